This design comes from an exercise in tuning for small area on the open sky130 flow, not from production work. RTL that was checked went through simulation tests only; none was proved equivalent to the original. The runs stand in the order in which they began. Some may have run side by side, so a run need not build on the results above it, and the first need not be the original design. Not every run is shown, and edits may drop behaviour that the tests do not exercise. No functional check of the RTL was part of runs 3 to 5. Power figures rest on the tool's default switching activity, not on a simulated workload.

**design/flow/design.v**
```verilog
package opfwd_pkg;
  localparam int NUM_REGS = 32;
  typedef logic [4:0]  reg_addr_t;   
  typedef logic [31:0] xlen_t;       
  typedef logic [1:0]  fwd_sel_t;    
  typedef logic [1:0]  op_t;         
  localparam fwd_sel_t FWD_NONE = 2'd0;   
  localparam fwd_sel_t FWD_E    = 2'd1;
  localparam fwd_sel_t FWD_M    = 2'd2;
  localparam fwd_sel_t FWD_W    = 2'd3;
  localparam op_t OP_ADD = 2'd0;
  localparam op_t OP_XOR = 2'd1;
  localparam op_t OP_LDI = 2'd2;   
  typedef struct packed {
    logic      valid;
    op_t       op;
    reg_addr_t rs1;
    reg_addr_t rs2;
    logic      use_rs1;
    logic      use_rs2;
    reg_addr_t rd;
    logic      writes_rd;
    xlen_t     imm;
  } issue_req_t;
  typedef struct packed {
    reg_addr_t addr;
    xlen_t     data;
  } fwd_port_t;
  typedef struct packed {
    logic      valid;
    reg_addr_t rd;
    xlen_t     data;
  } wb_port_t;
  typedef struct packed {
    logic      valid;
    op_t       op;
    reg_addr_t rd;
    logic      writes_rd;
    xlen_t     op1;
    xlen_t     op2;
    xlen_t     imm;
  } stage_t;
endpackage
`timescale 1ns/1ps
module reg_file (
  input  logic                clk,
  input  logic                arst_n,
  input  opfwd_pkg::reg_addr_t rs1_addr,
  input  opfwd_pkg::reg_addr_t rs2_addr,
  output opfwd_pkg::xlen_t    rs1_data,
  output opfwd_pkg::xlen_t    rs2_data,
  input  opfwd_pkg::wb_port_t wb
);
  opfwd_pkg::xlen_t regs [1:opfwd_pkg::NUM_REGS-1];   
  always_ff @(posedge clk or negedge arst_n) begin
    if (!arst_n) begin
      for (int i = 1; i < opfwd_pkg::NUM_REGS; i++) begin
        regs[i] <= '0;
      end
    end else if (wb.valid && (wb.rd != '0)) begin
      regs[wb.rd] <= wb.data;   
    end
  end
  always_comb begin
    rs1_data = (rs1_addr == '0) ? '0 : regs[rs1_addr];
    rs2_data = (rs2_addr == '0) ? '0 : regs[rs2_addr];
  end
endmodule
`timescale 1ns/1ps
module reg_scoreboard (
  input  logic                  clk,
  input  logic                  arst_n,
  input  opfwd_pkg::issue_req_t req,
  input  logic                  accept,
  input  opfwd_pkg::wb_port_t   wb,
  output logic                  op1_ready,
  output logic                  op2_ready
);
  logic [opfwd_pkg::NUM_REGS-1:0] pending;
  opfwd_pkg::reg_addr_t set_rd;   
  opfwd_pkg::reg_addr_t e_rd;     
  opfwd_pkg::reg_addr_t m_rd;
  logic                 clr_ok;
  assign set_rd = (accept && req.writes_rd) ? req.rd : '0;
  assign clr_ok = wb.valid && (wb.rd != '0) && (wb.rd != e_rd) && (wb.rd != m_rd);
  always_ff @(posedge clk or negedge arst_n) begin
    if (!arst_n) begin
      pending <= '0;
      e_rd    <= '0;
      m_rd    <= '0;
    end else begin
      e_rd <= set_rd;
      m_rd <= e_rd;
      if (clr_ok) begin
        pending[wb.rd] <= 1'b0;
      end
      if (set_rd != '0) begin
        pending[set_rd] <= 1'b1;   
      end
    end
  end
  assign op1_ready = !req.use_rs1 || !pending[req.rs1];
  assign op2_ready = !req.use_rs2 || !pending[req.rs2];
endmodule
`timescale 1ns/1ps
module forward_arbiter (
  input  logic                 op1_ready,
  input  logic                 op2_ready,
  input  opfwd_pkg::reg_addr_t rs1_addr,
  input  opfwd_pkg::reg_addr_t rs2_addr,
  input  opfwd_pkg::reg_addr_t fwd_e_addr,
  input  opfwd_pkg::reg_addr_t fwd_m_addr,
  input  opfwd_pkg::reg_addr_t fwd_w_addr,
  output logic                 is_data_hazard,
  output opfwd_pkg::fwd_sel_t  rs1_forward_selector,
  output opfwd_pkg::fwd_sel_t  rs2_forward_selector
);
  logic op1_data_hazard;
  logic op2_data_hazard;
  assign is_data_hazard = op1_data_hazard || op2_data_hazard;
  always_comb begin
    rs1_forward_selector = opfwd_pkg::FWD_NONE;
    op1_data_hazard      = 1'b0;
    if (!op1_ready) begin
      case (rs1_addr)
        fwd_e_addr: rs1_forward_selector = opfwd_pkg::FWD_E;
        fwd_m_addr: rs1_forward_selector = opfwd_pkg::FWD_M;
        fwd_w_addr: rs1_forward_selector = opfwd_pkg::FWD_W;
        default: begin
          op1_data_hazard = 1'b1;   
        end
      endcase
    end
  end
  always_comb begin
    rs2_forward_selector = opfwd_pkg::FWD_NONE;
    op2_data_hazard      = 1'b0;
    if (!op2_ready) begin
      case (rs2_addr)
        fwd_e_addr: rs2_forward_selector = opfwd_pkg::FWD_E;
        fwd_m_addr: rs2_forward_selector = opfwd_pkg::FWD_M;
        fwd_w_addr: rs2_forward_selector = opfwd_pkg::FWD_W;
        default: begin
          op2_data_hazard = 1'b1;
        end
      endcase
    end
  end
endmodule
`timescale 1ns/1ps
module operand_issue (
  input  logic                  clk,
  input  logic                  arst_n,
  input  opfwd_pkg::issue_req_t req,
  input  logic                  op1_ready,
  input  logic                  op2_ready,
  input  opfwd_pkg::xlen_t      rs1_data,
  input  opfwd_pkg::xlen_t      rs2_data,
  input  opfwd_pkg::fwd_port_t  fwd_e,
  input  opfwd_pkg::fwd_port_t  fwd_m,
  input  opfwd_pkg::fwd_port_t  fwd_w,
  output logic                  stall,
  output logic                  accept,
  output opfwd_pkg::stage_t     e_entry
);
  logic                is_data_hazard;
  opfwd_pkg::fwd_sel_t rs1_sel;
  opfwd_pkg::fwd_sel_t rs2_sel;
  opfwd_pkg::xlen_t    op1_val;
  opfwd_pkg::xlen_t    op2_val;
  opfwd_pkg::stage_t   e_next;
  forward_arbiter i_forward_arbiter (
    .op1_ready            (op1_ready),
    .op2_ready            (op2_ready),
    .rs1_addr             (req.rs1),
    .rs2_addr             (req.rs2),
    .fwd_e_addr           (fwd_e.addr),
    .fwd_m_addr           (fwd_m.addr),
    .fwd_w_addr           (fwd_w.addr),
    .is_data_hazard       (is_data_hazard),
    .rs1_forward_selector (rs1_sel),
    .rs2_forward_selector (rs2_sel)
  );
  assign stall  = req.valid && is_data_hazard;
  assign accept = req.valid && !is_data_hazard;
  always_comb begin
    case (rs1_sel)
      opfwd_pkg::FWD_E: op1_val = fwd_e.data;
      opfwd_pkg::FWD_M: op1_val = fwd_m.data;
      opfwd_pkg::FWD_W: op1_val = fwd_w.data;
      default:          op1_val = rs1_data;
    endcase
    case (rs2_sel)
      opfwd_pkg::FWD_E: op2_val = fwd_e.data;
      opfwd_pkg::FWD_M: op2_val = fwd_m.data;
      opfwd_pkg::FWD_W: op2_val = fwd_w.data;
      default:          op2_val = rs2_data;
    endcase
  end
  always_comb begin
    e_next.valid     = accept;   
    e_next.op        = req.op;
    e_next.rd        = req.rd;
    e_next.writes_rd = req.writes_rd;
    e_next.op1       = op1_val;
    e_next.op2       = op2_val;
    e_next.imm       = req.imm;
  end
  always_ff @(posedge clk or negedge arst_n) begin
    if (!arst_n) begin
      e_entry <= '0;
    end else begin
      e_entry <= e_next;
    end
  end
endmodule
`timescale 1ns/1ps
module exec_pipe (
  input  logic                 clk,
  input  logic                 arst_n,
  input  opfwd_pkg::stage_t    e_entry,
  output opfwd_pkg::fwd_port_t fwd_e,
  output opfwd_pkg::fwd_port_t fwd_m,
  output opfwd_pkg::fwd_port_t fwd_w,
  output opfwd_pkg::wb_port_t  wb
);
  opfwd_pkg::xlen_t     alu_res;
  opfwd_pkg::reg_addr_t e_rd;       
  opfwd_pkg::reg_addr_t e_ldi_rd;   
  logic                 m_valid;
  opfwd_pkg::op_t       m_op;
  opfwd_pkg::reg_addr_t m_rd;       
  opfwd_pkg::xlen_t     m_alu;
  opfwd_pkg::xlen_t     m_imm;
  opfwd_pkg::xlen_t     m_res;
  opfwd_pkg::wb_port_t  w_q;
  always_comb begin
    case (e_entry.op)
      opfwd_pkg::OP_XOR: alu_res = e_entry.op1 ^ e_entry.op2;
      default:           alu_res = e_entry.op1 + e_entry.op2;
    endcase
  end
  assign e_rd     = (e_entry.valid && e_entry.writes_rd) ? e_entry.rd : '0;
  assign e_ldi_rd = (e_entry.op == opfwd_pkg::OP_LDI) ? e_rd : '0;
  always_ff @(posedge clk or negedge arst_n) begin
    if (!arst_n) begin
      m_valid <= 1'b0;
      m_op    <= opfwd_pkg::OP_ADD;
      m_rd    <= '0;
    end else begin
      m_valid <= e_entry.valid;
      m_op    <= e_entry.op;
      m_rd    <= e_rd;
    end
  end
  always_ff @(posedge clk) begin
    m_alu <= alu_res;
    m_imm <= e_entry.imm;
  end
  assign m_res = (m_op == opfwd_pkg::OP_LDI) ? m_imm : m_alu;   
  always_ff @(posedge clk or negedge arst_n) begin
    if (!arst_n) begin
      w_q <= '0;
    end else begin
      w_q.valid <= m_valid;
      w_q.rd    <= m_rd;
      w_q.data  <= m_res;
    end
  end
  always_comb begin
    fwd_e.addr = (e_entry.op == opfwd_pkg::OP_LDI) ? '0 : e_rd;
    fwd_e.data = alu_res;
    fwd_m.addr = (m_rd == e_ldi_rd) ? '0 : m_rd;
    fwd_m.data = m_res;
    fwd_w.addr = (w_q.rd == e_ldi_rd) ? '0 : w_q.rd;
    fwd_w.data = w_q.data;
  end
  assign wb = w_q;   
endmodule
`timescale 1ns/1ps
module opfwd_core (
  input  logic                  clk,
  input  logic                  arst_n,
  input  opfwd_pkg::issue_req_t req,
  output logic                  stall,
  output opfwd_pkg::wb_port_t   retire
);
  logic                 op1_ready;
  logic                 op2_ready;
  logic                 accept;
  opfwd_pkg::xlen_t     rs1_data;
  opfwd_pkg::xlen_t     rs2_data;
  opfwd_pkg::fwd_port_t fwd_e;
  opfwd_pkg::fwd_port_t fwd_m;
  opfwd_pkg::fwd_port_t fwd_w;
  opfwd_pkg::wb_port_t  wb;
  opfwd_pkg::stage_t    e_entry;
  reg_file i_reg_file (
    .clk      (clk),
    .arst_n   (arst_n),
    .rs1_addr (req.rs1),
    .rs2_addr (req.rs2),
    .rs1_data (rs1_data),
    .rs2_data (rs2_data),
    .wb       (wb)
  );
  reg_scoreboard i_reg_scoreboard (
    .clk       (clk),
    .arst_n    (arst_n),
    .req       (req),
    .accept    (accept),
    .wb        (wb),
    .op1_ready (op1_ready),
    .op2_ready (op2_ready)
  );
  operand_issue i_operand_issue (
    .clk       (clk),
    .arst_n    (arst_n),
    .req       (req),
    .op1_ready (op1_ready),
    .op2_ready (op2_ready),
    .rs1_data  (rs1_data),
    .rs2_data  (rs2_data),
    .fwd_e     (fwd_e),
    .fwd_m     (fwd_m),
    .fwd_w     (fwd_w),
    .stall     (stall),
    .accept    (accept),
    .e_entry   (e_entry)
  );
  exec_pipe i_exec_pipe (
    .clk     (clk),
    .arst_n  (arst_n),
    .e_entry (e_entry),
    .fwd_e   (fwd_e),
    .fwd_m   (fwd_m),
    .fwd_w   (fwd_w),
    .wb      (wb)
  );
  assign retire = wb;
endmodule
`timescale 1ns/1ps
module opfwd_top (
  input  logic        clk,
  input  logic        arst_n,
  input  logic        req_valid,
  input  logic [1:0]  req_op,
  input  logic [4:0]  req_rs1,
  input  logic [4:0]  req_rs2,
  input  logic        req_use_rs1,
  input  logic        req_use_rs2,
  input  logic [4:0]  req_rd,
  input  logic        req_writes_rd,
  input  logic [31:0] req_imm,
  output logic        stall,
  output logic        retire_valid,
  output logic [4:0]  retire_rd,
  output logic [31:0] retire_data
);
  opfwd_pkg::issue_req_t req;
  opfwd_pkg::wb_port_t   retire;
  always_comb begin
    req           = '0;
    req.valid     = req_valid;
    req.op        = req_op;
    req.rs1       = req_rs1;
    req.rs2       = req_rs2;
    req.use_rs1   = req_use_rs1;
    req.use_rs2   = req_use_rs2;
    req.rd        = req_rd;
    req.writes_rd = req_writes_rd;
    req.imm       = req_imm;
  end
  opfwd_core i_opfwd_core (
    .clk    (clk),
    .arst_n (arst_n),
    .req    (req),
    .stall  (stall),
    .retire (retire)
  );
  assign retire_valid = retire.valid;
  assign retire_rd    = retire.rd;
  assign retire_data  = retire.data;
endmodule
```
**design/flow/run.sh**
```bash
#!/bin/bash
# synth_recipe.tcl (not shown) runs the flow's synth.tcl, then flattens the netlist and writes it again
# the make line also repeats each setting of config.mk as NAME=value (left out here)
make -C /OpenROAD-flow-scripts/flow DESIGN_CONFIG=/design/flow/config.mk WORK_HOME=/design/flow/orfs CLKGATE_MAP_FILE= SYNTH_SCRIPT=/design/flow/synth_recipe.tcl finish
```
**design/flow/config.mk**
```make
export PLATFORM = sky130hd
export DESIGN_NAME = opfwd_top
export DESIGN_NICKNAME = opfwd_top
export VERILOG_FILES = /design/flow/design.v
export SDC_FILE = /design/flow/constraint.sdc
export NUM_CORES = 4
export LEC_CHECK = 0
export CAP_MARGIN = 20
export CORE_MARGIN = 2
export CORE_UTILIZATION = 40
export SLEW_MARGIN = 20
```
**design/flow/constraint.sdc**
```tcl
create_clock -name core_clock -period 5.0 [get_ports {clk}]
set_input_delay 1.0000 -clock core_clock [delete_from_list [all_inputs] [get_ports {clk}]]
set_output_delay 1.0000 -clock core_clock [all_outputs]
set_load 0.01 [all_outputs]
```
==> impl_metrics.csv, run 1 <==
group,metric,value,unit
routing,highest_layer,"met5",
cts,clock_sink_count,1249,
power_and_ir_drop,power_density,316,nW/µm²
yosys,synth_flop_cell,"sky130_fd_sc_hd__dfrtp_1",
job,drv_cap,0,
floorplanning,io-pin-count,94,
power_and_ir_drop,worst_ir_drop_vdd,0.000359,V
cts,path_clk_slew,0.06,ns
yosys,yosysUniqueCellTypes,79,
yosys,syn-instance-count,5033,
sta,fmax,208,MHz
global_route,grt_overflow_total,0,
global_route,gr-usage-all-layers,35.5,%
sta,rsz_0062_raised_after_global_routing,"false",
finish,net_count_final,5243,
cts,cts_hold_repair.buffers,0,
routing,viasPerCell,7.15,
setup_path,rr_worst_depth,16,
sta,totalNegativeSetupSlack,0,ns
floorplanning,fp.coreArea,150000,µm²
sta,post_route_skew,0.0307,ns
cts,cts_tree,"built",
yosys,synth_nets,5131,
global_route,vias_in_the_first_global_route,50700,
power_and_ir_drop,p_total,0.0223,W
cts,clk_root_buffer_cell,"sky130_fd_sc_hd__clkbuf_16",
cts,htree_levels,4,
setup_path,r2r-end,"i_opfwd_core.i_reg_scoreboard.pending[25]$_DFF_PN0_",
yosys,synth-async-reset-ratio,94.9,%
yosys,synth_compound_gate_area_share,17.3,%
routing,wl_met1,104,mm
cts,number_of_buffers_inserted_during_clock_tree_synthesis,135,
global_route,number_of_antenna_violations_at_the_first_check_in_global_routing,9,
routing,post_drt_wl_per_cell,38.2,µm
setup_path,critical_path_fanout_max,7,
global_route,global_route_wire_length_before_repair,388,mm
run_status,result_of_the_run,"timing/DRC/antenna clean",
cts,cts_buffer_depth,3,
finish,most_common_library_cell_in_the_layout_ignoring_fill_and_taps,"sky130_fd_sc_hd__dfrtp_1",
routing,detail_route.wirelength,278,mm
finish,final_design_area_no_fill,70600,µm²
floorplanning,floorplan.die_area,154000,µm²
finish,num-fill-cells,13500,
routing,detail_route.iter0.violations,8777,
yosys,syn-mean-instance-area,12.0,µm²
setup_path,worst_r2r_startpoint,"i_opfwd_core.i_operand_issue.e_entry[100]$_DFF_PN0_",
yosys,synth-seq-area-share,51.2,%
yosys,post_synth_xor_area_fraction,0.971,%
floorplanning,die_height,393,µm
floorplanning,floorplan.rows,142,
yosys,synth-adder-area-share,0.903,%
sta,slew_headroom,11.8,%
routing,first_pass_iters,14,
hold_path,worst_hold_path_type,"input pin to async pin",
sta,min_period_over_period,96.3,%
setup_path,worstSetupEndpointType,"output port",
routing,wire_length_on_met2,111,mm
sta,worst_slew_pin_slew,1.32,ns
routing,detail_route.drc_violations,0,
placed_design,placed_area,66000,µm²
floorplanning,die_x,393,µm
sta,setup-violations-final,0,
finish,final_layout_size_suffix_gt1_share,33.0,%
cts,clk_latency,0.82,ns
floorplanning,starting_density_of_the_core,40.3,%
sta,fin_crit,4.81,ns
sta,maxSlewViolCount,0,
routing,route.vias.total,52000,
setup_path,critical_path_arrival,3.81,ns
setup_path,startpoint_type,"register",
yosys,synth-seq-cells,1249,
setup_path,endpoint,"stall",
power_and_ir_drop,leakage,32.5,nW
finish,syn2layout_area_growth,16.9,%
yosys,synth_comb_area_leader,"multiplexers",
finish,most-common-layout-cells,"sky130_fd_sc_hd__dfrtp_1 (1179), sky130_fd_sc_hd__mux2_2 (1014), sky130_fd_sc_hd__a22oi_1 (352)",
setup_path,worstSetupPathType,"register to output port",
setup_path,critPathLaunch,"i_opfwd_core.i_operand_issue.e_entry[102]$_DFF_PN0_",
placed_design,hpwlAfterDp,166,mm
routing,detail-route-antenna-nets,0,
sta,final_hold_violation_count,0,
setup_path,setup.reg_to_reg.worst_slack,0.73,ns
setup_path,worstPathRequired,4.00,ns
yosys,synth.cell_area,60400,µm²
yosys,count_of_flip_flops_with_a_built_in_enable_after_synthesis,0,
yosys,synth-simple-area-share,6.49,%
global_route,grt_start_max_net_pins,129,
yosys,multiplexer_area_fraction_after_synthesis,19.9,%
yosys,synth_warnings,7,
placed_design,buffer_ports.inserted,93,
placed_design,routability_cong,0.981,
routing,met3_wirelength,40.4,mm
[routing by layer]
layer  GRT usage (%)  vias to the layer above
met3            14.3                     1312
li1                -                    19900
met4            22.0                        9
met2            49.2                     4426
met1            46.0                    26400
met5               0                        -
[how the worst min path moves through the flow]
stage                                                             from                                                  end  slack (ns)  depth (start not counted)
floorplan            i_opfwd_core.i_operand_issue.e_entry[0]$_DFF_PN0_            i_opfwd_core.i_exec_pipe.m_imm[0]$_DFF_P_        0.32                          0
global placement    i_opfwd_core.i_operand_issue.e_entry[23]$_DFF_PN0_           i_opfwd_core.i_exec_pipe.m_imm[23]$_DFF_P_        0.33                          0
detailed placement  i_opfwd_core.i_operand_issue.e_entry[14]$_DFF_PN0_           i_opfwd_core.i_exec_pipe.m_imm[14]$_DFF_P_        0.33                          0
CTS                                                             arst_n  i_opfwd_core.i_reg_scoreboard.pending[12]$_DFF_PN0_        0.29                          1
global route                                                    arst_n  i_opfwd_core.i_reg_scoreboard.pending[12]$_DFF_PN0_        0.25                          1
finish                                                          arst_n  i_opfwd_core.i_reg_scoreboard.pending[12]$_DFF_PN0_        0.14                          1
[stage by stage]
step | util, % | instances | setup slack, ns | hold WS (ns)
2_1_floorplan | - | 5033 | 0.00760 | 0.324
3_3_place_gp | 44.0 | 7016 | 0.0372 | 0.326
3_5_place_dp | 44.0 | 7018 | -0.0175 | 0.327
4_1_cts | 47.0 | 7260 | 0.0114 | 0.285
5_1_grt | 47.1 | 7267 | 0.00180 | 0.250
6_report | 47.1 | 7274 | 0.186 | 0.136
[cells by family (layout without fill, tap and decap cells)]
kind of cell / count (synthesis) / after routing
buffers and inverters: 517 / 734
multiplexers: 1048 / 1048
other: 0 / 8
adder cells (fa/ha/maj): 43 / 43
AO/OA/AOI/OAI: 1344 / 1344
XOR/XNOR: 67 / 67
flip-flops: 1249 / 1249
AND/OR/NAND/NOR: 765 / 765
[power breakdown]
group          leakage, nW  switching, W  internal (W)
sequential            16.8      0.000185        0.0103
combinational         13.5       0.00114      0.000441
clock                 2.20       0.00441       0.00589
total                 32.5       0.00574        0.0166
[registers in the layout, indices dropped and copies added, names as in the netlist]
register / count
i_opfwd_core.i_exec_pipe.m_alu: 32
i_opfwd_core.i_exec_pipe.m_imm: 32
i_opfwd_core.i_exec_pipe.m_op: 2
i_opfwd_core.i_exec_pipe.m_rd: 5
i_opfwd_core.i_exec_pipe.m_valid: 1
i_opfwd_core.i_exec_pipe.w_q: 38
i_opfwd_core.i_operand_issue.e_entry: 105
i_opfwd_core.i_reg_file.regs: 992
i_opfwd_core.i_reg_scoreboard.e_rd: 5
i_opfwd_core.i_reg_scoreboard.m_rd: 5
i_opfwd_core.i_reg_scoreboard.pending: 32
[cell type report]
cell class	count	area (µm²)	share of cell area, %
Inverter	46	173	0.244
Sequential cell	1249	30900	43.8
Clock buffer	198	3970	5.62
Antenna cell	8	20.0	0.0283
Tap cell	2016	2520	3.57
Clock inverter	44	493	0.698
Timing Repair Buffer	446	4420	6.25
Multi-Input combinational cell	3267	28100	39.8
[worst max-delay path: stages, from the launching register on]
cell and delay (ns):
sky130_fd_sc_hd__dfrtp_1 0.43, sky130_fd_sc_hd__nand4b_1 0.20, sky130_fd_sc_hd__buf_4 0.19, sky130_fd_sc_hd__buf_4 0.14, sky130_fd_sc_hd__nor3b_1 0.23, sky130_fd_sc_hd__nor4_2 0.09, sky130_fd_sc_hd__nand4_2 0.06, sky130_fd_sc_hd__buf_4 0.17
sky130_fd_sc_hd__mux2i_1 0.23, sky130_fd_sc_hd__a221oi_2 0.10, sky130_fd_sc_hd__or2_4 0.29, sky130_fd_sc_hd__o21a_1 0.21, sky130_fd_sc_hd__nor2b_1 0.12, sky130_fd_sc_hd__clkdlybuf4s50_1 0.54
[synthesized netlist by cell type (5+ instances only)]
| library cell | count | area, µm² |
|---|---|---|
| sky130_fd_sc_hd__mux2_2 | 1014 | 11400 |
| sky130_fd_sc_hd__nand4_1 | 138 | 863 |
| sky130_fd_sc_hd__and3_1 | 16 | 100 |
| sky130_fd_sc_hd__nor2b_1 | 16 | 100 |
| sky130_fd_sc_hd__buf_2 | 17 | 85.1 |
| sky130_fd_sc_hd__a21oi_1 | 166 | 831 |
| sky130_fd_sc_hd__o211ai_1 | 11 | 82.6 |
| sky130_fd_sc_hd__mux2i_1 | 14 | 140 |
| sky130_fd_sc_hd__or3_1 | 40 | 250 |
| sky130_fd_sc_hd__nand2b_1 | 15 | 93.8 |
| sky130_fd_sc_hd__o21ai_1 | 5 | 25.0 |
| sky130_fd_sc_hd__o21a_1 | 8 | 60.1 |
| sky130_fd_sc_hd__a31oi_1 | 19 | 119 |
| sky130_fd_sc_hd__nor4b_1 | 5 | 43.8 |
| sky130_fd_sc_hd__o32ai_1 | 6 | 52.6 |
| sky130_fd_sc_hd__buf_1 | 117 | 439 |
| sky130_fd_sc_hd__nand3b_1 | 9 | 67.6 |
| sky130_fd_sc_hd__a221oi_1 | 263 | 2300 |
| sky130_fd_sc_hd__nor3_1 | 93 | 465 |
| sky130_fd_sc_hd__clkbuf_1 | 332 | 1250 |
| sky130_fd_sc_hd__o22ai_1 | 5 | 31.3 |
| sky130_fd_sc_hd__inv_1 | 46 | 173 |
| sky130_fd_sc_hd__ha_1 | 42 | 526 |
| sky130_fd_sc_hd__or2_2 | 6 | 37.5 |
| sky130_fd_sc_hd__a21o_1 | 20 | 150 |
| sky130_fd_sc_hd__nor2_1 | 129 | 484 |
| sky130_fd_sc_hd__a222oi_1 | 92 | 921 |
| sky130_fd_sc_hd__a22oi_1 | 352 | 2640 |
| sky130_fd_sc_hd__o21ai_0 | 79 | 395 |
| sky130_fd_sc_hd__nand3_1 | 103 | 515 |
| sky130_fd_sc_hd__dfrtp_1 | 1185 | 29700 |
| sky130_fd_sc_hd__xor2_1 | 25 | 219 |
| sky130_fd_sc_hd__nor4_1 | 9 | 56.3 |
| sky130_fd_sc_hd__dfxtp_1 | 64 | 1280 |
| sky130_fd_sc_hd__and2_1 | 9 | 56.3 |
| sky130_fd_sc_hd__nand2_1 | 154 | 578 |
| sky130_fd_sc_hd__o31ai_1 | 18 | 135 |
| sky130_fd_sc_hd__nand4b_1 | 6 | 52.6 |
| sky130_fd_sc_hd__a22o_1 | 252 | 2210 |
| sky130_fd_sc_hd__o2111ai_1 | 7 | 61.3 |
| sky130_fd_sc_hd__mux4_2 | 20 | 450 |
| sky130_fd_sc_hd__xnor2_1 | 42 | 368 |
[repair_timing]
action | 4_1_cts | 5_1_grt
endpoints found under the setup margin | 1 | 1
setup buffers | 0 | 3
pin swaps | 0 | 2
resized for setup | 1 | 5
gates cloned | 0 | 0
==> run 2: changes to the inputs <==
==> design/flow/design.v (replaced) <==
package opfwd_pkg;
  localparam int NUM_REGS = 32;
  typedef logic [4:0]  reg_addr_t;   
  typedef logic [31:0] xlen_t;       
  typedef logic [1:0]  fwd_sel_t;    
  typedef logic [1:0]  op_t;         
  localparam fwd_sel_t FWD_NONE = 2'd0;   
  localparam fwd_sel_t FWD_E    = 2'd1;
  localparam fwd_sel_t FWD_M    = 2'd2;
  localparam fwd_sel_t FWD_W    = 2'd3;
  localparam op_t OP_ADD = 2'd0;
  localparam op_t OP_XOR = 2'd1;
  localparam op_t OP_LDI = 2'd2;   
  typedef struct packed {
    logic      valid;
    op_t       op;
    reg_addr_t rs1;
    reg_addr_t rs2;
    logic      use_rs1;
    logic      use_rs2;
    reg_addr_t rd;
    logic      writes_rd;
    xlen_t     imm;
  } issue_req_t;
  typedef struct packed {
    reg_addr_t addr;
    xlen_t     data;
  } fwd_port_t;
  typedef struct packed {
    logic      valid;
    reg_addr_t rd;
    xlen_t     data;
  } wb_port_t;
  typedef struct packed {
    logic      valid;
    op_t       op;
    reg_addr_t rd;
    logic      writes_rd;
    xlen_t     op1;
    xlen_t     op2;
    xlen_t     imm;
  } stage_t;
endpackage
`timescale 1ns/1ps
module opfwd_top (
  input  logic        clk,
  input  logic        arst_n,
  input  logic        req_valid,
  input  logic [1:0]  req_op,
  input  logic [4:0]  req_rs1,
  input  logic [4:0]  req_rs2,
  input  logic        req_use_rs1,
  input  logic        req_use_rs2,
  input  logic [4:0]  req_rd,
  input  logic        req_writes_rd,
  input  logic [31:0] req_imm,
  output logic        stall,
  output logic        retire_valid,
  output logic [4:0]  retire_rd,
  output logic [31:0] retire_data
);
  logic [31:0] regs [1:31];
  logic [31:1] written;
  logic [4:0]  ldi_rd;
  logic        accept;
  logic        wen;
  logic [31:0] op1, op2, res;
  logic        s1_valid, s2_valid, s3_valid;
  logic [4:0]  s1_rd, s2_rd, s3_rd;
  logic [31:0] s1_data, s2_data, s3_data;
  assign stall  = req_valid && (ldi_rd != 5'd0) &&
                  ((req_use_rs1 && (req_rs1 == ldi_rd)) ||
                   (req_use_rs2 && (req_rs2 == ldi_rd)));
  assign accept = req_valid && !stall;
  assign wen    = accept && req_writes_rd && (req_rd != 5'd0);
  always_comb begin
    op1 = '0;
    op2 = '0;
    for (int i = 1; i < 32; i++) begin
      if (req_rs1 == i[4:0] && written[i]) op1 = regs[i];
      if (req_rs2 == i[4:0] && written[i]) op2 = regs[i];
    end
  end
  always_comb begin
    case (req_op)
      2'd1:    res = op1 ^ op2;
      2'd2:    res = req_imm;
      default: res = op1 + op2;
    endcase
  end
  always_ff @(posedge clk) begin
    for (int i = 1; i < 32; i++) begin
      if (wen && req_rd == i[4:0]) regs[i] <= res;
    end
  end
  always_ff @(posedge clk or negedge arst_n) begin
    if (!arst_n) begin
      written  <= '0;
      ldi_rd   <= '0;
      s1_valid <= 1'b0;
      s2_valid <= 1'b0;
      s3_valid <= 1'b0;
    end else begin
      for (int i = 1; i < 32; i++) begin
        if (wen && req_rd == i[4:0]) written[i] <= 1'b1;
      end
      ldi_rd   <= (accept && req_op == 2'd2 && req_writes_rd) ? req_rd : 5'd0;
      s1_valid <= accept;
      s2_valid <= s1_valid;
      s3_valid <= s2_valid;
    end
  end
  always_ff @(posedge clk) begin
    s1_rd   <= req_writes_rd ? req_rd : 5'd0;
    s1_data <= res;
    s2_rd   <= s1_rd;
    s2_data <= s1_data;
    s3_rd   <= s2_rd;
    s3_data <= s2_data;
  end
  assign retire_valid = s3_valid;
  assign retire_rd    = s3_rd;
  assign retire_data  = s3_data;
endmodule
==> run 2 against run 1 <==
Now fails the layout checks on setup timing; setup slack worse by 1.3 ns; sequential power is 9% higher; clock skew is 0.0022 ns higher; area after synthesis is 21% lower; critical path depth is 14 higher; register-to-register slack worse by 1.5 ns; critical endpoint is now regs[31][31]$_DFFE_PP_; highest routed layer unchanged.
==> impl_metrics.csv, run 2 <==
group,metric,value,unit
routing,detail_route.wirelength,257,mm
yosys,post_synth_main_area_contributors,"sky130_fd_sc_hd__edfxtp_1 (62%), sky130_fd_sc_hd__a22oi_1 (5.7%), sky130_fd_sc_hd__dfxtp_1 (4.7%)",
finish,number_of_flip_flops_under_the_largest_register_name,992,
finish,final_core_util,53.4,%
finish,final-instance-count-excl-fill,5814,
sta,final_hold_violation_count,0,
power_and_ir_drop,power.combinational.fraction,14.3,%
setup_path,cell_repeated_most_along_the_worst_path,"sky130_fd_sc_hd__buf_4",
placed_design,hpwlAfterDp,173,mm
sta,maxSlewViolCount,0,
finish,final_layout_size_suffix_gt1_share,31.0,%
floorplanning,die_x,349,µm
setup_path,critical-path-max-stage-delay,0.45,ns
yosys,yosysMostFrequentCell,"sky130_fd_sc_hd__edfxtp_1",
yosys,syn-instance-count,3381,
job,drv_cap,0,
floorplanning,die_height,349,µm
yosys,synth-seq-cells,1142,
setup_path,worstSetupEndpointType,"register",
global_route,vias_in_the_first_global_route,39300,
yosys,synth_area_leader_cell,"sky130_fd_sc_hd__edfxtp_1",
routing,route.vias.total,41800,
cts,clk_latency,0.76,ns
finish,net_count_final,4260,
sta,setup-violations-final,732,
setup_path,critical-path-slowest-cell,"sky130_fd_sc_hd__a211oi_2",
run_status,failed_layout_checks,"setup timing",
sta,fin_crit,6.13,ns
floorplanning,starting_density_of_the_core,40.4,%
power_and_ir_drop,p_int,0.0184,W
sta,fin_hold_ws,0.152,ns
cts,cts_hold_repair.buffers,0,
power_and_ir_drop,share_clk_of_total_power,40.0,%
cts,cts_tree,"built",
yosys,synth-seq-area-share,69.1,%
sta,setup_ws,-1.13,ns
global_route,grt_start_max_net_pins,40,
floorplanning,io-pin-count,94,
routing,viasPerCell,7.20,
power_and_ir_drop,power_density,392,nW/µm²
setup_path,critical_path_fanout_max,8,
power_and_ir_drop,leakage,22.8,nW
setup_path,startpoint_type,"input pin",
setup_path,worstPathBufferInverterCount,9,
finish,syn2layout_area_growth,32.4,%
cts,clk_root_buffer_cell,"sky130_fd_sc_hd__clkbuf_16",
placed_design,routability_cong,1.05,
yosys,synth.cell_area,47700,µm²
cts,cts_buffer_depth,3,
hold_path,worst_hold_path_type,"input pin to async pin",
yosys,synth_nets,3470,
yosys,synth_warnings,2,
run_status,result_of_the_run,"finished with violations",
floorplanning,floorplan.rows,126,
power_and_ir_drop,power_switching_share,25.8,%
yosys,synth-async-reset-ratio,3.42,%
floorplanning,fp.coreArea,118000,µm²
global_route,grt_overflow_total,0,
routing,detail_route.drc_violations,0,
sta,fmax,163,MHz
cts,htree_levels,3,
finish,num-fill-cells,9833,
sta,worst_slew_pin_slew,0.862,ns
power_and_ir_drop,net-switching-power,0.00637,W
yosys,syn-mean-instance-area,14.1,µm²
routing,detail-route-antenna-nets,0,
yosys,synth_flop_cell,"sky130_fd_sc_hd__edfxtp_1",
floorplanning,floorplan.die_area,122000,µm²
yosys,synth_largest_type_area_fraction,62.4,%
placed_design,buffer_ports.inserted,93,
global_route,global_route_wire_length_before_repair,340,mm
finish,largest-register,"regs",
yosys,count_of_flip_flops_with_a_built_in_enable_after_synthesis,992,
yosys,ys_top_cells_by_count,"sky130_fd_sc_hd__edfxtp_1 (992), sky130_fd_sc_hd__a22oi_1 (365), sky130_fd_sc_hd__clkbuf_1 (218), sky130_fd_sc_hd__a221oi_1 (192), sky130_fd_sc_hd__a22o_1 (145)",
global_route,number_of_antenna_violations_at_the_first_check_in_global_routing,14,
setup_path,cp_delay_by_family_top,"compound AO/OA/AOI/OAI gates",
routing,detail_route.iter0.violations,9440,
placed_design,post-place-cells,5547,
power_and_ir_drop,worst_ir_drop_vdd,0.000306,V
cts,path_clk_slew,0.07,ns
routing,first_pass_iters,13,
sta,slew_headroom,42.4,%
sta,rsz_0062_raised_after_global_routing,"true",
cts,clock_sink_count,1142,
sta,post_route_skew,0.0329,ns
setup_path,worstPathRequired,5.60,ns
setup_path,critical_path_arrival,6.73,ns
finish,most-common-layout-cells,"sky130_fd_sc_hd__edfxtp_1 (992), sky130_fd_sc_hd__buf_4 (693), sky130_fd_sc_hd__a22oi_1 (363)",
setup_path,worstSetupPathType,"input pin to register",
routing,post_drt_wl_per_cell,44.3,µm
power_and_ir_drop,seq_power_share,45.8,%
yosys,yosysUniqueCellTypes,77,
sta,min_period_over_period,123,%
cts,number_of_buffers_inserted_during_clock_tree_synthesis,121,
finish,most_common_library_cell_in_the_layout_ignoring_fill_and_taps,"sky130_fd_sc_hd__edfxtp_1",
global_route,gr-usage-all-layers,41.1,%
placed_design,pre_cts_slack,-2.92,ns
[run 2: per-layer routing]
layer	global-route usage (%)	wire length, µm
met5	0	113
met4	24.4	20100
met3	15.6	42200
met2	59.2	106000
met1	52.5	89300
[run 2: power by group through the flow]
stage	Clock, W	Combinational, W	Sequential, W
after global routing	0.0103	0.00362	0.0113
after CTS	0.00991	0.00319	0.0113
final	0.00989	0.00353	0.0113
after global placement	0	0.00306	0.0115
after detailed placement	0	0.00308	0.0115
after floorplan	0	0.00111	0.0115
[run 2: logic make-up after synthesis]
kind of cell / synth area share (%)
DFF: 69.1
buffers and inverters: 2.59
muxes: 0.149
xor gates and xnor gates: 0.257
adders and majority gates: 0.907
and+or+nand+nor: 7.41
AOI/OAI and AO/OA: 19.6
[run 2: metrics by stage]
step                      cell area [µm²]  setup TNS [ns]  total power, W
after floorplan                     48100         -281.16          0.0126
after global placement              57700        -1812.07          0.0146
after detailed placement            57700        -1788.59          0.0146
after CTS                           62500         -378.69          0.0244
after global routing                63200         -459.51          0.0252
final                               63200         -380.84          0.0247
[run 2: final cells by class]
cell class | instances | area, µm² | share of cell area, %
flip-flops and latches | 1142 | 33000 | 52.2
clock inverters | 89 | 1060 | 1.67
well taps | 1536 | 1920 | 3.04
clock buffers | 139 | 3300 | 5.22
repair buffers | 940 | 9050 | 14.3
inverters | 31 | 116 | 0.184
multi-input cells | 1935 | 14700 | 23.3
diodes | 2 | 5.00 | 0.00792
[run 2: worst paths after layout]
kind                            slack (ns)              startpoint                      to  depth (start not counted)
min in group core_clock               0.32      s2_data[3]$_DFF_P_      s3_data[3]$_DFF_P_                          0
worst min-delay path                  0.15                  arst_n  written[2]$_DFFE_PN0P_                          1
worst max register to register       -0.80  written[4]$_DFFE_PN0P_  regs[31][31]$_DFFE_PP_                         25
max in group asynchronous             4.32                  arst_n      s3_valid$_DFF_PN0_                          2
worst max-delay path                 -1.13              req_rs1[3]  regs[31][31]$_DFFE_PP_                         27
worst min register to register        0.32      s2_data[3]$_DFF_P_      s3_data[3]$_DFF_P_                          0
[run 2: what timing repair did]
item / in CTS / in global routing
gates cloned: 3 / 8
pin swaps: 34 / 63
setup endpoints to repair: 927 / 856
hold endpoints to repair: 0 / 0
setup buffers: 12 / 16
resized for setup: 113 / 87
==> run 3: changes to the inputs <==
--- a/design/flow/design.v
+++ b/design/flow/design.v
@@ -64,61 +64,72 @@
   logic [4:0]  ldi_rd;
   logic        accept;
-  logic        wen;
+  logic        e_valid;
+  logic [4:0]  e_rs1, e_rs2;
+  logic        e_xor, e_ldi;
+  logic [4:0]  e_rd;        
+  logic [31:0] e_imm;
+  logic [31:1] sel1, sel2, we;
   logic [31:0] op1, op2, res;
-  logic        s1_valid, s2_valid, s3_valid;
-  logic [4:0]  s1_rd, s2_rd, s3_rd;
-  logic [31:0] s1_data, s2_data, s3_data;
+  logic        m_valid, w_valid;
+  logic [4:0]  m_rd, w_rd;
+  logic [31:0] m_data, w_data;
   assign stall  = req_valid && (ldi_rd != 5'd0) &&
                   ((req_use_rs1 && (req_rs1 == ldi_rd)) ||
                    (req_use_rs2 && (req_rs2 == ldi_rd)));
   assign accept = req_valid && !stall;
-  assign wen    = accept && req_writes_rd && (req_rd != 5'd0);
+  always_ff @(posedge clk) begin
+    e_rs1 <= req_use_rs1 ? req_rs1 : 5'd0;
+    e_rs2 <= req_use_rs2 ? req_rs2 : 5'd0;
+    e_xor <= (req_op == 2'd1);
+    e_ldi <= (req_op == 2'd2);
+    e_rd  <= req_writes_rd ? req_rd : 5'd0;
+    e_imm <= req_imm;
+  end
   always_comb begin
+    for (int i = 1; i < 32; i++) begin
+      sel1[i] = (e_rs1 == i[4:0]) && written[i];
+      sel2[i] = (e_rs2 == i[4:0]) && written[i];
+      we[i]   = e_valid && (e_rd == i[4:0]);
+    end
     op1 = '0;
     op2 = '0;
     for (int i = 1; i < 32; i++) begin
-      if (req_rs1 == i[4:0] && written[i]) op1 = regs[i];
-      if (req_rs2 == i[4:0] && written[i]) op2 = regs[i];
+      op1 = op1 | (regs[i] & {32{sel1[i]}});
+      op2 = op2 | (regs[i] & {32{sel2[i]}});
     end
   end
   always_comb begin
-    case (req_op)
-      2'd1:    res = op1 ^ op2;
-      2'd2:    res = req_imm;
-      default: res = op1 + op2;
-    endcase
+    if (e_ldi)      res = e_imm;
+    else if (e_xor) res = op1 ^ op2;
+    else            res = op1 + op2;
   end
   always_ff @(posedge clk) begin
     for (int i = 1; i < 32; i++) begin
-      if (wen && req_rd == i[4:0]) regs[i] <= res;
+      if (we[i]) regs[i] <= res;
     end
   end
   always_ff @(posedge clk or negedge arst_n) begin
     if (!arst_n) begin
-      written  <= '0;
-      ldi_rd   <= '0;
-      s1_valid <= 1'b0;
-      s2_valid <= 1'b0;
-      s3_valid <= 1'b0;
+      written <= '0;
+      ldi_rd  <= '0;
+      e_valid <= 1'b0;
+      m_valid <= 1'b0;
+      w_valid <= 1'b0;
     end else begin
-      for (int i = 1; i < 32; i++) begin
-        if (wen && req_rd == i[4:0]) written[i] <= 1'b1;
-      end
-      ldi_rd   <= (accept && req_op == 2'd2 && req_writes_rd) ? req_rd : 5'd0;
-      s1_valid <= accept;
-      s2_valid <= s1_valid;
-      s3_valid <= s2_valid;
+      written <= written | we;
+      ldi_rd  <= (accept && req_op == 2'd2 && req_writes_rd) ? req_rd : 5'd0;
+      e_valid <= accept;
+      m_valid <= e_valid;
+      w_valid <= m_valid;
     end
   end
   always_ff @(posedge clk) begin
-    s1_rd   <= req_writes_rd ? req_rd : 5'd0;
-    s1_data <= res;
-    s2_rd   <= s1_rd;
-    s2_data <= s1_data;
-    s3_rd   <= s2_rd;
-    s3_data <= s2_data;
+    m_rd   <= e_rd;
+    m_data <= res;
+    w_rd   <= m_rd;
+    w_data <= m_data;
   end
-  assign retire_valid = s3_valid;
-  assign retire_rd    = s3_rd;
-  assign retire_data  = s3_data;
+  assign retire_valid = w_valid;
+  assign retire_rd    = w_rd;
+  assign retire_data  = w_data;
 endmodule
==> design/flow/flow/run.sh (new file) <==
#!/bin/bash
# The standard layout (standard.sh: the standard flow's synthesis and ORFS flow) with a
# lighter clock tree (no dummy loads), single-drive port buffers and
# power recovery (downsizing of gates with positive slack) after global
# routing. make's output goes to flow_make.log; every ORFS step keeps its
# own log under orfs/logs.
set -euo pipefail
bash standard.sh \
  "CTS_ARGS=-sink_clustering_enable -repair_clock_nets -dont_use_dummy_load -buf_list sky130_fd_sc_hd__clkbuf_8" \
  "BUFFER_PORTS_ARGS=-buffer_cell sky130_fd_sc_hd__buf_1" \
  "RECOVER_POWER=100" \
  finish > flow_make.log 2>&1
==> design/flow/standard.sh (new file) <==
#!/bin/bash
# synth_recipe.tcl (not shown) runs the flow's synth.tcl, then flattens the netlist and writes it again
# the make line also repeats each setting of config.mk as NAME=value (left out here)
make -C /OpenROAD-flow-scripts/flow DESIGN_CONFIG=/design/flow/config.mk WORK_HOME=/design/flow/orfs CLKGATE_MAP_FILE= SYNTH_SCRIPT=/design/flow/synth_recipe.tcl "${@:-finish}"
--- a/design/flow/config.mk
+++ b/design/flow/config.mk
@@ -6,6 +6,6 @@
 export NUM_CORES = 4
 export LEC_CHECK = 0
-export CAP_MARGIN = 20
+export CAP_MARGIN = 0
 export CORE_MARGIN = 2
-export CORE_UTILIZATION = 40
-export SLEW_MARGIN = 20
+export CORE_UTILIZATION = 50
+export SLEW_MARGIN = 0
removed: design/flow/run.sh
==> run 3 against run 2 <==
The layout fails its checks (capacitance limit, slew limit, setup timing); critical path depth is 23 lower; routed wire length down 6.4%; synthesized cell count down 3.2%; via count shrank 2.5%; clock power is 33% lower; sequential power barely moved; utilization up 7.0 points; die area down 20%; maximum frequency is 20% higher; largest cell class unchanged; largest power group unchanged.
==> impl_metrics.csv, run 3 <==
group,metric,value,unit
yosys,syn-mean-instance-area,14.5,µm²
sta,fin_hold_ws,0.199,ns
yosys,post_synth_main_area_contributors,"sky130_fd_sc_hd__edfxtp_1 (63%), sky130_fd_sc_hd__a22oi_1 (7.9%), sky130_fd_sc_hd__dfxtp_1 (5.2%)",
cts,number_of_buffers_inserted_during_clock_tree_synthesis,182,
yosys,yosysMostFrequentCell,"sky130_fd_sc_hd__edfxtp_1",
global_route,number_of_antenna_violations_at_the_first_check_in_global_routing,7,
run_status,failed_layout_checks,"capacitance limit, slew limit, setup timing",
sta,slew_headroom,-189,%
sta,rsz_0062_raised_after_global_routing,"true",
routing,detail_route.iter0.violations,10400,
global_route,grt_util_met3,23.1,%
finish,syn2layout_area_growth,20.1,%
sta,fin_crit,5.11,ns
setup_path,r2r-end,"regs[15][16]$_DFFE_PP_",
yosys,synth_warnings,2,
power_and_ir_drop,power_density,368,nW/µm²
finish,most_common_library_cell_in_the_layout_ignoring_fill_and_taps,"sky130_fd_sc_hd__edfxtp_1",
routing,post_drt_wl_per_cell,47.4,µm
setup_path,worstSetupEndpointType,"register",
hold_path,worst_hold_path_type,"input pin to register",
setup_path,critical_path_arrival,5.59,ns
cts,clk_latency,0.94,ns
sta,setup_ws,-0.113,ns
yosys,synth-seq-cells,1154,
power_and_ir_drop,worst_ir_drop_vdd,0.000258,V
global_route,gr-usage-all-layers,48.3,%
sta,min_period_over_period,102,%
hold_path,whs_path_depth,1,
floorplanning,fp.coreArea,94600,µm²
cts,clock_sink_count,1154,
setup_path,rr_worst_depth,4,
setup_path,critical-path-slowest-cell,"sky130_fd_sc_hd__nor2_1",
placed_design,hpwlAfterDp,149,mm
finish,most-common-layout-cells,"sky130_fd_sc_hd__edfxtp_1 (992), sky130_fd_sc_hd__a22oi_1 (500), sky130_fd_sc_hd__buf_4 (341)",
setup_path,critical-path-max-stage-delay,2.57,ns
yosys,count_of_flip_flops_with_a_built_in_enable_after_synthesis,992,
sta,post_route_skew,0.0885,ns
yosys,synth.cell_area,47600,µm²
yosys,synth-seq-area-share,69.8,%
setup_path,worst_r2r_startpoint,"e_valid$_DFF_PN0_",
sta,worst_slew_pin_slew,4.32,ns
global_route,gr-usage-met2,66.4,%
placed_design,pre_cts_slack,-0.315,ns
routing,detail_route.wirelength,241,mm
setup_path,startpoint_type,"register",
power_and_ir_drop,p_total,0.0210,W
global_route,global_route_wire_length_before_repair,320,mm
cts,htree_levels,4,
yosys,ys_top_cells_by_count,"sky130_fd_sc_hd__edfxtp_1 (992), sky130_fd_sc_hd__a22oi_1 (501), sky130_fd_sc_hd__a221oi_1 (188), sky130_fd_sc_hd__a22o_1 (188), sky130_fd_sc_hd__clkbuf_1 (185)",
routing,detail_route.drc_violations,0,
yosys,yosysUniqueCellTypes,72,
cts,clk_root_buffer_cell,"sky130_fd_sc_hd__clkbuf_8",
global_route,vias_in_the_first_global_route,39100,
sta,maxSlewViolCount,869,
setup_path,worstSetupPathType,"register to register",
finish,final-instance-count-excl-fill,5084,
power_and_ir_drop,leakage,19.8,nW
setup_path,critical_path_fanout_max,18,
floorplanning,die_x,312,µm
sta,setup-violations-final,50,
yosys,synth-async-reset-ratio,3.38,%
sta,fmax,196,MHz
floorplanning,floorplan.rows,113,
hold_path,endpoint_of_the_worst_hold_timing_path,"e_imm[21]$_DFF_P_",
global_route,grt_overflow_total,0,
placed_design,routability_cong,1.08,
routing,detail-route-antenna-nets,0,
finish,largest-register,"regs",
floorplanning,starting_density_of_the_core,50.3,%
setup_path,worstPathRequired,5.48,ns
sta,totalNegativeSetupSlack,-1.93,ns
setup_path,setup.reg_to_reg.worst_slack,-0.11,ns
run_status,result_of_the_run,"finished with violations",
hold_path,holdCritStartpoint,"req_imm[21]",
cts,cts_tree,"built",
job,drv_cap,41,
yosys,synth_area_leader_cell,"sky130_fd_sc_hd__edfxtp_1",
floorplanning,floorplan.die_area,97600,µm²
yosys,synth_largest_type_area_fraction,62.6,%
global_route,grt_start_max_net_pins,40,
cts,cts_hold_repair.buffers,0,
sta,final_hold_violation_count,0,
global_route,grt.met1_usage,61.6,%
finish,number_of_flip_flops_under_the_largest_register_name,992,
routing,viasPerCell,8.02,
yosys,synth_nets,3361,
yosys,synth_flop_cell,"sky130_fd_sc_hd__edfxtp_1",
cts,path_clk_slew,0.06,ns
finish,net_count_final,3897,
finish,num-fill-cells,7297,
cts,cts_buffer_depth,3,
routing,first_pass_iters,15,
global_route,grt.busiest_layer,"met2",
yosys,syn-instance-count,3274,
routing,route.vias.total,40800,
placed_design,buffer_ports.inserted,93,
floorplanning,io-pin-count,94,
setup_path,cell_chain_of_the_critical_path,"nor2b_1, nand3_1, nor2_1, clkbuf_2",
placed_design,post-place-cells,4886,
finish,final_layout_size_suffix_gt1_share,24.3,%
floorplanning,die_height,312,µm
[run 3: changes by cell type after synthesis, sizes merged, moves of 30 or more]
cell | before | now
nand3 | 92 | 177
a22o | 145 | 188
or4 | 2 | 32
clkbuf | 219 | 185
a222oi | 95 | 60
nand2 | 131 | 98
nand4 | 122 | 72
o21ai | 75 | 38
nor2 | 116 | 71
a22oi | 365 | 501
o22ai | 47 | 3
a21oi | 119 | 35
[run 3: cell families after synthesis]
group / count (synthesis) / share of synthesized area (%)
buffers and inverters: 259 / 2.15
xor gates and xnor gates: 40 / 0.736
adders and majority gates: 32 / 0.857
AOI/OAI and AO/OA: 1091 / 18.2
and+or+nand+nor: 683 / 7.84
DFF: 1154 / 69.8
muxes: 15 / 0.352
[run 3: layout make-up]
type                            count  area, µm²  area share [%]
Sequential cell                  1154      33200            58.2
Timing Repair Buffer              600       5420            9.49
Antenna cell                       11       27.5          0.0482
Clock buffer                      182       2500            4.38
Tap cell                         1265       1580            2.77
Inverter                           11       41.3          0.0723
Multi-Input combinational cell   1861      14300            25.1
[run 3: critical path: cells and delay by family (launching register included)]
kind,cells,cell delay [ns]
AND/OR/NAND/NOR,3,3.06
buffers and inverters,1,1.15
flip-flops,1,0.47
[run 3: layer usage]
| metal | share of wire (%) | routed length, µm |
|---|---|---|
| met2 | 40 | 95800 |
| met4 | 8.1 | 19500 |
| met1 | 33 | 79600 |
| met3 | 19 | 45800 |
| met5 | 0.057 | 137 |
[run 3: worst max-delay path by stage]
stage / from / end
5_1_grt: e_rs1[1]$_SDFF_PN0_ / regs[11][29]$_DFFE_PP_
3_3_place_gp: e_rs2[1]$_SDFF_PN0_ / regs[31][31]$_DFFE_PP_
4_1_cts: e_rs2[1]$_SDFF_PN0_ / regs[25][26]$_DFFE_PP_
2_1_floorplan: e_rs2[2]$_SDFF_PN0_ / regs[10][22]$_DFFE_PP_
3_5_place_dp: e_rs2[1]$_SDFF_PN0_ / regs[7][31]$_DFFE_PP_
6_report: e_valid$_DFF_PN0_ / regs[15][16]$_DFFE_PP_
[run 3: report_power, final]
group | leakage, nW | internal [W] | switching, W
Clock | 1.31 | 0.00319 | 0.00345
Combinational | 7.90 | 0.000995 | 0.00184
Sequential | 10.5 | 0.0114 | 0.000189
[run 3: per-stage QoR]
| step | instance area, µm² | utilization, % |
|---|---|---|
| 6_report | 57100 | 60.4 |
| 5_1_grt | 57100 | 60.4 |
| 4_1_cts | 56700 | 60.0 |
| 3_5_place_dp | 54100 | 57.1 |
| 3_3_place_gp | 54100 | 57.1 |
| 2_1_floorplan | 47600 | - |
[run 3: what timing repair did]
action / CTS / global route
gates resized for setup: 47 / 132
setup endpoints to repair: 460 / 598
setup buffers: 1 / 3
pin swaps: 4 / 18
==> run 4: changes to the inputs <==
--- a/design/flow/design.v
+++ b/design/flow/design.v
@@ -64,10 +64,12 @@
   logic [4:0]  ldi_rd;
   logic        accept;
+  logic        fwd1_nxt, fwd2_nxt;
   logic        e_valid;
   logic [4:0]  e_rs1, e_rs2;
-  logic        e_xor, e_ldi;
+  logic        e_fwd1, e_fwd2;
+  logic        e_xor;
   logic [4:0]  e_rd;        
   logic [31:0] e_imm;
-  logic [31:1] sel1, sel2, we;
+  logic [31:1] sel1, sel2, we, keep;
   logic [31:0] op1, op2, res;
   logic        m_valid, w_valid;
@@ -78,33 +80,69 @@
                    (req_use_rs2 && (req_rs2 == ldi_rd)));
   assign accept = req_valid && !stall;
+  assign fwd1_nxt = req_use_rs1 && e_valid && (e_rd != 5'd0) && (req_rs1 == e_rd);
+  assign fwd2_nxt = req_use_rs2 && e_valid && (e_rd != 5'd0) && (req_rs2 == e_rd);
   always_ff @(posedge clk) begin
-    e_rs1 <= req_use_rs1 ? req_rs1 : 5'd0;
-    e_rs2 <= req_use_rs2 ? req_rs2 : 5'd0;
-    e_xor <= (req_op == 2'd1);
-    e_ldi <= (req_op == 2'd2);
-    e_rd  <= req_writes_rd ? req_rd : 5'd0;
-    e_imm <= req_imm;
+    e_rs1  <= (req_use_rs1 && !fwd1_nxt) ? req_rs1 : 5'd0;
+    e_rs2  <= (req_use_rs2 && !fwd2_nxt) ? req_rs2 : 5'd0;
+    e_fwd1 <= fwd1_nxt;
+    e_fwd2 <= fwd2_nxt;
+    e_xor  <= (req_op == 2'd1);
+    e_rd   <= req_writes_rd ? req_rd : 5'd0;
+    e_imm  <= (req_op == 2'd2) ? req_imm : 32'd0;
   end
   always_comb begin
     for (int i = 1; i < 32; i++) begin
+      we[i]   = m_valid && (m_rd == i[4:0]);
+      keep[i] = ~we[i];
       sel1[i] = (e_rs1 == i[4:0]) && written[i];
       sel2[i] = (e_rs2 == i[4:0]) && written[i];
-      we[i]   = e_valid && (e_rd == i[4:0]);
-    end
-    op1 = '0;
-    op2 = '0;
-    for (int i = 1; i < 32; i++) begin
-      op1 = op1 | (regs[i] & {32{sel1[i]}});
-      op2 = op2 | (regs[i] & {32{sel2[i]}});
-    end
-  end
+    end
+  end
+  logic [31:1] col [32];
   always_comb begin
-    if (e_ldi)      res = e_imm;
-    else if (e_xor) res = op1 ^ op2;
-    else            res = op1 + op2;
+    for (int b = 0; b < 32; b++) begin
+      for (int i = 1; i < 32; i++) col[b][i] = regs[i][b];
+    end
+  end
+  for (genvar b = 0; b < 32; b++) begin : g_rd
+    rf_rd_bit i_rd1 (.sel(sel1), .d(col[b]), .fwd(e_fwd1), .fwd_d(m_data[b]), .y(op1[b]));
+    rf_rd_bit i_rd2 (.sel(sel2), .d(col[b]), .fwd(e_fwd2), .fwd_d(m_data[b]), .y(op2[b]));
+  end
+  logic [31:0] p, g;
+  logic [31:0] pg_g [6];
+  logic [31:0] pg_p [6];
+  always_comb begin
+    p = op1 ^ op2;
+    g = op1 & op2 & {32{~e_xor}};
+    pg_g[0] = g;
+    pg_p[0] = p;
+    for (int l = 0; l < 5; l++) begin
+      for (int i = 0; i < 32; i++) begin
+        if (((i >> l) & 1) == 1) begin
+          pg_g[l+1][i] = pg_g[l][i] | (pg_p[l][i] & pg_g[l][((i >> l) << l) - 1]);
+          pg_p[l+1][i] = pg_p[l][i] & pg_p[l][((i >> l) << l) - 1];
+        end else begin
+          pg_g[l+1][i] = pg_g[l][i];
+          pg_p[l+1][i] = pg_p[l][i];
+        end
+      end
+    end
+    res = p ^ {pg_g[5][30:0], 1'b0} ^ e_imm;
+  end
+  logic [31:0] regs_nxt [1:31];
+  for (genvar i = 1; i < 32; i++) begin : g_hold
+    for (genvar b = 0; b < 32; b++) begin : g_bit
+      rf_hold i_hold (
+        .we   (we[i]),
+        .keep (keep[i]),
+        .d    (m_data[b]),
+        .q    (regs[i][b]),
+        .nxt  (regs_nxt[i][b])
+      );
+    end
   end
   always_ff @(posedge clk) begin
     for (int i = 1; i < 32; i++) begin
-      if (we[i]) regs[i] <= res;
+      regs[i] <= regs_nxt[i];
     end
   end
@@ -134,2 +172,45 @@
   assign retire_data  = w_data;
 endmodule
+module rf_hold (
+  input  logic we,
+  input  logic keep,
+  input  logic d,
+  input  logic q,
+  output logic nxt
+);
+  assign nxt = (d & we) | (q & keep);
+endmodule
+module rf_rd_bit (
+  input  logic [31:1] sel,
+  input  logic [31:1] d,
+  input  logic        fwd,
+  input  logic        fwd_d,
+  output logic        y
+);
+  logic [10:0] grp_n;
+  for (genvar g = 0; g < 10; g++) begin : g_grp
+    rf_aoi3 i_aoi3 (.s(sel[3*g+3:3*g+1]), .d(d[3*g+3:3*g+1]), .y_n(grp_n[g]));
+  end
+  rf_aoi2 i_aoi2 (.s({fwd, sel[31]}), .d({fwd_d, d[31]}), .y_n(grp_n[10]));
+  rf_rd_join i_join (.grp_n(grp_n), .y(y));
+endmodule
+module rf_aoi3 (
+  input  logic [2:0] s,
+  input  logic [2:0] d,
+  output logic       y_n
+);
+  assign y_n = ~|(s & d);
+endmodule
+module rf_aoi2 (
+  input  logic [1:0] s,
+  input  logic [1:0] d,
+  output logic       y_n
+);
+  assign y_n = ~|(s & d);
+endmodule
+module rf_rd_join (
+  input  logic [10:0] grp_n,
+  output logic        y
+);
+  assign y = ~&grp_n;
+endmodule
==> design/flow/flow/run.sh (replaced) <==
#!/bin/bash
# The standard layout (standard.sh: the standard flow's synthesis and the ORFS flow)
# with three changes: the clock tree is built from larger sink clusters
# (at most 16 flip-flops within 100 um per leaf buffer) without dummy
# loads; the port buffers start as the smallest buffer (the resizer
# upsizes them where needed); and the repairs that timing-driven global
# placement makes at its early, still overlapping iterations are not kept
# (the resizer step after placement repairs the final placement instead).
# make's output goes to flow_make.log; each ORFS step keeps its own log
# under orfs/logs.
set -euo pipefail
bash standard.sh \
  "CTS_ARGS=-sink_clustering_enable -repair_clock_nets -dont_use_dummy_load -buf_list sky130_fd_sc_hd__clkbuf_8 -sink_clustering_size 16 -sink_clustering_max_diameter 100" \
  "BUFFER_PORTS_ARGS=-buffer_cell sky130_fd_sc_hd__buf_1" \
  "GPL_KEEP_OVERFLOW=0" \
  finish > flow_make.log 2>&1
--- a/design/flow/config.mk
+++ b/design/flow/config.mk
@@ -6,6 +6,7 @@
 export NUM_CORES = 4
 export LEC_CHECK = 0
-export CAP_MARGIN = 0
+export CAP_MARGIN = 10
 export CORE_MARGIN = 2
 export CORE_UTILIZATION = 50
-export SLEW_MARGIN = 0
+export SLEW_MARGIN = 10
+export SYNTH_HIERARCHICAL = 1
==> run 4 against run 3 <==
Fails layout checks on setup timing; flip-flop and latch count up 1; clock skew is 0.0060 ns lower; global-route usage decreased by 3.0 points; non-clock buffer count fell by 371; via count increased by 6.4%; design area decreased by 11%; register-to-register slack gained 0.11 ns; combinational power fell by 18%; count of clock-buffer cells in the layout shrank 100; critical path depth increased by 12; clock power down 32%; largest cell class unchanged; highest routed layer unchanged.
==> impl_metrics.csv, run 4 <==
group,metric,value,unit
run_status,result_of_the_run,"finished with violations",
run_status,failed_layout_checks,"setup timing",
yosys,synth_warnings,16,
global_route,gr-usage-all-layers,45.3,%
yosys,synth-seq-area-share,52.4,%
finish,number_of_flip_flops_under_the_largest_register_name,992,
finish,num-fill-cells,7212,
yosys,syn-mean-instance-area,12.1,µm²
floorplanning,die_height,302,µm
finish,syn2layout_area_growth,13.9,%
setup_path,startpoint_type,"register",
hold_path,worst_hold_path_type,"input pin to async pin",
global_route,global_route_wire_length_before_repair,302,mm
job,drv_cap,0,
cts,clk_latency,0.79,ns
floorplanning,starting_density_of_the_core,50.4,%
cts,clk_root_buffer_cell,"sky130_fd_sc_hd__clkbuf_8",
cts,cts_buffer_depth,3,
yosys,synth-async-reset-ratio,3.38,%
sta,worst_slew_pin_slew,1.08,ns
finish,most_common_library_cell_in_the_layout_ignoring_fill_and_taps,"sky130_fd_sc_hd__dfxtp_1",
sta,setup-violations-final,1,
sta,slew_headroom,28.1,%
cts,path_clk_slew,0.12,ns
placed_design,placed_area,49400,µm²
setup_path,worstSetupEndpointType,"register",
global_route,vias_in_the_first_global_route,40900,
yosys,count_of_flip_flops_with_a_built_in_enable_after_synthesis,0,
yosys,post_synth_main_area_contributors,"sky130_fd_sc_hd__dfxtp_1 (50%), sky130_fd_sc_hd__a22o_1 (20%), sky130_fd_sc_hd__a222oi_1 (14%)",
cts,htree_levels,3,
yosys,yosysMostFrequentCell,"sky130_fd_sc_hd__dfxtp_1",
global_route,grt_overflow_total,0,
sta,post_route_skew,0.0826,ns
cts,cts_hold_repair.buffers,0,
power_and_ir_drop,power_density,361,nW/µm²
routing,route.vias.total,43400,
cts,number_of_buffers_inserted_during_clock_tree_synthesis,82,
sta,final_hold_violation_count,0,
floorplanning,floorplan.die_area,91500,µm²
power_and_ir_drop,leakage,19.0,nW
setup_path,critical_path_fanout_max,19,
setup_path,critical-path-max-stage-delay,0.55,ns
routing,detail-route-antenna-nets,0,
floorplanning,io-pin-count,94,
finish,most-common-layout-cells,"sky130_fd_sc_hd__dfxtp_1 (1079), sky130_fd_sc_hd__a22o_1 (992), sky130_fd_sc_hd__a222oi_1 (640)",
placed_design,routability_cong,0.977,
routing,viasPerCell,8.42,
routing,first_pass_iters,17,
yosys,synth_area_leader_cell,"sky130_fd_sc_hd__dfxtp_1",
setup_path,critical-path-slowest-cell,"sky130_fd_sc_hd__nand4_1",
power_and_ir_drop,p_total,0.0183,W
setup_path,critical_path_arrival,5.67,ns
global_route,grt_start_max_net_pins,35,
finish,largest-register,"regs",
yosys,synth.cell_area,44500,µm²
floorplanning,floorplan.rows,109,
sta,min_period_over_period,100,%
yosys,synth_largest_type_area_fraction,50.2,%
sta,maxSlewViolCount,0,
sta,fin_crit,5.00,ns
sta,fmax,200,MHz
finish,final_layout_size_suffix_gt1_share,11.9,%
placed_design,hpwlAfterDp,138,mm
yosys,synth_flop_cell,"sky130_fd_sc_hd__dfxtp_1",
routing,detail_route.iter0.violations,10900,
routing,post_drt_wl_per_cell,41.7,µm
placed_design,buffer_ports.inserted,93,
sta,setup_ws,-0.000650,ns
power_and_ir_drop,worst_ir_drop_vdd,0.000298,V
floorplanning,fp.coreArea,88400,µm²
yosys,yosysUniqueCellTypes,60,
yosys,synth_nets,3775,
routing,detail_route.wirelength,215,mm
setup_path,rr_worst_depth,16,
routing,detail_route.drc_violations,0,
setup_path,cell_chain_of_the_critical_path,"nor2b_1, nor2b_1, and3_4, buf_16, a222oi_1, nand4_1, or3_1, ha_1, nand2_1, nor3_2, o21ai_4, buf_4, buf_4, a31o_4, and2_4, a211oi_1",
yosys,syn-instance-count,3684,
setup_path,worstSetupPathType,"register to register",
finish,final_design_area_no_fill,50700,µm²
sta,rsz_0062_raised_after_global_routing,"true",
cts,clock_sink_count,1155,
floorplanning,die_x,302,µm
yosys,synth-seq-cells,1155,
yosys,ys_top_cells_by_count,"sky130_fd_sc_hd__dfxtp_1 (1116), sky130_fd_sc_hd__a22o_1 (992), sky130_fd_sc_hd__a222oi_1 (640), sky130_fd_sc_hd__nand4_1 (136), sky130_fd_sc_hd__nand3_1 (72)",
finish,net_count_final,4076,
setup_path,worstPathRequired,5.67,ns
cts,cts_tree,"built",
global_route,number_of_antenna_violations_at_the_first_check_in_global_routing,26,
-- run 4: final timing paths --
| kind | startpoint | to | slack, ns |
|---|---|---|---|
| max | e_rs2[0]$_SDFF_PN0_ | m_data[25]$_DFF_P_ | -0.0007 |
| min | arst_n | ldi_rd[1]$_DFF_PN0_ | 0.08 |
| max reg2reg | e_rs2[0]$_SDFF_PN0_ | m_data[25]$_DFF_P_ | -0.0007 |
| min reg2reg | e_imm[1]$_SDFF_PP0_ | m_data[1]$_DFF_P_ | 0.35 |
| max in group asynchronous | arst_n | written[11]$_DFF_PN0_ | 4.45 |
| min in group core_clock | e_imm[1]$_SDFF_PP0_ | m_data[1]$_DFF_P_ | 0.35 |
-- run 4: stage by stage --
stage | TNS (ns) | hold slack [ns] | setup slack (ns) | instances | utilization, %
2_1_floorplan | 0 | 0.343 | 0.862 | 3684 | -
3_3_place_gp | -19.25 | 0.372 | -1.08 | 4930 | 52.4
3_5_place_dp | -2.08 | 0.373 | -0.375 | 5061 | 55.9
4_1_cts | 0 | 0.0334 | 0.0143 | 5144 | 57.3
5_1_grt | -0.0187 | 0.0466 | -0.0144 | 5152 | 57.4
6_report | -0.000650 | 0.0758 | -0.000650 | 5158 | 57.4
-- run 4: cell families after synthesis --
logic type               share of synthesized area, %
adder cells (fa/ha/maj)                          1.01
buffers and inverters                           0.455
XOR/XNOR                                         1.34
AND/OR/NAND/NOR                                  7.53
flip-flops                                       52.4
multiplexers                                   0.0253
AO/OA/AOI/OAI                                    37.3
-- run 4: per-layer routing --
layer,GRT usage (%),share of wire [%]
met5,0,0.046
met4,26.8,7.6
met3,14.9,16
met2,63.3,40
met1,60.9,37
-- run 4: what timing repair did --
action                                  in CTS  in global routing
setup buffers                                1                  4
pin swaps                                    8                 21
resized for setup                            7                 17
cloned                                       0                  0
endpoints found under the setup margin      15                 11
-- run 4: final cells by class --
cell class | count | area, µm² | area share [%]
sequential | 1155 | 23400 | 46.1
antenna | 10 | 25.0 | 0.0493
tap | 1165 | 1460 | 2.87
inverter | 38 | 143 | 0.281
timing repair buffer | 229 | 3350 | 6.61
multi-input combinational | 2479 | 21300 | 41.9
clock buffer | 82 | 1130 | 2.22
-- run 4: Yosys stat by module, one instance, submodules excluded, a selection --
module	cell area, µm²	flip-flops and latches
rf_aoi3	10.0	0
rf_rd_join	23.8	0
rf_hold	8.76	0
rf_aoi2	12.5	0
opfwd_top	27100	1155
-- run 4: worst max-delay path, delay by kind of cell (launching register included) --
family	cells	cell delay, ns
AOI/OAI and AO/OA	4	1.04
adders and majority gates	1	0.35
buffers and inverters	3	0.54
DFF	1	0.36
and+or+nand+nor	8	2.59
-- run 4: power by group --
part | switching [W] | internal (W) | total (W)
sequential | 0.00131 | 0.0102 | 0.0115
clock | 0.00306 | 0.00148 | 0.00454
combinational | 0.00128 | 0.00104 | 0.00233
==> run 5: changes to the inputs <==
==> design/flow/flow/run.sh (replaced) <==
#!/bin/bash
# The standard layout (standard.sh: the standard flow's synthesis and the ORFS flow)
# with two changes: the clock tree is built from larger sink clusters
# (at most 16 flip-flops within 100 um per leaf buffer) without dummy
# loads, and the port buffers start as the smallest buffer (the resizer
# upsizes them where needed). make's output goes to flow_make.log; each
# ORFS step keeps its own log under orfs/logs.
set -euo pipefail
bash standard.sh \
  "CTS_ARGS=-sink_clustering_enable -repair_clock_nets -dont_use_dummy_load -buf_list sky130_fd_sc_hd__clkbuf_8 -sink_clustering_size 16 -sink_clustering_max_diameter 100" \
  "BUFFER_PORTS_ARGS=-buffer_cell sky130_fd_sc_hd__buf_1" \
  finish > flow_make.log 2>&1
==> run 5 against run 4 <==
The layout still fails its checks (setup timing); first-iteration DRC count is 5.3% lower; combinational power is 8% higher; setup slack worse by 0.14 ns; final cell count is 2.0% higher; via count is 0.80% higher; routed wire length is 0.74% lower; sequential power hardly changed.
==> impl_metrics.csv, run 5 <==
group,metric,value,unit
finish,multi_input_comb_area,21100,µm²
placed_design,routability_cong,1.01,
setup_path,worstSetupPathType,"register to register",
yosys,synth_nets,3775,
routing,detail_route.drc_violations,0,
run_status,result_of_the_run,"finished with violations",
setup_path,worstPathRequired,5.71,ns
cts,cts_buffer_depth,3,
sta,slew_headroom,7.24,%
cts,post_cts_buffers,0,
yosys,count_of_flip_flops_with_a_built_in_enable_after_synthesis,0,
global_route,grt_overflow_total,0,
setup_path,cp_delay_by_family_top,"simple AND/OR/NAND/NOR gates",
yosys,synth-seq-cells,1155,
routing,first_pass_iters,14,
finish,final_core_util,55.9,%
yosys,synth.cell_area,44500,µm²
sta,maxSlewViolCount,0,
sta,min_period_over_period,103,%
routing,route.vias.total,43800,
setup_path,critical_path_arrival,5.84,ns
yosys,syn-mean-instance-area,12.1,µm²
sta,fmax,195,MHz
power_and_ir_drop,leakage,19.0,nW
setup_path,cell_repeated_most_along_the_worst_path,"sky130_fd_sc_hd__or3_1",
global_route,grt_start_max_net_pins,40,
sta,fin_hold_ws,0.287,ns
setup_path,rr_worst_depth,13,
setup_path,r2r-end,"m_data[29]$_DFF_P_",
finish,register_area,23300,µm²
cts,clock_sink_count,1155,
routing,post_drt_wl_per_cell,40.6,µm
cts,cts_tree,"built",
setup_path,critical-path-max-stage-delay,1.13,ns
cts,clk_root_buffer_cell,"sky130_fd_sc_hd__clkbuf_8",
setup_path,startpoint_type,"register",
yosys,post_synth_xor_area_fraction,1.34,%
floorplanning,io-pin-count,94,
routing,detail_route.wirelength,213,mm
floorplanning,die_height,302,µm
yosys,yosysUniqueCellTypes,60,
global_route,global_route_wire_length_before_repair,301,mm
finish,final_layout_size_suffix_gt1_share,11.4,%
cts,number_of_buffers_inserted_during_clock_tree_synthesis,82,
finish,num-fill-cells,7536,
yosys,synth_flop_cell,"sky130_fd_sc_hd__dfxtp_1",
yosys,synth_warnings,16,
sta,setup_ws,-0.137,ns
setup_path,worstSetupEndpointType,"register",
routing,detail_route.iter0.violations,10300,
yosys,synth_area_leader_cell,"sky130_fd_sc_hd__dfxtp_1",
placed_design,pre_cts_slack,0.0412,ns
cts,path_clk_slew,0.11,ns
yosys,synth-async-reset-ratio,3.38,%
yosys,ys_top_cells_by_count,"sky130_fd_sc_hd__dfxtp_1 (1116), sky130_fd_sc_hd__a22o_1 (992), sky130_fd_sc_hd__a222oi_1 (640), sky130_fd_sc_hd__nand4_1 (136), sky130_fd_sc_hd__nand3_1 (72)",
sta,post_route_skew,0.0474,ns
setup_path,worstPathBufferInverterCount,1,
floorplanning,die_x,302,µm
sta,fin_crit,5.14,ns
yosys,synth_compound_gate_area_share,37.3,%
floorplanning,starting_density_of_the_core,50.4,%
sta,worst_slew_pin_slew,1.39,ns
cts,htree_levels,3,
yosys,syn-instance-count,3684,
yosys,multiplexer_area_fraction_after_synthesis,0.0253,%
yosys,yosysMostFrequentCell,"sky130_fd_sc_hd__dfxtp_1",
setup_path,cell_chain_of_the_critical_path,"nor2b_1, and4_1, buf_4, a222oi_1, nand3_1, or3_1, ha_1, nand2_1, or3_1, a21oi_2, a21oi_4, and2_4, a311oi_2",
placed_design,hpwlAfterDp,134,mm
floorplanning,floorplan.rows,109,
job,drv_cap,0,
setup_path,worst_r2r_startpoint,"e_rs1[4]$_SDFF_PN0_",
yosys,synth_largest_type_area_fraction,50.2,%
finish,most_common_library_cell_in_the_layout_ignoring_fill_and_taps,"sky130_fd_sc_hd__dfxtp_1",
routing,viasPerCell,8.32,
power_and_ir_drop,p_total,0.0183,W
placed_design,buffer_ports.inserted,93,
sta,final_hold_violation_count,0,
sta,setup-violations-final,8,
setup_path,critical_path_fanout_max,15,
setup_path,crit_cells,13,
yosys,synth-simple-area-share,7.53,%
finish,number_of_flip_flops_under_the_largest_register_name,992,
setup_path,setup.reg_to_reg.worst_slack,-0.14,ns
finish,most-common-layout-cells,"sky130_fd_sc_hd__dfxtp_1 (1109), sky130_fd_sc_hd__a22o_1 (992), sky130_fd_sc_hd__a222oi_1 (640)",
floorplanning,floorplan.die_area,91500,µm²
finish,largest-register,"regs",
global_route,vias_in_the_first_global_route,41600,
run_status,failed_layout_checks,"setup timing",
yosys,synth-seq-area-share,52.4,%
power_and_ir_drop,power_density,369,nW/µm²
routing,detail-route-antenna-nets,0,
cts,clk_latency,0.77,ns
yosys,synth_comb_area_leader,"compound AO/OA/AOI/OAI gates",
finish,net_count_final,4180,
finish,syn2layout_area_growth,11.0,%
hold_path,worst_hold_path_type,"input pin to async pin",
yosys,post_synth_main_area_contributors,"sky130_fd_sc_hd__dfxtp_1 (50%), sky130_fd_sc_hd__a22o_1 (20%), sky130_fd_sc_hd__a222oi_1 (14%)",
power_and_ir_drop,worst_ir_drop_vdd,0.000442,V
setup_path,critical-path-slowest-cell,"sky130_fd_sc_hd__and4_1",
floorplanning,fp.coreArea,88400,µm²
yosys,synth-adder-area-share,1.01,%
global_route,gr-usage-all-layers,45.0,%
global_route,number_of_antenna_violations_at_the_first_check_in_global_routing,26,
## run 5: layer usage
layer / up-vias / track usage [%] / wire length (µm)
met5: - / 0 / 111
met4: 18 / 32.3 / 18400
met3: 965 / 16.3 / 33600
met2: 4215 / 61.3 / 83400
met1: 21300 / 58.4 / 77900
li1: 17300 / - / -
## run 5: Yosys stat by module (local to each module, per instance), excerpt
module / times used / flops+latches
rf_hold: 992 / 0
opfwd_top: 1 / 1155
rf_rd_join: 64 / 0
rf_aoi2: 64 / 0
rf_aoi3: 640 / 0
## run 5: area by class of cell
type                    instances  share of cell area (%)
diodes                          9                  0.0456
clock buffers                  82                    2.28
inverters                      38                   0.289
multi-input cells            2479                    42.7
flip-flops and latches       1155                    47.2
well taps                    1165                    2.95
repair buffers                333                    4.51
## run 5: where the power goes
part / switching, W / internal (W)
Sequential: 0.00107 / 0.0101
Clock: 0.00306 / 0.00148
Combinational: 0.00158 / 0.000939
Total: 0.00571 / 0.0126
## run 5: per-stage QoR
stage	TNS, ns	instance area, µm²	cells
floorplan	0	44500	3684
global placement	0	48200	5170
detailed placement	0	48200	5170
CTS	0	49400	5252
global route	-0.0233	49400	5255
finish	-0.762	49400	5261
## run 5: what timing repair did
item / 4_1_cts / 5_1_grt
setup endpoints to repair: 0 / 19
hold buffers: 0 / 0
resized for setup: 0 / 16
## run 5: how the worst max path moves through the flow
stage / startpoint / endpoint
2_1_floorplan: e_rs1[1]$_SDFF_PN0_ / m_data[16]$_DFF_P_
3_3_place_gp: e_rs2[0]$_SDFF_PN0_ / m_data[17]$_DFF_P_
3_5_place_dp: e_rs1[1]$_SDFF_PN0_ / m_data[11]$_DFF_P_
4_1_cts: e_rs1[1]$_SDFF_PN0_ / m_data[11]$_DFF_P_
5_1_grt: e_rs2[3]$_SDFF_PN0_ / m_data[28]$_DFF_P_
6_report: e_rs1[4]$_SDFF_PN0_ / m_data[29]$_DFF_P_
## run 5: logic make-up after synthesis
kind of cell / Yosys count
AOI/OAI and AO/OA: 1793
xor gates and xnor gates: 68
adders and majority gates: 36
buffers and inverters: 50
DFF: 1155
muxes: 1
and+or+nand+nor: 581
==> run 6: changes to the inputs <==
--- a/design/flow/design.v
+++ b/design/flow/design.v
@@ -66,5 +66,6 @@
   logic        fwd1_nxt, fwd2_nxt;
   logic        e_valid;
-  logic [4:0]  e_rs1, e_rs2;
+  logic [3:0]  e_hi1, e_hi2;    
+  logic [7:0]  e_lo1, e_lo2;    
   logic        e_fwd1, e_fwd2;
   logic        e_xor;
@@ -83,6 +84,8 @@
   assign fwd2_nxt = req_use_rs2 && e_valid && (e_rd != 5'd0) && (req_rs2 == e_rd);
   always_ff @(posedge clk) begin
-    e_rs1  <= (req_use_rs1 && !fwd1_nxt) ? req_rs1 : 5'd0;
-    e_rs2  <= (req_use_rs2 && !fwd2_nxt) ? req_rs2 : 5'd0;
+    e_hi1  <= (req_use_rs1 && !fwd1_nxt) ? (4'd1 << req_rs1[4:3]) : 4'd0;
+    e_hi2  <= (req_use_rs2 && !fwd2_nxt) ? (4'd1 << req_rs2[4:3]) : 4'd0;
+    e_lo1  <= 8'd1 << req_rs1[2:0];
+    e_lo2  <= 8'd1 << req_rs2[2:0];
     e_fwd1 <= fwd1_nxt;
     e_fwd2 <= fwd2_nxt;
@@ -95,6 +98,6 @@
       we[i]   = m_valid && (m_rd == i[4:0]);
       keep[i] = ~we[i];
-      sel1[i] = (e_rs1 == i[4:0]) && written[i];
-      sel2[i] = (e_rs2 == i[4:0]) && written[i];
+      sel1[i] = e_hi1[i / 8] && e_lo1[i % 8] && written[i];
+      sel2[i] = e_hi2[i / 8] && e_lo2[i % 8] && written[i];
     end
   end
@@ -112,22 +115,26 @@
   logic [31:0] pg_g [6];
   logic [31:0] pg_p [6];
-  always_comb begin
-    p = op1 ^ op2;
-    g = op1 & op2 & {32{~e_xor}};
-    pg_g[0] = g;
-    pg_p[0] = p;
-    for (int l = 0; l < 5; l++) begin
-      for (int i = 0; i < 32; i++) begin
-        if (((i >> l) & 1) == 1) begin
-          pg_g[l+1][i] = pg_g[l][i] | (pg_p[l][i] & pg_g[l][((i >> l) << l) - 1]);
-          pg_p[l+1][i] = pg_p[l][i] & pg_p[l][((i >> l) << l) - 1];
-        end else begin
-          pg_g[l+1][i] = pg_g[l][i];
-          pg_p[l+1][i] = pg_p[l][i];
+  assign p = op1 ^ op2;
+  assign g = op1 & op2 & {32{~e_xor}};
+  assign pg_g[0] = g;
+  assign pg_p[0] = p;
+  for (genvar l = 0; l < 5; l++) begin : g_lvl
+    for (genvar i = 0; i < 32; i++) begin : g_pos
+      if (((i >> l) & 1) == 1) begin : g_node
+        localparam int J = ((i >> l) << l) - 1;
+        if (i < (1 << (l + 1)) || i == 31) begin : g_gonly
+          rf_pfx_g i_node (.gh(pg_g[l][i]), .ph(pg_p[l][i]), .gl(pg_g[l][J]), .g(pg_g[l+1][i]));
+          assign pg_p[l+1][i] = 1'b0;
+        end else begin : g_gp
+          rf_pfx_gp i_node (.gh(pg_g[l][i]), .ph(pg_p[l][i]), .gl(pg_g[l][J]), .pl(pg_p[l][J]),
+                            .g(pg_g[l+1][i]), .p(pg_p[l+1][i]));
         end
+      end else begin : g_pass
+        assign pg_g[l+1][i] = pg_g[l][i];
+        assign pg_p[l+1][i] = pg_p[l][i];
       end
     end
-    res = p ^ {pg_g[5][30:0], 1'b0} ^ e_imm;
-  end
+  end
+  assign res = p ^ {pg_g[5][30:0], 1'b0} ^ e_imm;
   logic [31:0] regs_nxt [1:31];
   for (genvar i = 1; i < 32; i++) begin : g_hold
@@ -188,10 +195,11 @@
   output logic        y
 );
-  logic [10:0] grp_n;
+  logic [9:0] grp_n;
+  logic       last;
   for (genvar g = 0; g < 10; g++) begin : g_grp
     rf_aoi3 i_aoi3 (.s(sel[3*g+3:3*g+1]), .d(d[3*g+3:3*g+1]), .y_n(grp_n[g]));
   end
-  rf_aoi2 i_aoi2 (.s({fwd, sel[31]}), .d({fwd_d, d[31]}), .y_n(grp_n[10]));
-  rf_rd_join i_join (.grp_n(grp_n), .y(y));
+  rf_ao2 i_ao2 (.s({fwd, sel[31]}), .d({fwd_d, d[31]}), .y(last));
+  rf_rd_join i_join (.grp_n(grp_n), .last(last), .y(y));
 endmodule
 module rf_aoi3 (
@@ -202,15 +210,35 @@
   assign y_n = ~|(s & d);
 endmodule
-module rf_aoi2 (
+module rf_ao2 (
   input  logic [1:0] s,
   input  logic [1:0] d,
-  output logic       y_n
-);
-  assign y_n = ~|(s & d);
+  output logic       y
+);
+  assign y = |(s & d);
 endmodule
 module rf_rd_join (
-  input  logic [10:0] grp_n,
-  output logic        y
-);
-  assign y = ~&grp_n;
-endmodule
+  input  logic [9:0] grp_n,
+  input  logic       last,
+  output logic       y
+);
+  assign y = ~&grp_n | last;
+endmodule
+module rf_pfx_gp (
+  input  logic gh,
+  input  logic ph,
+  input  logic gl,
+  input  logic pl,
+  output logic g,
+  output logic p
+);
+  assign g = gh | (ph & gl);
+  assign p = ph & pl;
+endmodule
+module rf_pfx_g (
+  input  logic gh,
+  input  logic ph,
+  input  logic gl,
+  output logic g
+);
+  assign g = gh | (ph & gl);
+endmodule
==> design/flow/run.sh (new file) <==
#!/bin/bash
# synth_recipe.tcl (not shown) runs the flow's synth.tcl, then flattens the netlist and writes it again
# the make line also repeats each setting of config.mk as NAME=value (left out here)
make -C /OpenROAD-flow-scripts/flow DESIGN_CONFIG=/design/flow/config.mk WORK_HOME=/design/flow/orfs CLKGATE_MAP_FILE= SYNTH_SCRIPT=/design/flow/synth_recipe.tcl finish
--- a/design/flow/config.mk
+++ b/design/flow/config.mk
@@ -9,4 +9,8 @@
 export CORE_MARGIN = 2
 export CORE_UTILIZATION = 50
+export CTS_BUF_LIST = sky130_fd_sc_hd__clkbuf_16
+export CTS_CLUSTER_DIAMETER = 100
+export CTS_CLUSTER_SIZE = 24
+export SETUP_SLACK_MARGIN = 0.35
 export SLEW_MARGIN = 10
 export SYNTH_HIERARCHICAL = 1
removed: design/flow/flow/run.sh
removed: design/flow/standard.sh
==> run 6 against run 5 <==
The run now finishes clean; first-iteration DRC count grew 3.3%; setup slack gained 0.42 ns; worst hold slack improved by 0.14 ns; largest power group unchanged; highest routed layer unchanged.
==> impl_metrics.csv, run 6 <==
group,metric,value,unit
run_status,result_of_the_run,"timing/DRC/antenna clean",
floorplanning,starting_density_of_the_core,50.5,%
yosys,post_synth_xor_area_fraction,1.65,%
sta,fin_crit,4.72,ns
yosys,synth-seq-cells,1169,
sta,fmax,212,MHz
global_route,grt_start_max_net_pins,40,
cts,clock_sink_count,1169,
yosys,synth_flop_cell,"sky130_fd_sc_hd__dfxtp_1",
power_and_ir_drop,leakage,20.1,nW
sta,rsz_0062_raised_after_global_routing,"false",
routing,met3_wirelength,36.4,mm
routing,route.vias.total,44200,
routing,detail_route.iter0.violations,10700,
hold_path,worst_hold_path_type,"register to register",
sta,final_hold_violation_count,0,
sta,fin_hold_ws,0.427,ns
placed_design,pre_cts_slack,0.395,ns
routing,post_drt_wl_per_cell,41.9,µm
yosys,post_synth_main_area_contributors,"sky130_fd_sc_hd__dfxtp_1 (51%), sky130_fd_sc_hd__a22o_1 (21%), sky130_fd_sc_hd__a222oi_1 (14%)",
cts,clk_root_buffer_cell,"sky130_fd_sc_hd__clkbuf_16",
power_and_ir_drop,worst_ir_drop_vdd,0.000274,V
cts,path_clk_slew,0.10,ns
yosys,synth_nets,3763,
yosys,yosysUniqueCellTypes,36,
global_route,vias_in_the_first_global_route,41600,
floorplanning,fp.coreArea,88500,µm²
finish,largest-register,"regs",
routing,viasPerCell,8.46,
routing,highest_layer,"met5",
setup_path,worstSetupEndpointType,"register",
routing,detail_route.drc_violations,0,
setup_path,startpoint_type,"register",
placed_design,hpwlAfterDp,135,mm
global_route,gr-usage-all-layers,45.9,%
power_and_ir_drop,p_total,0.0172,W
floorplanning,die_x,303,µm
routing,detail-route-antenna-nets,0,
finish,multi_input_comb_area,21000,µm²
sta,totalNegativeSetupSlack,0,ns
yosys,synth-simple-area-share,7.85,%
yosys,syn-instance-count,3677,
placed_design,post-place-cells,5152,
yosys,count_of_flip_flops_with_a_built_in_enable_after_synthesis,0,
yosys,synth_comb_area_leader,"compound AO/OA/AOI/OAI gates",
setup_path,worstSetupPathType,"register to register",
global_route,global_route_wire_length_before_repair,306,mm
cts,number_of_buffers_inserted_during_clock_tree_synthesis,54,
finish,num-fill-cells,7369,
sta,slew_headroom,10.8,%
setup_path,worstPathRequired,5.63,ns
power_and_ir_drop,power_density,341,nW/µm²
yosys,synth_largest_type_area_fraction,50.6,%
yosys,syn-mean-instance-area,12.2,µm²
cts,cts_buffer_depth,3,
yosys,yosysMostFrequentCell,"sky130_fd_sc_hd__dfxtp_1",
global_route,grt_overflow_total,0,
sta,maxSlewViolCount,0,
yosys,synth.cell_area,44700,µm²
finish,most_common_library_cell_in_the_layout_ignoring_fill_and_taps,"sky130_fd_sc_hd__dfxtp_1",
placed_design,routability_cong,0.998,
floorplanning,floorplan.rows,109,
cts,htree_levels,2,
sta,setup_ws,0.279,ns
placed_design,buffer_ports.inserted,93,
finish,syn2layout_area_growth,12.8,%
finish,final-instance-count-excl-fill,5224,
floorplanning,io-pin-count,94,
finish,number_of_flip_flops_under_the_largest_register_name,992,
cts,clk_latency,0.71,ns
yosys,multiplexer_area_fraction_after_synthesis,0,%
routing,wl_met1,78.2,mm
cts,cts_tree,"built",
job,drv_cap,0,
setup_path,critical_path_fanout_max,14,
floorplanning,floorplan.die_area,91800,µm²
finish,net_count_final,4130,
sta,min_period_over_period,94.4,%
routing,first_pass_iters,28,
routing,detail_route.wirelength,219,mm
sta,setup-violations-final,0,
yosys,synth-async-reset-ratio,3.34,%
sta,post_route_skew,0.0401,ns
routing,wire_length_on_met2,86.8,mm
finish,most-common-layout-cells,"sky130_fd_sc_hd__dfxtp_1 (1129), sky130_fd_sc_hd__a22o_1 (1056), sky130_fd_sc_hd__a222oi_1 (640)",
floorplanning,die_height,303,µm
yosys,ys_top_cells_by_count,"sky130_fd_sc_hd__dfxtp_1 (1130), sky130_fd_sc_hd__a22o_1 (1056), sky130_fd_sc_hd__a222oi_1 (640), sky130_fd_sc_hd__nand4_1 (131), sky130_fd_sc_hd__and2_1 (83)",
yosys,synth-seq-area-share,52.8,%
yosys,synth_compound_gate_area_share,36.4,%
setup_path,critical_path_arrival,5.35,ns
yosys,synth-adder-area-share,0.868,%
yosys,synth_warnings,16,
sta,worst_slew_pin_slew,1.34,ns
finish,final_layout_size_suffix_gt1_share,8.85,%
global_route,number_of_antenna_violations_at_the_first_check_in_global_routing,18,
yosys,synth_area_leader_cell,"sky130_fd_sc_hd__dfxtp_1",
finish,register_area,23600,µm²
==> run 6: changes by cell type in the layout (fill, tap and decap cells not counted), sizes merged, moves of 62 or more <==
| cell | previous run | this run |
|---|---|---|
| buf | 332 | 236 |
| nand3b | 2 | 64 |
| nand3 | 72 | 6 |
| a22oi | 65 | 0 |
| clkdlybuf4s50 | 0 | 92 |
| a22o | 992 | 1056 |
| a21o | 7 | 75 |
==> run 6: timing repair <==
item | CTS | global route
setup buffers | 0 | 0
hold buffers | 0 | 0
setup endpoints to repair | 0 | 17
gates resized for setup | 0 | 10
==> run 6: where the power goes <==
group          internal [W]  switching (W)  total [W]
Sequential          0.00998       0.000672     0.0107
Combinational      0.000619       0.000759    0.00138
Clock               0.00204        0.00311    0.00515
Total                0.0126        0.00454     0.0172
==> run 6: final timing paths <==
kind | cells after the start | slack [ns] | from | to
max | 14 | 0.28 | e_hi2[3]$_SDFF_PN0_ | m_data[20]$_DFF_P_
min | 0 | 0.43 | e_rd[0]$_SDFF_PN0_ | m_rd[0]$_DFF_P_
max reg2reg | 14 | 0.28 | e_hi2[3]$_SDFF_PN0_ | m_data[20]$_DFF_P_
min reg2reg | 0 | 0.43 | e_rd[0]$_SDFF_PN0_ | m_rd[0]$_DFF_P_
max in group asynchronous | 1 | 3.88 | arst_n | written[26]$_DFF_PN0_
min in group asynchronous | 1 | 0.45 | arst_n | ldi_rd[2]$_DFF_PN0_
==> run 6: metrics by stage <==
| stage | utilization (%) | instance area (µm²) |
|---|---|---|
| after global routing | 57.0 | 50400 |
| after CTS | 56.9 | 50400 |
| final | 57.0 | 50400 |
| after global placement | 55.2 | 48900 |
| after detailed placement | 55.2 | 48900 |
| after floorplan | - | 44700 |
==> run 6: critical path: stages (launching register included) <==
cell	delay, ns
sky130_fd_sc_hd__dfxtp_1	0.44
sky130_fd_sc_hd__and3_1	0.57
sky130_fd_sc_hd__buf_4	0.33
sky130_fd_sc_hd__a222oi_1	0.37
sky130_fd_sc_hd__nand3b_1	0.48
sky130_fd_sc_hd__or3_1	0.48
sky130_fd_sc_hd__ha_1	0.18
sky130_fd_sc_hd__nor2b_1	0.14
sky130_fd_sc_hd__a21o_1	0.26
sky130_fd_sc_hd__a21o_1	0.18
sky130_fd_sc_hd__a21o_1	0.19
sky130_fd_sc_hd__a21o_1	0.34
sky130_fd_sc_hd__buf_4	0.29
sky130_fd_sc_hd__a21o_1	0.18
sky130_fd_sc_hd__xnor2_1	0.19
==> run 6: layout make-up <==
cell class / count / share of cell area, %
clock inverter: 11 / 0.0918
multi-input combinational: 2459 / 41.6
timing repair buffer: 328 / 5.50
sequential: 1169 / 46.8
antenna: 3 / 0.0149
tap: 1165 / 2.89
inverter: 32 / 0.238
clock buffer: 57 / 2.83
==> run 6: kinds of logic (layout without fill, tap and decap cells) <==
family          Yosys count  count (layout)
fa+ha+maj                31              31
flops                  1169            1169
other cells               0               3
compound gates         1780            1780
xor+xnor                 84              84
buf+inv                  49             428
simple gates            564             564
==> run 6: modules after synthesis (local to each module, per instance), a selection <==
module / cells inside / copies in the design / flip-flops and latches / area (µm²)
opfwd_top: 1605 / 1 / 1169 / 26500
rf_ao2: 1 / 64 / 0 / 8.76
rf_pfx_gp: 2 / 45 / 0 / 13.8
rf_pfx_g: 1 / 30 / 0 / 7.51
rf_rd_join: 4 / 64 / 0 / 26.3
rf_aoi3: 1 / 640 / 0 / 10.0
rf_hold: 1 / 992 / 0 / 8.76
==> run 6: routing by layer <==
metal / global-route usage (%) / vias up
li1: - / 17100
met1: 59.9 / 21600
met2: 63.3 / 4451
met3: 16.7 / 1004
met4: 30.3 / 18
met5: 0 / -
==> run 7: changes to the inputs <==
--- a/design/flow/design.v
+++ b/design/flow/design.v
@@ -62,4 +62,6 @@
   logic [31:0] regs [1:31];
   logic [31:1] written;
+  logic        phase;
+  logic [31:0] rd1, rd2;
   logic [4:0]  ldi_rd;
   logic        accept;
@@ -69,12 +71,13 @@
   logic [7:0]  e_lo1, e_lo2;    
   logic        e_fwd1, e_fwd2;
+  logic        e_inv1, e_inv2;    
   logic        e_xor;
   logic [4:0]  e_rd;        
-  logic [31:0] e_imm;
+  logic [31:0] e_imm;       
   logic [31:1] sel1, sel2, we, keep;
   logic [31:0] op1, op2, res;
   logic        m_valid, w_valid;
   logic [4:0]  m_rd, w_rd;
-  logic [31:0] m_data, w_data;
+  logic [31:0] m_data, w_data;    
   assign stall  = req_valid && (ldi_rd != 5'd0) &&
                   ((req_use_rs1 && (req_rs1 == ldi_rd)) ||
@@ -83,7 +86,14 @@
   assign fwd1_nxt = req_use_rs1 && e_valid && (e_rd != 5'd0) && (req_rs1 == e_rd);
   assign fwd2_nxt = req_use_rs2 && e_valid && (e_rd != 5'd0) && (req_rs2 == e_rd);
+  logic [31:0] wr_at_e;
+  logic        rf1_nxt, rf2_nxt;
+  assign wr_at_e = {written | we, 1'b0};
+  assign rf1_nxt = req_use_rs1 && !fwd1_nxt && wr_at_e[req_rs1];
+  assign rf2_nxt = req_use_rs2 && !fwd2_nxt && wr_at_e[req_rs2];
   always_ff @(posedge clk) begin
-    e_hi1  <= (req_use_rs1 && !fwd1_nxt) ? (4'd1 << req_rs1[4:3]) : 4'd0;
-    e_hi2  <= (req_use_rs2 && !fwd2_nxt) ? (4'd1 << req_rs2[4:3]) : 4'd0;
+    e_hi1  <= rf1_nxt ? (4'd1 << req_rs1[4:3]) : 4'd0;
+    e_hi2  <= rf2_nxt ? (4'd1 << req_rs2[4:3]) : 4'd0;
+    e_inv1 <= !phase && (rf1_nxt || fwd1_nxt);
+    e_inv2 <= !phase && (rf2_nxt || fwd2_nxt);
     e_lo1  <= 8'd1 << req_rs1[2:0];
     e_lo2  <= 8'd1 << req_rs2[2:0];
@@ -92,5 +102,5 @@
     e_xor  <= (req_op == 2'd1);
     e_rd   <= req_writes_rd ? req_rd : 5'd0;
-    e_imm  <= (req_op == 2'd2) ? req_imm : 32'd0;
+    e_imm  <= ((req_op == 2'd2) ? req_imm : 32'd0) ^ {32{phase}};
   end
   always_comb begin
@@ -98,6 +108,6 @@
       we[i]   = m_valid && (m_rd == i[4:0]);
       keep[i] = ~we[i];
-      sel1[i] = e_hi1[i / 8] && e_lo1[i % 8] && written[i];
-      sel2[i] = e_hi2[i / 8] && e_lo2[i % 8] && written[i];
+      sel1[i] = e_hi1[i / 8] && e_lo1[i % 8];
+      sel2[i] = e_hi2[i / 8] && e_lo2[i % 8];
     end
   end
@@ -109,7 +119,9 @@
   end
   for (genvar b = 0; b < 32; b++) begin : g_rd
-    rf_rd_bit i_rd1 (.sel(sel1), .d(col[b]), .fwd(e_fwd1), .fwd_d(m_data[b]), .y(op1[b]));
-    rf_rd_bit i_rd2 (.sel(sel2), .d(col[b]), .fwd(e_fwd2), .fwd_d(m_data[b]), .y(op2[b]));
-  end
+    rf_rd_bit i_rd1 (.sel(sel1), .d(col[b]), .fwd(e_fwd1), .fwd_d(m_data[b]), .y(rd1[b]));
+    rf_rd_bit i_rd2 (.sel(sel2), .d(col[b]), .fwd(e_fwd2), .fwd_d(m_data[b]), .y(rd2[b]));
+  end
+  assign op1 = rd1 ^ {32{e_inv1}};
+  assign op2 = rd2 ^ {32{e_inv2}};
   logic [31:0] p, g;
   logic [31:0] pg_g [6];
@@ -157,4 +169,5 @@
     if (!arst_n) begin
       written <= '0;
+      phase   <= 1'b0;
       ldi_rd  <= '0;
       e_valid <= 1'b0;
@@ -163,4 +176,5 @@
     end else begin
       written <= written | we;
+      phase   <= ~phase;
       ldi_rd  <= (accept && req_op == 2'd2 && req_writes_rd) ? req_rd : 5'd0;
       e_valid <= accept;
@@ -173,5 +187,5 @@
     m_data <= res;
     w_rd   <= m_rd;
-    w_data <= m_data;
+    w_data <= m_data ^ {32{phase}};
   end
   assign retire_valid = w_valid;
@@ -186,5 +200,5 @@
   output logic nxt
 );
-  assign nxt = (d & we) | (q & keep);
+  assign nxt = ~((we | q) & (keep | d));
 endmodule
 module rf_rd_bit (
==> design/flow/flow/run.sh (new file) <==
#!/bin/bash
# The standard layout (standard.sh: the standard flow's synthesis and the ORFS flow)
# with two changes: the clock tree is built from larger sink clusters
# (at most 24 flip-flops within 100 um per clkbuf_16 leaf buffer) without
# dummy loads, and the port buffers start as the smallest buffer (the
# resizer upsizes them where needed). make's output goes to flow_make.log;
# each ORFS step keeps its own log under orfs/logs.
set -euo pipefail
bash standard.sh \
  "CTS_ARGS=-sink_clustering_enable -repair_clock_nets -dont_use_dummy_load -buf_list sky130_fd_sc_hd__clkbuf_16 -sink_clustering_size 24 -sink_clustering_max_diameter 100" \
  "BUFFER_PORTS_ARGS=-buffer_cell sky130_fd_sc_hd__buf_1" \
  finish > flow_make.log 2>&1
==> design/flow/standard.sh (new file) <==
#!/bin/bash
# synth_recipe.tcl (not shown) runs the flow's synth.tcl, then flattens the netlist and writes it again
# the make line also repeats each setting of config.mk as NAME=value (left out here)
make -C /OpenROAD-flow-scripts/flow DESIGN_CONFIG=/design/flow/config.mk WORK_HOME=/design/flow/orfs CLKGATE_MAP_FILE= SYNTH_SCRIPT=/design/flow/synth_recipe.tcl "${@:-finish}"
--- a/design/flow/config.mk
+++ b/design/flow/config.mk
@@ -9,7 +9,4 @@
 export CORE_MARGIN = 2
 export CORE_UTILIZATION = 50
-export CTS_BUF_LIST = sky130_fd_sc_hd__clkbuf_16
-export CTS_CLUSTER_DIAMETER = 100
-export CTS_CLUSTER_SIZE = 24
 export SETUP_SLACK_MARGIN = 0.35
 export SLEW_MARGIN = 10
removed: design/flow/run.sh
==> run 7 against run 6 <==
Routed wire length decreased by 8.0%; via count is 0.98% lower; flip-flop and latch count is 3 higher; largest cell class unchanged; synthesized cell count grew 6.8%; area after synthesis down 1.6%; utilization shrank 1.0 points; setup slack better by 0.070 ns; global-route usage fell by 3.0 points; maximum frequency grew 1.5%; die area shrank 1.5%; clock skew up 0.0085 ns; non-clock buffer count is 46 lower.
==> impl_metrics.csv, run 7 <==
group,metric,value,unit
run_status,result_of_the_run,"timing/DRC/antenna clean",
setup_path,rr_worst_depth,14,
finish,most-common-layout-cells,"sky130_fd_sc_hd__dfxtp_1 (1129), sky130_fd_sc_hd__o22ai_1 (996), sky130_fd_sc_hd__a222oi_1 (640)",
placed_design,routability_cong,1.05,
yosys,synth.cell_area,44000,µm²
finish,register_area,23700,µm²
sta,totalNegativeSetupSlack,0,ns
global_route,vias_in_the_first_global_route,39900,
yosys,count_of_flip_flops_with_a_built_in_enable_after_synthesis,0,
finish,multi_input_comb_area,20000,µm²
global_route,grt_overflow_total,0,
yosys,ys_top_cells_by_count,"sky130_fd_sc_hd__dfxtp_1 (1132), sky130_fd_sc_hd__o22ai_1 (996), sky130_fd_sc_hd__a222oi_1 (640), sky130_fd_sc_hd__nand4_1 (130), sky130_fd_sc_hd__and2_1 (119)",
yosys,synth-seq-area-share,53.8,%
setup_path,worstSetupEndpointType,"register",
cts,clock_sink_count,1172,
finish,syn2layout_area_growth,10.6,%
floorplanning,fp.coreArea,87000,µm²
cts,cts_buffer_depth,3,
placed_design,post-place-cells,5317,
yosys,synth-seq-cells,1172,
routing,post_drt_wl_per_cell,37.4,µm
cts,post_cts_buffers,0,
power_and_ir_drop,seq_power_share,58.3,%
finish,largest-register,"regs",
sta,fmax,215,MHz
cts,htree_levels,2,
hold_path,whs_path_depth,0,
yosys,synth_largest_type_area_fraction,51.5,%
cts,clk_root_buffer_cell,"sky130_fd_sc_hd__clkbuf_16",
power_and_ir_drop,power_switching_share,31.4,%
finish,final-instance-count-excl-fill,5390,
setup_path,startpoint_type,"register",
power_and_ir_drop,power_density,445,nW/µm²
global_route,global_route_wire_length_before_repair,286,mm
floorplanning,io-pin-count,94,
yosys,synth_area_leader_cell,"sky130_fd_sc_hd__dfxtp_1",
yosys,yosysUniqueCellTypes,58,
sta,final_hold_violation_count,0,
setup_path,critical_path_arrival,5.27,ns
placed_design,hpwlAfterDp,128,mm
setup_path,critical_path_fanout_max,16,
cts,path_clk_slew,0.11,ns
power_and_ir_drop,power.combinational.fraction,19.0,%
yosys,syn-mean-instance-area,11.2,µm²
job,drv_cap,0,
global_route,gr-usage-all-layers,42.8,%
routing,detail_route.drc_violations,0,
power_and_ir_drop,net-switching-power,0.00681,W
finish,most_common_library_cell_in_the_layout_ignoring_fill_and_taps,"sky130_fd_sc_hd__dfxtp_1",
power_and_ir_drop,worst_ir_drop_vdd,0.000394,V
routing,route.vias.total,43800,
power_and_ir_drop,share_clk_of_total_power,22.7,%
global_route,number_of_antenna_violations_at_the_first_check_in_global_routing,20,
sta,setup-violations-final,0,
sta,post_route_skew,0.0486,ns
setup_path,worstPathRequired,5.62,ns
global_route,grt_start_max_net_pins,41,
hold_path,worst_hold_path_type,"register to register",
floorplanning,die_x,301,µm
yosys,post_synth_main_area_contributors,"sky130_fd_sc_hd__dfxtp_1 (51%), sky130_fd_sc_hd__a222oi_1 (15%), sky130_fd_sc_hd__o22ai_1 (14%)",
yosys,synth-async-reset-ratio,3.41,%
floorplanning,die_height,301,µm
yosys,yosysMostFrequentCell,"sky130_fd_sc_hd__dfxtp_1",
finish,number_of_flip_flops_under_the_largest_register_name,992,
finish,final_layout_size_suffix_gt1_share,7.97,%
sta,min_period_over_period,93.0,%
yosys,synth_warnings,16,
setup_path,worstSetupPathType,"register to register",
sta,rsz_0062_raised_after_global_routing,"false",
placed_design,buffer_ports.inserted,93,
routing,first_pass_iters,15,
sta,maxSlewViolCount,0,
routing,detail_route.wirelength,202,mm
floorplanning,floorplan.die_area,90400,µm²
finish,net_count_final,4305,
power_and_ir_drop,p_int,0.0149,W
sta,worst_slew_pin_slew,1.31,ns
routing,detail-route-antenna-nets,0,
yosys,syn-instance-count,3928,
floorplanning,floorplan.rows,108,
cts,cts_tree,"built",
cts,clk_latency,0.69,ns
yosys,synth_nets,4014,
routing,detail_route.iter0.violations,10300,
sta,slew_headroom,12.8,%
yosys,synth_flop_cell,"sky130_fd_sc_hd__dfxtp_1",
floorplanning,starting_density_of_the_core,50.6,%
sta,fin_crit,4.65,ns
power_and_ir_drop,leakage,19.4,nW
finish,num-fill-cells,7773,
routing,viasPerCell,8.12,
cts,number_of_buffers_inserted_during_clock_tree_synthesis,54,
-- run 7: cell count changes after synthesis, moves of 20 or more --
cell,change
sky130_fd_sc_hd__o22ai_1,+995
sky130_fd_sc_hd__and3_1,-62
sky130_fd_sc_hd__and2_1,+36
sky130_fd_sc_hd__nand2_1,+31
sky130_fd_sc_hd__xnor2_1,+20
sky130_fd_sc_hd__xor2_1,+108
sky130_fd_sc_hd__a22o_1,-992
sky130_fd_sc_hd__nand2b_1,-26
sky130_fd_sc_hd__inv_1,+34
-- run 7: Yosys stat by module (local to each module, per instance), excerpt --
module / cell area, µm² / copies in the design / flip-flops and latches / cells inside
opfwd_top: 28300 / 1 / 1172 / 1856
rf_hold: 6.26 / 992 / 0 / 1
rf_ao2: 8.76 / 64 / 0 / 1
rf_rd_join: 26.3 / 64 / 0 / 4
rf_aoi3: 10.0 / 640 / 0 / 1
rf_pfx_gp: 13.8 / 45 / 0 / 2
rf_pfx_g: 7.51 / 30 / 0 / 1
-- run 7: per-stage QoR --
stage | setup slack (ns) | util, % | power [W] | hold slack, ns | instance area (µm²)
global route | 0.348 | 55.9 | 0.0224 | 0.410 | 48600
floorplan | 1.22 | - | 0.0150 | 0.354 | 44000
global placement | 0.251 | 54.2 | 0.0166 | 0.368 | 47200
CTS | 0.356 | 55.8 | 0.0214 | 0.393 | 48500
detailed placement | 0.233 | 54.2 | 0.0167 | 0.372 | 47200
finish | 0.349 | 55.9 | 0.0217 | 0.393 | 48700
-- run 7: layout make-up --
class	count	area share, %
antenna	18	0.0925
multi-input combinational	2638	41.2
sequential	1172	48.6
tap	1155	2.97
inverter	71	0.548
timing repair buffer	282	3.83
clock buffer	54	2.78
-- run 7: path summary, 6_finish.rpt --
path | startpoint | to | slack, ns
worst max-delay path | e_hi1[2]$_SDFF_PN0_ | m_data[31]$_DFF_P_ | 0.35
max in group asynchronous | arst_n | phase$_DFF_PN0_ | 4.20
worst max register to register | e_hi1[2]$_SDFF_PN0_ | m_data[31]$_DFF_P_ | 0.35
min in group asynchronous | arst_n | w_valid$_DFF_PN0_ | 0.40
worst min-delay path | e_valid$_DFF_PN0_ | m_valid$_DFF_PN0_ | 0.39
worst min register to register | e_valid$_DFF_PN0_ | m_valid$_DFF_PN0_ | 0.39
-- run 7: power groups by stage --
stage               clock, W  combinational, W  sequential (W)
global placement           0           0.00389          0.0127
CTS                  0.00494           0.00396          0.0125
global route         0.00524           0.00432          0.0128
floorplan                  0           0.00233          0.0127
finish               0.00493           0.00412          0.0126
detailed placement         0           0.00396          0.0127
-- run 7: layer usage --
layer | GRT usage (%) | vias to the layer above | wire length (µm)
li1 | - | 17800 | -
met1 | 58.2 | 21400 | 76400
met2 | 59.7 | 3782 | 80400
met3 | 14.0 | 777 | 30500
met4 | 23.8 | 12 | 14100
met5 | 0 | - | 72
-- run 7: logic make-up (layout without fill, tap and decap cells) --
group,after synthesis,after routing,synth area share [%]
xor gates and xnor gates,212,212,4.22
muxes,3,3,0.154
DFF,1172,1172,53.8
AOI/OAI and AO/OA,1839,1839,32.3
and+or+nand+nor,553,553,7.61
adders and majority gates,31,31,0.881
other,0,18,0
buffers and inverters,118,407,1.06
-- run 7: what timing repair did --
action	CTS	global route
resized for setup	2	57
endpoints found under the setup margin	12	16
hold buffers	0	0
pin swaps	0	14
-- run 7: critical path, stage by stage, from the launching register on --
cell                       delay [ns]
sky130_fd_sc_hd__dfxtp_1         0.39
sky130_fd_sc_hd__and2_2          0.38
sky130_fd_sc_hd__a222oi_1        0.32
sky130_fd_sc_hd__nand4_1         0.66
sky130_fd_sc_hd__or3_1           0.59
sky130_fd_sc_hd__xor2_1          0.15
sky130_fd_sc_hd__ha_1            0.38
sky130_fd_sc_hd__and2_1          0.17
sky130_fd_sc_hd__a21o_1          0.26
sky130_fd_sc_hd__a21o_1          0.26
sky130_fd_sc_hd__a21o_4          0.32
sky130_fd_sc_hd__a21o_1          0.21
sky130_fd_sc_hd__xnor2_1         0.18
sky130_fd_sc_hd__xnor2_1         0.16
sky130_fd_sc_hd__xnor2_1         0.14

afterwards: timing with drivers on the ports:
In the flow no input, the clock included, has a driving cell. The finished layouts below were timed again as built, in two steps. Step 1 assumes that a clkbuf_16 drives the clock port and a buf_2 every other input. Step 2 times the ports against the registers' clock, not the clock port: input delays grow and output delays shrink by t, the midpoint of the rising clock arrivals with the driver on. a / b / c = ideal / step 1 / step 2; a / b = the first two.
run	t, ns	setup WS [ns]	worst setup path at the end	pins driven straight from the clock port
run 1	0.870	0.186 / 0.113 / -0.036	input to register	1
run 2	0.829	-1.127 / -1.060 / -1.889	input to register	1
run 3	0.958	-0.113 / -0.113 / -0.113	register to register	1
run 4	0.820	-0.001 / -0.001 / -0.001	register to register	1
run 5	0.828	-0.137 / -0.137 / -0.137	register to register	1
run 6	0.756	0.279 / 0.279 / 0.279	register to register	1
run 7	0.744	0.349 / 0.349 / 0.349	register to register	1
With both steps, setup timing fails in run 1, where it was met with ideal ports. For run 2, which loses most, drivers alone change the setup slack by +0.067 ns; drivers and shift together by -0.762 ns.
